Source: an optimization exercise on an open RTL-to-GDS flow (aim: small area). Production flows keep margins and buffers that such runs may drop. In this exercise RTL edits were held to simulation tests only and were not proved equivalent to the original. The runs stand in the order in which they began. Some may have run side by side, so a run need not build on the results above it, and the first need not be the original design. Some runs may be left out. An edit can pass the tests and still lose a function that they never use. No driver is modelled on the clock port, so clocking that relies on it looks cheaper here than on a real chip. Power figures rest on the tool's default switching activity, not on a simulated workload.

--- run.sh ---
#!/bin/bash
# synth_recipe.tcl (not shown) runs the flow's synth.tcl, then flattens the netlist and writes it again
# the make line also repeats each setting of config.mk as NAME=value (left out here)
make -C /OpenROAD-flow-scripts/flow DESIGN_CONFIG=/design/flow/config.mk WORK_HOME=/design/flow/orfs CLKGATE_MAP_FILE= SYNTH_SCRIPT=/design/flow/synth_recipe.tcl finish
--- config.mk ---
export PLATFORM = sky130hd
export DESIGN_NAME = decode_stage_pipe
export DESIGN_NICKNAME = decode_stage_pipe
export VERILOG_FILES = /design/flow/design.v
export SDC_FILE = /design/flow/constraint.sdc
export NUM_CORES = 4
export LEC_CHECK = 0
export CAP_MARGIN = 20
export CORE_MARGIN = 2
export CORE_UTILIZATION = 40
export SLEW_MARGIN = 20
--- constraint.sdc ---
create_clock -name core_clock -period 5.5 [get_ports {clk}]
set_input_delay 1.1000 -clock core_clock [delete_from_list [all_inputs] [get_ports {clk}]]
set_output_delay 1.1000 -clock core_clock [all_outputs]
set_load 0.01 [all_outputs]
--- design.v ---
module decode_stage_pipe #(
  parameter int          N      = 32,
  parameter logic [3:0]  PC_REG = 4'd15
) (
  input  logic         clk,
  input  logic         rst,
  input  logic         in_valid,
  input  logic [31:0]  inst,
  input  logic [N-1:0] pc,
  input  logic         reg_src_a1,
  input  logic         reg_src_a2,
  input  logic [1:0]   imm_src,
  input  logic         reg_write,
  input  logic [3:0]   a3,
  input  logic [N-1:0] wd3,
  input  logic         ex_stall,
  input  logic         flush,
  output logic [3:0]   a1,
  output logic [3:0]   a2,
  output logic         stall_fd,
  output logic         out_valid,
  output logic [N-1:0] out_rd1,
  output logic [N-1:0] out_rd2,
  output logic [N-1:0] out_imm,
  output logic [3:0]   out_rd,
  output logic [2:0]   out_cond,
  output logic [1:0]   out_op,
  output logic [4:0]   out_cmd,
  output logic         out_imm_flag,
  output logic         out_mem_load,
  output logic [N-1:0] r0,
  output logic [N-1:0] r1
);
  typedef struct packed {
    logic         valid;
    logic [N-1:0] rd1;
    logic [N-1:0] rd2;
    logic [N-1:0] imm;
    logic [3:0]   rd;
    logic [2:0]   cond;
    logic [1:0]   op;
    logic [4:0]   cmd;
    logic         imm_flag;
    logic         mem_load;
  } de_reg_t;
  logic [N-1:0] regs [16];
  de_reg_t      de_q;
  de_reg_t      de_d;
  logic         wr_en;
  logic         load_use;
  assign a1    = reg_src_a1 ? PC_REG : inst[16:13];
  assign a2    = reg_src_a2 ? inst[20:17] : inst[3:0];
  assign wr_en = reg_write && (a3 != PC_REG);
  always_comb begin
    de_d          = '0;
    de_d.valid    = in_valid;
    de_d.cond     = inst[31:29];
    de_d.op       = inst[28:27];
    de_d.imm_flag = inst[26];
    de_d.cmd      = inst[25:21];
    de_d.rd       = inst[20:17];
    de_d.mem_load = (inst[28:27] == 2'b01) && inst[21];
    if (a1 == PC_REG)               de_d.rd1 = pc;
    else if (wr_en && (a3 == a1))   de_d.rd1 = wd3;
    else                            de_d.rd1 = regs[a1];
    if (a2 == PC_REG)               de_d.rd2 = pc;
    else if (wr_en && (a3 == a2))   de_d.rd2 = wd3;
    else                            de_d.rd2 = regs[a2];
    case (imm_src)
      2'b00:   de_d.imm = N'(inst[7:0]);
      2'b01:   de_d.imm = N'(inst[11:0]);
      2'b10:   de_d.imm = N'($signed({inst[23:0], 2'b00}));
      default: de_d.imm = N'($signed(inst[25:0]));
    endcase
  end
  assign load_use = de_q.valid && de_q.mem_load && in_valid &&
                    (((de_q.rd == a1) && (a1 != PC_REG)) ||
                     ((de_q.rd == a2) && (a2 != PC_REG)));
  assign stall_fd = !flush && (ex_stall || load_use);
  always_ff @(posedge clk) begin
    if (rst) begin
      for (int i = 0; i < 16; i++) regs[i] <= '0;
    end else if (wr_en) begin
      regs[a3] <= wd3;
    end
  end
  always_ff @(posedge clk) begin
    if (rst || flush)  de_q <= '0;
    else if (ex_stall) de_q <= de_q;
    else if (load_use) de_q <= '0;
    else               de_q <= de_d;
  end
  assign out_valid    = de_q.valid;
  assign out_rd1      = de_q.rd1;
  assign out_rd2      = de_q.rd2;
  assign out_imm      = de_q.imm;
  assign out_rd       = de_q.rd;
  assign out_cond     = de_q.cond;
  assign out_op       = de_q.op;
  assign out_cmd      = de_q.cmd;
  assign out_imm_flag = de_q.imm_flag;
  assign out_mem_load = de_q.mem_load;
  assign r0           = regs[0];
  assign r1           = regs[1];
endmodule
==> impl_metrics.env, run 1 <==
export IMPL_synth_edf_count=512
export IMPL_power_net_switching_mw=3.23
export IMPL_critPathMostFrequentCell="clkdlybuf4s50_1"
export IMPL_timing_hold_ws_ns=0.468
export IMPL_timing_final_crit_share_pct=88.6
export IMPL_die_y_um=293
export IMPL_synth_area_leaders="edfxtp_1 46%, and2_1 9.1%, mux2i_1 8.5%"
export IMPL_wirelength_um=131000
export IMPL_p_leak_nw=14.6
export IMPL_netlist_area_sq_um=33500
export IMPL_cp_cell_sequence="clkdlybuf4s50_1, mux2i_2, inv_2, xnor2_1, nand2_1, o311a_4, nor2_1, clkdlybuf4s50_1"
export IMPL_setup_violations_final=0
export IMPL_slowest_stage="clkdlybuf4s50_1"
export IMPL_irDropWorstVdd_mv=0.202
export IMPL_cts_root_buf="clkbuf_16"
export IMPL_worst_setup_path_start_kind="primary input"
export IMPL_finalWeightedCongestion=0.904
export IMPL_hold_violations=0
export IMPL_crit_path_max_fanout=6
export IMPL_p_total_mw=12.1
export IMPL_drive_above_1_share_pct=10.2
export IMPL_critPathRequiredTime_ns=4.40
export IMPL_fin_cells=4299
export IMPL_max_cap_violations=0
export IMPL_yosysWarnings=1
export IMPL_clock_power_share_pct=39.6
export IMPL_rows=106
export IMPL_firstDrtPassIters=8
export IMPL_cts_resized=0
export IMPL_synth_async_reset_ratio_pct=0
export IMPL_ys_types=68
export IMPL_io_pins=296
export IMPL_swShare_pct=26.6
export IMPL_overflow=0
export IMPL_r2r_worst_path_cells=8
export IMPL_seq_area_frac_synth_pct=52.3
export IMPL_p_int_mw=8.90
export IMPL_syn_area_per_cell_sq_um=11.2
export IMPL_dieArea_sq_um=86000
export IMPL_synth_top_area_share_pct=45.9
export IMPL_status="finished clean"
export IMPL_first_global_vias=26282
export IMPL_critPathArrivalTime_ns=3.77
export IMPL_ant_nets=0
export IMPL_dieWidth_um=293
export IMPL_path_clk_slew_ns=0.05
export IMPL_cts_setup_buffers=0
export IMPL_hold_class="flop to flop"
export IMPL_rsz0062_at_grt="false"
export IMPL_syn2layout_area_growth_pct=19.0
export IMPL_powerDensity_nw_per_um2=305
export IMPL_vias=27291
export IMPL_place_inst=4165
export IMPL_slew_violations=0
export IMPL_whs_path_depth=2
export IMPL_cts_tree="built"
export IMPL_grt_pass1_wl_um=185000
export IMPL_cts_max_level=3
export IMPL_place_hpwl_um=75500
export IMPL_grt_max_degree=137
export IMPL_relSlewSlack_pct=28.0
export IMPL_cts_made_buffers=72
export IMPL_grt_usage_pct=29.6
export IMPL_pwr_share_comb_pct=14.9
export IMPL_fin_tns_setup_ns=0
export IMPL_pwr_share_seq_pct=45.5
export IMPL_clkSinkCount=619
export IMPL_avgViaCountPerCell=6.35
export IMPL_clock_path_buffers=3
export IMPL_post_drt_wl_per_cell_um=30.4
export IMPL_cp_end_kind="primary output"
export IMPL_cpPeakStageDelay_ns=0.78
export IMPL_tightest_slew_ns=1.08
export IMPL_initial_utilization_pct=40.2
export IMPL_fillCellCount=7402
export IMPL_syn_inst=2977
export IMPL_yosysTopAreaCell="edfxtp_1"
export IMPL_skew_ns=0.0216
export IMPL_coreArea_sq_um=83300
export IMPL_ys_ff_latch=619
export IMPL_critPathKind="primary input to primary output"
export IMPL_drcViolationCount=0
export IMPL_max_freq_mhz=205
export IMPL_final_core_util_pct=47.8
export IMPL_hold_buffers=0
export IMPL_synth_top_flop_cell="edfxtp_1"
export IMPL_antenna_found_initial=10
export IMPL_io_buffer_count=295
export IMPL_insertion_delay_ns=0.62
export IMPL_drt_iter0_drc=3673
export IMPL_fin_crit_ns=4.87
export IMPL_nNetsFinal=3269
[state kept, by name, summed over array words and instances (netlist names)]
signal and count:
regs 512, de_q 107
[placed cells by master (no fill, tap or decap), types with 31 or more instances in the layout]
cell             instances
a221oi_1                31
a22oi_1                 34
a32o_1                 117
a32oi_1                 54
and2_1                 487
buf_4                   79
clkbuf_16               73
clkdlybuf4s50_1        291
conb_1                  32
dfxtp_1                107
edfxtp_1               512
mux2i_1                282
mux4_2                  54
nand2_1                315
nand3_1                135
nor2_1                  88
o21ai_0                 74
o31ai_1                 42
[synthesized netlist by cell type, types with 8 or more instances]
cell type	count
buf_4	19
o21ai_0	74
mux2i_1	283
nand2_1	317
mux2_2	12
nand4_1	23
a222oi_1	25
nand3_1	135
a22o_1	10
or3_1	26
a22oi_1	34
and2_1	488
o31ai_1	42
nor2_1	105
buf_2	55
buf_6	13
dfxtp_1	107
mux4_2	54
a221oi_1	31
buf_1	8
a32oi_1	54
nand2b_1	11
nor3_1	14
a211oi_1	21
nor2b_1	29
xnor2_1	8
a32o_1	117
o21ai_1	8
or2_2	21
edfxtp_1	512
o22a_1	21
a21oi_1	16
a2111oi_0	10
clkbuf_1	214
[critical path: cells and delay by family]
kind / cells / cell delay (ns)
AO/OA/AOI/OAI: 1 / 0.39
XOR/XNOR: 1 / 0.17
buffers and inverters: 3 / 1.47
AND/OR/NAND/NOR: 2 / 0.17
multiplexers: 1 / 0.46
[final cells by class]
type	count	area (sq um)	share of cell area, %
Sequential cell	619	17500	44.0
Multi-Input combinational cell	2072	14800	37.1
Timing Repair Buffer	386	3810	9.56
Clock buffer	94	1960	4.91
Tap cell	1080	1350	3.39
Clock inverter	33	352	0.883
Inverter	8	37.5	0.0943
Antenna cell	7	17.5	0.0440
[power groups by stage]
stage	Sequential (mW)	Combinational, mW	Clock, mW
floorplan	5.57	0.990	0
detailed placement	5.60	1.76	0
finish	5.51	1.81	4.81
global route	5.54	1.89	5.04
global placement	5.60	1.74	0
CTS	5.51	1.77	4.86
[final timing paths]
check                    to  startpoint  slack, ns
setup / recovery   stall_fd  reg_src_a2       0.63
hold / removal    de_q[102]   de_q[102]       0.47
setup reg to reg   de_q[60]    de_q[12]       2.76
hold reg to reg   de_q[102]   de_q[102]       0.47
[logic make-up (layout without fill, tap and decap cells)]
family                 after synthesis  after routing  share of synthesized area [%]
multiplexers                       352            352                           12.6
other                                1             39                         0.0112
buffers and inverters              317            521                           4.26
flip-flops                         619            619                           52.3
AO/OA/AOI/OAI                      489            489                           11.9
XOR/XNOR                            12             12                          0.314
AND/OR/NAND/NOR                   1187           1187                           18.6
[per-layer routing]
metal  wire (um)  part of all wire (%)  track usage, %
met1       51500                    39            40.5
met2       58100                    44            45.6
met3       15800                    12            6.23
met4        5400                   4.1            12.5
met5          21                 0.016           0.227
[metrics by stage]
stage | instance area, sq um | worst slack (ns)
2_1_floorplan | 33600 | 1.72
3_3_place_gp | 37500 | 0.669
3_5_place_dp | 37500 | 0.618
4_1_cts | 39800 | 0.608
5_1_grt | 39800 | 0.469
6_report | 39800 | 0.627
==> run 2, diff against run 1 <==
==> design.v (replaced) <==
module decode_stage_pipe #(
  parameter int          N      = 32,
  parameter logic [3:0]  PC_REG = 4'd15
) (
  input  logic         clk,
  input  logic         rst,
  input  logic         in_valid,
  input  logic [31:0]  inst,
  input  logic [N-1:0] pc,
  input  logic         reg_src_a1,
  input  logic         reg_src_a2,
  input  logic [1:0]   imm_src,
  input  logic         reg_write,
  input  logic [3:0]   a3,
  input  logic [N-1:0] wd3,
  input  logic         ex_stall,
  input  logic         flush,
  output logic [3:0]   a1,
  output logic [3:0]   a2,
  output logic         stall_fd,
  output logic         out_valid,
  output logic [N-1:0] out_rd1,
  output logic [N-1:0] out_rd2,
  output logic [N-1:0] out_imm,
  output logic [3:0]   out_rd,
  output logic [2:0]   out_cond,
  output logic [1:0]   out_op,
  output logic [4:0]   out_cmd,
  output logic         out_imm_flag,
  output logic         out_mem_load,
  output logic [N-1:0] r0,
  output logic [N-1:0] r1
);
  localparam int NR = 15;   
  logic [N-1:0] rf [NR];
  logic [NR-1:0] wm;        
  logic [NR-1:0] we;        
  logic [N-1:0]  wdg;       
  logic          wr_en;
  logic          q_valid;
  logic [N-1:0]  q_rd1, q_rd2;
  logic [31:0]   q_inst;
  logic [1:0]    q_isrc;
  logic          load_use, clr, pen;
  logic          pc1, pc2, byp1, byp2;
  logic [NR-1:0] s1, s2;
  logic [N-1:0]  rd1_n, rd2_n;
  assign a1    = reg_src_a1 ? PC_REG : inst[16:13];
  assign a2    = reg_src_a2 ? inst[20:17] : inst[3:0];
  assign wr_en = reg_write && (a3 != PC_REG);
  assign wdg = wd3 & {N{~rst}};
  for (genvar i = 0; i < NR; i++) begin : g_row
    assign wm[i] = reg_write && (a3 == 4'(i));
    assign we[i] = rst || wm[i];
    always_ff @(posedge clk) begin
      if (we[i]) rf[i] <= wdg;
    end
  end
  assign out_mem_load = (q_inst[28:27] == 2'b01) && q_inst[21];
  assign load_use = q_valid && out_mem_load && in_valid &&
                    (((q_inst[20:17] == a1) && (a1 != PC_REG)) ||
                     ((q_inst[20:17] == a2) && (a2 != PC_REG)));
  assign stall_fd = !flush && (ex_stall || load_use);
  assign clr = rst || flush || load_use;         
  assign pen = !ex_stall || rst || flush;        
  assign pc1  = (a1 == PC_REG) && !clr;
  assign pc2  = (a2 == PC_REG) && !clr;
  assign byp1 = wr_en && (a3 == a1) && !clr;
  assign byp2 = wr_en && (a3 == a2) && !clr;
  for (genvar i = 0; i < NR; i++) begin : g_sel
    assign s1[i] = (a1 == 4'(i)) && !wm[i] && !clr;
    assign s2[i] = (a2 == 4'(i)) && !wm[i] && !clr;
  end
  always_comb begin
    rd1_n = (pc & {N{pc1}}) | (wd3 & {N{byp1}});
    rd2_n = (pc & {N{pc2}}) | (wd3 & {N{byp2}});
    for (int i = 0; i < NR; i++) begin
      rd1_n = rd1_n | (rf[i] & {N{s1[i]}});
      rd2_n = rd2_n | (rf[i] & {N{s2[i]}});
    end
  end
  always_ff @(posedge clk) begin
    if (pen) begin
      q_valid <= in_valid && !clr;
      q_rd1   <= rd1_n;
      q_rd2   <= rd2_n;
      q_inst  <= inst & {32{!clr}};
      q_isrc  <= imm_src & {2{!clr}};
    end
  end
  always_comb begin
    case (q_isrc)
      2'b00:   out_imm = N'(q_inst[7:0]);
      2'b01:   out_imm = N'(q_inst[11:0]);
      2'b10:   out_imm = N'($signed({q_inst[23:0], 2'b00}));
      default: out_imm = N'($signed(q_inst[25:0]));
    endcase
  end
  assign out_valid    = q_valid;
  assign out_rd1      = q_rd1;
  assign out_rd2      = q_rd2;
  assign out_rd       = q_inst[20:17];
  assign out_cond     = q_inst[31:29];
  assign out_op       = q_inst[28:27];
  assign out_cmd      = q_inst[25:21];
  assign out_imm_flag = q_inst[26];
  assign r0           = rf[0];
  assign r1           = rf[1];
endmodule
==> run 2 against run 1 <==
First-iteration DRC count is 40% higher; cell count is 29% lower; core utilization is 2.6 points higher; critical path type unchanged; highest routed layer unchanged.
==> impl_metrics.env, run 2 <==
export IMPL_fillCellCount=5407
export IMPL_worst_setup_path_start_kind="primary input"
export IMPL_rows=93
export IMPL_cp_cell_sequence="clkdlybuf4s50_1, nand3b_1, a22oi_1, nor4_1, nor3b_2, a21o_1, nor2_1, nor2_1, clkdlybuf4s50_1"
export IMPL_largest_register_ffs=480
export IMPL_path_buf_inv=2
export IMPL_post_drt_wl_per_cell_um=36.7
export IMPL_fin_tns_setup_ns=0
export IMPL_dieArea_sq_um=67400
export IMPL_clock_path_buffers=3
export IMPL_coreArea_sq_um=64500
export IMPL_grt_max_degree=53
export IMPL_skew_ns=0.0149
export IMPL_rsz0062_at_grt="false"
export IMPL_pwr_share_seq_pct=50.3
export IMPL_cpPeakStageDelay_ns=0.89
export IMPL_nNetsFinal=2270
export IMPL_slowest_stage="clkdlybuf4s50_1"
export IMPL_seq_area_frac_synth_pct=66.6
export IMPL_p_leak_nw=11.1
export IMPL_io_pins=296
export IMPL_cts_tree="built"
export IMPL_irDropWorstVdd_mv=0.295
export IMPL_first_global_vias=20834
export IMPL_crit_path_max_fanout=20
export IMPL_cp_top_family="buffers and inverters"
export IMPL_drt_iter0_drc=5138
export IMPL_final_cell_mix="579 x edfxtp_1, 294 x clkdlybuf4s50_1, 281 x a22oi_1"
export IMPL_cts_max_level=2
export IMPL_rrSetupSlack_ns=2.11
export IMPL_whs_path_depth=1
export IMPL_cts_resized=0
export IMPL_wirelength_um=112000
export IMPL_drive_above_1_share_pct=11.5
export IMPL_hold_buffers=0
export IMPL_cts_root_buf="clkbuf_16"
export IMPL_ant_nets=0
export IMPL_crit_cells=9
export IMPL_yosysWarnings=2
export IMPL_critPathRequiredTime_ns=4.40
export IMPL_final_core_util_pct=50.4
export IMPL_path_clk_slew_ns=0.07
export IMPL_critPathKind="primary input to primary output"
export IMPL_syn_area_per_cell_sq_um=14.0
export IMPL_clock_power_share_pct=39.2
export IMPL_syn_inst=1863
export IMPL_relSlewSlack_pct=17.5
export IMPL_max_freq_mhz=199
export IMPL_p_int_mw=8.35
export IMPL_avgViaCountPerCell=7.05
export IMPL_post_place_ws_ns=0.445
export IMPL_insertion_delay_ns=0.63
export IMPL_ys_ff_latch=579
export IMPL_power_net_switching_mw=2.74
export IMPL_clkSinkCount=579
export IMPL_drcViolationCount=0
export IMPL_grt_pass1_wl_um=155000
export IMPL_powerDensity_nw_per_um2=341
export IMPL_netlist_area_sq_um=26100
export IMPL_timing_final_crit_share_pct=91.4
export IMPL_vias=21607
export IMPL_syn2layout_area_growth_pct=24.3
export IMPL_pwr_share_comb_pct=10.6
export IMPL_top_register="rf"
export IMPL_setup_violations_final=0
export IMPL_place_hpwl_um=66300
export IMPL_cts_made_buffers=58
export IMPL_grt_usage_pct=32.4
export IMPL_initial_utilization_pct=40.5
export IMPL_cp_end_kind="primary output"
export IMPL_r2r_worst_path_cells=8
export IMPL_ys_types=69
export IMPL_cts_setup_buffers=0
export IMPL_max_cap_violations=0
export IMPL_swShare_pct=24.7
export IMPL_antenna_found_initial=2
export IMPL_die_y_um=260
export IMPL_io_buffer_count=295
export IMPL_synth_most_common_cell="edfxtp_1"
export IMPL_setup_slack_ns=0.476
export IMPL_synth_top_cells_by_count="579 x edfxtp_1, 281 x a22oi_1, 117 x nand2_1"
export IMPL_critPathArrivalTime_ns=3.92
export IMPL_firstDrtPassIters=8
export IMPL_synth_top_area_share_pct=66.6
export IMPL_final_common_cell="edfxtp_1"
export IMPL_synth_top_flop_cell="edfxtp_1"
export IMPL_finalWeightedCongestion=0.965
export IMPL_tightest_slew_ns=1.23
export IMPL_synth_async_reset_ratio_pct=0
export IMPL_dieWidth_um=260
export IMPL_yosysTopAreaCell="edfxtp_1"
export IMPL_synth_edf_count=579
export IMPL_slew_violations=0
export IMPL_hold_violations=0
export IMPL_synth_area_leaders="edfxtp_1 67%, a22oi_1 8.1%, a222oi_1 2.6%"
export IMPL_overflow=0
export IMPL_hold_class="flop to flop"
export IMPL_status="finished clean"
export IMPL_fin_crit_ns=5.02
## run 2: path summary, 6_finish.rpt
path | startpoint | endpoint
max | reg_src_a2 | stall_fd
min | rf[8][25] | q_rd1[25]
max reg2reg | q_inst[19] | q_rd2[9]
min reg2reg | rf[8][25] | q_rd1[25]
## run 2: area by class of cell
cell class                      count  area, sq um  share of cell area, %
Timing Repair Buffer              409         3970                   12.2
Clock inverter                     41          558                   1.72
Inverter                           14         52.6                  0.162
Multi-Input combinational cell   1098         7940                   24.4
Sequential cell                   579        17400                   53.5
Clock buffer                       67         1510                   4.64
Tap cell                          855         1070                   3.29
Antenna cell                        1         2.50                0.00770
## run 2: worst reg2reg max path, cell delays in order (launching register included)
cell and delay [ns]:
edfxtp_1 0.54, xor2_1 0.25, and4b_1 0.29, a21oi_1 0.19
a21boi_4 0.57, buf_4 0.50, and2_1 0.61, a22oi_1 0.14
nand4_1 0.14
## run 2: layer usage
layer / vias to the layer above / wire (um) / GRT usage [%] / part of all wire, %
li1: 8331 / - / - / -
met1: 10461 / 39300 / 42.3 / 35
met2: 2288 / 48000 / 48.4 / 43
met3: 521 / 18400 / 11.2 / 16
met4: 6 / 6630 / 15.6 / 5.9
met5: - / 43 / 0 / 0.038
## run 2: cell families (layout without fill, tap and decap cells)
kind of cell	Yosys count	after routing	synth area share [%]
other cells	0	1	0
mux	18	18	0.718
flops	579	579	66.6
buf+inv	186	531	3.73
simple gates	423	423	8.72
compound gates	642	642	19.8
xor+xnor	15	15	0.503
## run 2: power groups by stage
stage	registers (mW)	logic, mW	clock network (mW)
after detailed placement	5.65	1.13	0
after CTS	5.56	1.14	4.35
final	5.57	1.17	4.34
after global placement	5.64	1.13	0
after global routing	5.60	1.21	4.53
after floorplan	5.59	0.465	0
## run 2: metrics by stage
step | area (sq um) | cells | hold WS (ns) | power [mW]
floorplan | 26100 | 1863 | 0.527 | 6.05
global placement | 30400 | 2953 | 0.556 | 6.77
detailed placement | 30400 | 2954 | 0.545 | 6.78
CTS | 32500 | 3062 | 0.558 | 11.1
global route | 32500 | 3063 | 0.574 | 11.3
finish | 32500 | 3064 | 0.574 | 11.1
==> run 3, diff against run 2 <==
--- a/design.v
+++ b/design.v
@@ -71,13 +71,15 @@
     assign s1[i] = (a1 == 4'(i)) && !wm[i] && !clr;
     assign s2[i] = (a2 == 4'(i)) && !wm[i] && !clr;
   end
-  always_comb begin
-    rd1_n = (pc & {N{pc1}}) | (wd3 & {N{byp1}});
-    rd2_n = (pc & {N{pc2}}) | (wd3 & {N{byp2}});
-    for (int i = 0; i < NR; i++) begin
-      rd1_n = rd1_n | (rf[i] & {N{s1[i]}});
-      rd2_n = rd2_n | (rf[i] & {N{s2[i]}});
-    end
+  for (genvar k = 0; k < N; k++) begin : g_bit
+    dsp_rsel u_rs1 (.s(s1), .d({rf[14][k], rf[13][k], rf[12][k], rf[11][k], rf[10][k],
+                                rf[9][k], rf[8][k], rf[7][k], rf[6][k], rf[5][k],
+                                rf[4][k], rf[3][k], rf[2][k], rf[1][k], rf[0][k]}),
+                    .ps(pc1), .p(pc[k]), .bs(byp1), .b(wd3[k]), .y(rd1_n[k]));
+    dsp_rsel u_rs2 (.s(s2), .d({rf[14][k], rf[13][k], rf[12][k], rf[11][k], rf[10][k],
+                                rf[9][k], rf[8][k], rf[7][k], rf[6][k], rf[5][k],
+                                rf[4][k], rf[3][k], rf[2][k], rf[1][k], rf[0][k]}),
+                    .ps(pc2), .p(pc[k]), .bs(byp2), .b(wd3[k]), .y(rd2_n[k]));
   end
   always_ff @(posedge clk) begin
     if (pen) begin
@@ -107,3 +109,46 @@
   assign r0           = rf[0];
   assign r1           = rf[1];
 endmodule
+module dsp_rsel (
+  input  logic [14:0] s,
+  input  logic [14:0] d,
+  input  logic        ps,
+  input  logic        p,
+  input  logic        bs,
+  input  logic        b,
+  output logic        y
+);
+  logic [5:0] n;
+  logic       t;
+  for (genvar g = 0; g < 5; g++) begin : g_grp
+    dsp_aoi3 u_g (.a0(s[3*g]), .b0(d[3*g]), .a1(s[3*g+1]), .b1(d[3*g+1]),
+                  .a2(s[3*g+2]), .b2(d[3*g+2]), .y(n[g]));
+  end
+  dsp_aoi2 u_pb (.a0(ps), .b0(p), .a1(bs), .b1(b), .y(n[5]));
+  dsp_and3 u_t (.a(n[3]), .b(n[4]), .c(n[5]), .y(t));
+  dsp_nand4 u_y (.a(n[0]), .b(n[1]), .c(n[2]), .d(t), .y(y));
+endmodule
+module dsp_aoi3 (
+  input  logic a0, b0, a1, b1, a2, b2,
+  output logic y
+);
+  assign y = ~((a0 & b0) | (a1 & b1) | (a2 & b2));
+endmodule
+module dsp_aoi2 (
+  input  logic a0, b0, a1, b1,
+  output logic y
+);
+  assign y = ~((a0 & b0) | (a1 & b1));
+endmodule
+module dsp_and3 (
+  input  logic a, b, c,
+  output logic y
+);
+  assign y = a & b & c;
+endmodule
+module dsp_nand4 (
+  input  logic a, b, c, d,
+  output logic y
+);
+  assign y = ~(a & b & c & d);
+endmodule
--- a/config.mk
+++ b/config.mk
@@ -8,4 +8,6 @@
 export CAP_MARGIN = 20
 export CORE_MARGIN = 2
 export CORE_UTILIZATION = 40
+export CTS_BUF_LIST = sky130_fd_sc_hd__clkbuf_4
 export SLEW_MARGIN = 20
+export SYNTH_HIERARCHICAL = 1
==> run 3 against run 2 <==
Worst hold slack lost 0.019 ns; total power shrank 7.6%; combinational power shrank about 20%; register-to-register slack lost 0.45 ns; core utilization grew 0.72 points; critical endpoint unchanged; first-iteration DRC count shrank 24%; critical path depth shrank 1; die area shrank 7.0%; still clean on timing, DRC and antenna; highest routed layer unchanged.
==> impl_metrics.env, run 3 <==
export IMPL_synth_top_cells_by_count="579 x edfxtp_1, 320 x a222oi_1, 66 x nand4_1"
export IMPL_whs_endpoint="q_rd2[0]"
export IMPL_path_buf_inv=3
export IMPL_top_register="rf"
export IMPL_grt_usage_pct=28.2
export IMPL_netlist_area_sq_um=24300
export IMPL_p_leak_nw=10.0
export IMPL_hold_buffers=0
export IMPL_tightest_slew_ns=1.20
export IMPL_antenna_found_initial=3
export IMPL_clock_path_buffers=3
export IMPL_critPathMostFrequentCell="clkdlybuf4s50_1"
export IMPL_synth_edf_count=579
export IMPL_cts_setup_buffers=0
export IMPL_timing_hold_ws_ns=0.554
export IMPL_initial_utilization_pct=40.3
export IMPL_cts_max_level=4
export IMPL_whs_path_depth=2
export IMPL_hold_class="flop to flop"
export IMPL_vias=19161
export IMPL_max_cap_violations=0
export IMPL_synth_top_flop_cell="edfxtp_1"
export IMPL_first_global_vias=19159
export IMPL_r2r_end="q_rd1[24]"
export IMPL_r2r_worst_path_cells=10
export IMPL_synth_area_leaders="edfxtp_1 72%, a222oi_1 13%, a22oi_2 3.3%"
export IMPL_overflow=0
export IMPL_rrSetupSlack_ns=1.66
export IMPL_critPathRequiredTime_ns=4.40
export IMPL_relSlewSlack_pct=19.7
export IMPL_die_y_um=250
export IMPL_max_freq_mhz=205
export IMPL_nNetsFinal=2009
export IMPL_clock_power_share_pct=36.8
export IMPL_largest_register_ffs=480
export IMPL_io_buffer_count=295
export IMPL_synth_top_area_share_pct=71.7
export IMPL_worstHoldStart="rf[4][0]"
export IMPL_io_pins=296
export IMPL_timing_final_crit_share_pct=88.8
export IMPL_coreArea_sq_um=60100
export IMPL_critPathArrivalTime_ns=3.79
export IMPL_insertion_delay_ns=0.99
export IMPL_cpPeakStageDelay_ns=0.58
export IMPL_pwr_share_comb_pct=9.1
export IMPL_status="finished clean"
export IMPL_seq_area_frac_synth_pct=71.7
export IMPL_fin_cells=2779
export IMPL_drt_iter0_drc=3883
export IMPL_final_core_util_pct=51.1
export IMPL_cp_top_family="buffers and inverters"
export IMPL_power_net_switching_mw=2.50
export IMPL_final_cell_mix="579 x edfxtp_1, 320 x a222oi_1, 294 x clkdlybuf4s50_1"
export IMPL_slowest_stage="clkdlybuf4s50_1"
export IMPL_drive_above_1_share_pct=21.6
export IMPL_cp_end_kind="primary output"
export IMPL_grt_pass1_wl_um=127000
export IMPL_finalWeightedCongestion=0.887
export IMPL_rr_startpoint="q_inst[19]"
export IMPL_p_int_mw=7.74
export IMPL_crit_path_max_fanout=13
export IMPL_pwr_share_seq_pct=54.1
export IMPL_syn_area_per_cell_sq_um=17.1
export IMPL_firstDrtPassIters=10
export IMPL_fin_crit_ns=4.89
export IMPL_place_hpwl_um=55300
export IMPL_ys_ff_latch=579
export IMPL_powerDensity_nw_per_um2=333
export IMPL_cp_cell_sequence="clkdlybuf4s50_1, buf_4, mux2i_1, xnor2_1, a21oi_1, a21o_2, o21ba_1, clkdlybuf4s50_1"
export IMPL_rows=90
export IMPL_clkSinkCount=579
export IMPL_synth_most_common_cell="edfxtp_1"
export IMPL_cts_resized=0
export IMPL_hold_violations=0
export IMPL_critical_path_startpoint="reg_src_a2"
export IMPL_cts_tree="built"
export IMPL_drcViolationCount=0
export IMPL_ys_types=45
export IMPL_slew_violations=0
export IMPL_final_common_cell="edfxtp_1"
export IMPL_path_clk_slew_ns=0.06
export IMPL_irDropWorstVdd_mv=0.220
export IMPL_syn2layout_area_growth_pct=26.7
export IMPL_fin_tns_setup_ns=0
export IMPL_cts_made_buffers=150
export IMPL_synth_async_reset_ratio_pct=0
export IMPL_worst_setup_path_start_kind="primary input"
export IMPL_syn_inst=1417
export IMPL_yosysWarnings=8
export IMPL_setup_violations_final=0
export IMPL_swShare_pct=24.4
export IMPL_cts_root_buf="clkbuf_4"
export IMPL_ant_nets=0
export IMPL_rsz0062_at_grt="false"
export IMPL_avgViaCountPerCell=6.89
export IMPL_critPathKind="primary input to primary output"
export IMPL_grt_max_degree=58
export IMPL_dieArea_sq_um=62600
export IMPL_dieWidth_um=250
export IMPL_place_inst=2528
export IMPL_post_drt_wl_per_cell_um=32.6
export IMPL_yosysTopAreaCell="edfxtp_1"
export IMPL_wirelength_um=90500
export IMPL_skew_ns=0.0481
==> run 3: cell count changes in the layout (fill, tap and decap cells not counted), sizes merged, moves of 30 or more <==
cell and delta:
a22oi -217, nand4 +37, nand2 -88, a22o -54
a222oi +251, a21oi -37, buf -32, nor4 +30
nand3 -66, clkbuf +142, and3 +45, a221oi -57
==> run 3: power groups by stage <==
stage | Combinational (mW) | Sequential, mW | Clock, mW
final | 0.932 | 5.54 | 3.77
after global routing | 0.969 | 5.58 | 4.03
after CTS | 0.923 | 5.54 | 3.85
after detailed placement | 0.919 | 5.63 | 0
after global placement | 0.912 | 5.61 | 0
after floorplan | 0.328 | 5.60 | 0
==> run 3: through the flow <==
stage | worst slack (ns) | cell area (sq um) | power [mW]
final | 0.613 | 30700 | 10.2
after global placement | 0.625 | 28800 | 6.52
after global routing | 0.421 | 30700 | 10.6
after floorplan | 0.0425 | 24300 | 5.92
after detailed placement | 0.574 | 28800 | 6.55
after CTS | 0.569 | 30700 | 10.3
==> run 3: layer usage <==
layer  track usage [%]  up-vias  wire length (um)
met1              35.4     9581             32800
li1                  -     7671                 -
met2              44.1     1610             41700
met5                 0        -                35
met3              9.77      295             12200
met4              12.5        4              3770
==> run 3: worst max-delay path by stage <==
stage	end	cells past startpoint	slack, ns
CTS	stall_fd	8	0.57
detailed placement	stall_fd	8	0.57
finish	stall_fd	8	0.61
floorplan	q_rd1[0]	11	0.04
global placement	stall_fd	8	0.62
global route	stall_fd	8	0.42
==> run 3: worst reg2reg max path, stage by stage (launching register included) <==
cell and delay (ns):
edfxtp_1 0.57, xor2_1 0.24, or3_4 0.36, a2111oi_4 0.40, a21o_2 0.33, buf_4 0.42
nor4_4 0.10, buf_4 0.38, a22oi_2 0.30, and3_1 0.22, nand4_1 0.21
==> run 3: per-module statistics from Yosys, one instance, submodules excluded, a selection <==
module	cells	area [sq um]	times used
dsp_aoi2	1	12.5	64
dsp_and3	1	6.26	64
dsp_nand4	1	6.26	64
decode_stage_pipe	905	19500	1
dsp_aoi3	1	10.0	320
==> run 3: layout make-up <==
cell class | count | area (sq um)
Clock inverter | 40 | 330
Multi-Input combinational cell | 783 | 6800
Clock buffer | 209 | 1570
Antenna cell | 1 | 2.50
Sequential cell | 579 | 17400
Tap cell | 782 | 978
Fill cell | 5070 | 29400
Timing Repair Buffer | 377 | 3630
Inverter | 8 | 30.0
==> run 3: cell families after synthesis <==
kind of cell              share of synthesized area (%)
buffers and inverters                              1.35
xor gates and xnor gates                          0.469
AOI/OAI and AO/OA                                  17.3
DFF                                                71.7
and+or+nand+nor                                    8.36
muxes                                             0.815
==> run 4, diff against run 3 <==
--- a/design.v
+++ b/design.v
@@ -32,63 +32,73 @@
   output logic [N-1:0] r1
 );
   localparam int NR = 15;   
-  logic [N-1:0] rf [NR];
+  logic [N-1:0]  rf   [NR];
+  logic [N-1:0]  rf_d [NR];
   logic [NR-1:0] wm;        
-  logic [NR-1:0] we;        
-  logic [N-1:0]  wdg;       
+  logic [NR-1:0] wr;        
+  logic [NR-1:0] kp;        
   logic          wr_en;
   logic          q_valid;
   logic [N-1:0]  q_rd1, q_rd2;
   logic [31:0]   q_inst;
   logic [1:0]    q_isrc;
-  logic          load_use, clr, pen;
+  logic          d_valid;
+  logic [31:0]   d_inst;
+  logic [1:0]    d_isrc;
+  logic          load_use, hold, load;
   logic          pc1, pc2, byp1, byp2;
   logic [NR-1:0] s1, s2;
   logic [N-1:0]  rd1_n, rd2_n;
   assign a1    = reg_src_a1 ? PC_REG : inst[16:13];
   assign a2    = reg_src_a2 ? inst[20:17] : inst[3:0];
   assign wr_en = reg_write && (a3 != PC_REG);
-  assign wdg = wd3 & {N{~rst}};
   for (genvar i = 0; i < NR; i++) begin : g_row
     assign wm[i] = reg_write && (a3 == 4'(i));
-    assign we[i] = rst || wm[i];
-    always_ff @(posedge clk) begin
-      if (we[i]) rf[i] <= wdg;
+    assign wr[i] = wm[i] && !rst;
+    assign kp[i] = !wm[i] && !rst;
+    for (genvar k = 0; k < N; k++) begin : g_bit
+      dsp_ao22 u_d (.a0(wr[i]), .b0(wd3[k]), .a1(kp[i]), .b1(rf[i][k]), .y(rf_d[i][k]));
     end
+    always_ff @(posedge clk) rf[i] <= rf_d[i];
   end
   assign out_mem_load = (q_inst[28:27] == 2'b01) && q_inst[21];
   assign load_use = q_valid && out_mem_load && in_valid &&
                     (((q_inst[20:17] == a1) && (a1 != PC_REG)) ||
                      ((q_inst[20:17] == a2) && (a2 != PC_REG)));
   assign stall_fd = !flush && (ex_stall || load_use);
-  assign clr = rst || flush || load_use;         
-  assign pen = !ex_stall || rst || flush;        
-  assign pc1  = (a1 == PC_REG) && !clr;
-  assign pc2  = (a2 == PC_REG) && !clr;
-  assign byp1 = wr_en && (a3 == a1) && !clr;
-  assign byp2 = wr_en && (a3 == a2) && !clr;
+  assign hold = ex_stall && !rst && !flush;
+  assign load = !ex_stall && !rst && !flush && !load_use;
+  assign pc1  = (a1 == PC_REG) && load;
+  assign pc2  = (a2 == PC_REG) && load;
+  assign byp1 = wr_en && (a3 == a1) && load;
+  assign byp2 = wr_en && (a3 == a2) && load;
   for (genvar i = 0; i < NR; i++) begin : g_sel
-    assign s1[i] = (a1 == 4'(i)) && !wm[i] && !clr;
-    assign s2[i] = (a2 == 4'(i)) && !wm[i] && !clr;
+    assign s1[i] = (a1 == 4'(i)) && !wm[i] && load;
+    assign s2[i] = (a2 == 4'(i)) && !wm[i] && load;
   end
-  for (genvar k = 0; k < N; k++) begin : g_bit
-    dsp_rsel u_rs1 (.s(s1), .d({rf[14][k], rf[13][k], rf[12][k], rf[11][k], rf[10][k],
-                                rf[9][k], rf[8][k], rf[7][k], rf[6][k], rf[5][k],
-                                rf[4][k], rf[3][k], rf[2][k], rf[1][k], rf[0][k]}),
-                    .ps(pc1), .p(pc[k]), .bs(byp1), .b(wd3[k]), .y(rd1_n[k]));
-    dsp_rsel u_rs2 (.s(s2), .d({rf[14][k], rf[13][k], rf[12][k], rf[11][k], rf[10][k],
-                                rf[9][k], rf[8][k], rf[7][k], rf[6][k], rf[5][k],
-                                rf[4][k], rf[3][k], rf[2][k], rf[1][k], rf[0][k]}),
-                    .ps(pc2), .p(pc[k]), .bs(byp2), .b(wd3[k]), .y(rd2_n[k]));
+  for (genvar k = 0; k < N; k++) begin : g_rd
+    logic [NR-1:0] col;
+    for (genvar i = 0; i < NR; i++) begin : g_c
+      assign col[i] = rf[i][k];
+    end
+    dsp_rsel u_rs1 (.s(s1), .d(col), .ps(pc1), .p(pc[k]), .bs(byp1), .b(wd3[k]),
+                    .hs(hold), .h(q_rd1[k]), .y(rd1_n[k]));
+    dsp_rsel u_rs2 (.s(s2), .d(col), .ps(pc2), .p(pc[k]), .bs(byp2), .b(wd3[k]),
+                    .hs(hold), .h(q_rd2[k]), .y(rd2_n[k]));
+  end
+  dsp_ao22 u_v (.a0(load), .b0(in_valid), .a1(hold), .b1(q_valid), .y(d_valid));
+  for (genvar k = 0; k < 32; k++) begin : g_inst
+    dsp_ao22 u_i (.a0(load), .b0(inst[k]), .a1(hold), .b1(q_inst[k]), .y(d_inst[k]));
+  end
+  for (genvar k = 0; k < 2; k++) begin : g_isrc
+    dsp_ao22 u_s (.a0(load), .b0(imm_src[k]), .a1(hold), .b1(q_isrc[k]), .y(d_isrc[k]));
   end
   always_ff @(posedge clk) begin
-    if (pen) begin
-      q_valid <= in_valid && !clr;
-      q_rd1   <= rd1_n;
-      q_rd2   <= rd2_n;
-      q_inst  <= inst & {32{!clr}};
-      q_isrc  <= imm_src & {2{!clr}};
-    end
+    q_valid <= d_valid;
+    q_rd1   <= rd1_n;
+    q_rd2   <= rd2_n;
+    q_inst  <= d_inst;
+    q_isrc  <= d_isrc;
   end
   always_comb begin
     case (q_isrc)
@@ -116,6 +126,8 @@
   input  logic        p,
   input  logic        bs,
   input  logic        b,
+  input  logic        hs,
+  input  logic        h,
   output logic        y
 );
   logic [5:0] n;
@@ -124,7 +136,7 @@
     dsp_aoi3 u_g (.a0(s[3*g]), .b0(d[3*g]), .a1(s[3*g+1]), .b1(d[3*g+1]),
                   .a2(s[3*g+2]), .b2(d[3*g+2]), .y(n[g]));
   end
-  dsp_aoi2 u_pb (.a0(ps), .b0(p), .a1(bs), .b1(b), .y(n[5]));
+  dsp_aoi3 u_pbh (.a0(ps), .b0(p), .a1(bs), .b1(b), .a2(hs), .b2(h), .y(n[5]));
   dsp_and3 u_t (.a(n[3]), .b(n[4]), .c(n[5]), .y(t));
   dsp_nand4 u_y (.a(n[0]), .b(n[1]), .c(n[2]), .d(t), .y(y));
 endmodule
@@ -134,11 +146,11 @@
 );
   assign y = ~((a0 & b0) | (a1 & b1) | (a2 & b2));
 endmodule
-module dsp_aoi2 (
+module dsp_ao22 (
   input  logic a0, b0, a1, b1,
   output logic y
 );
-  assign y = ~((a0 & b0) | (a1 & b1));
+  assign y = (a0 & b0) | (a1 & b1);
 endmodule
 module dsp_and3 (
   input  logic a, b, c,
==> flow/run.sh (new file) <==
#!/bin/bash
# Own layout flow: the standard ORFS layout (standard.sh, unchanged synthesis,
# floorplan, power grid and tap cells), with two changes:
#  - ports are buffered with the smallest buffer (buf_1) instead of ORFS's default pick;
#  - clock tree synthesis uses clkbuf_8, clusters of up to 14 sinks and inserts no dummy loads.
# ORFS writes each tool's full log under orfs/logs/; make's own output goes to make.log.
set -euo pipefail
export BUFFER_PORTS_ARGS="-buffer_cell sky130_fd_sc_hd__buf_1"
export CTS_ARGS="-sink_clustering_enable -sink_clustering_size 14 -sink_clustering_max_diameter 50 -repair_clock_nets -dont_use_dummy_load -buf_list sky130_fd_sc_hd__clkbuf_8"
bash standard.sh > make.log 2>&1
==> standard.sh (new file) <==
#!/bin/bash
# synth_recipe.tcl (not shown) runs the flow's synth.tcl, then flattens the netlist and writes it again
# the make line also repeats each setting of config.mk as NAME=value (left out here)
make -C /OpenROAD-flow-scripts/flow DESIGN_CONFIG=/design/flow/config.mk WORK_HOME=/design/flow/orfs CLKGATE_MAP_FILE= SYNTH_SCRIPT=/design/flow/synth_recipe.tcl "${@:-finish}"
--- a/config.mk
+++ b/config.mk
@@ -8,6 +8,5 @@
 export CAP_MARGIN = 20
 export CORE_MARGIN = 2
 export CORE_UTILIZATION = 40
-export CTS_BUF_LIST = sky130_fd_sc_hd__clkbuf_4
 export SLEW_MARGIN = 20
 export SYNTH_HIERARCHICAL = 1
removed: run.sh
==> run 4 against run 3 <==
Cell area fell by 16%; synthesized cell count rose by 36%; cell count up 8.3%; worst hold slack lost 0.085 ns; total power fell by 29%; still clean; worst setup slack improved by 0.30 ns; clock power shrank 35%; non-clock buffer count is 9 lower; largest cell class unchanged; core utilization fell by 5.2 points; sequential share of layout area fell by 12 points; synthesized area decreased by 5.6%.
==> impl_metrics.env, run 4 <==
export IMPL_hold_violations=0
export IMPL_synth_fa_ha_area_share_pct=0
export IMPL_status="finished clean"
export IMPL_drt_iter0_drc=4916
export IMPL_tightest_slew_ns=1.02
export IMPL_relSlewSlack_pct=31.9
export IMPL_largest_register_ffs=480
export IMPL_drive_above_1_share_pct=9.72
export IMPL_yosysTopAreaCell="dfxtp_1"
export IMPL_syn2layout_area_growth_pct=13.3
export IMPL_place_hpwl_um=55500
export IMPL_final_core_util_pct=45.9
export IMPL_timing_final_crit_share_pct=83.5
export IMPL_fin_tns_setup_ns=0
export IMPL_synth_comb_area_leader="compound AO/OA/AOI/OAI gates"
export IMPL_rrSetupSlack_ns=2.08
export IMPL_overflow=0
export IMPL_critPathMostFrequentCell="buf_1"
export IMPL_die_y_um=243
export IMPL_critPathArrivalTime_ns=3.49
export IMPL_yosysWarnings=10
export IMPL_cp_end_kind="primary output"
export IMPL_synth_top_flop_cell="dfxtp_1"
export IMPL_rsz0062_at_grt="false"
export IMPL_io_pins=296
export IMPL_cts_resized=0
export IMPL_grt_pass1_wl_um=150000
export IMPL_final_common_cell="dfxtp_1"
export IMPL_setup_slack_ns=0.910
export IMPL_rows=87
export IMPL_max_cap_violations=0
export IMPL_cts_made_buffers=61
export IMPL_netlist_area_sq_um=22900
export IMPL_powerDensity_nw_per_um2=280
export IMPL_synth_top_area_share_pct=50.6
export IMPL_post_place_ws_ns=0.774
export IMPL_synth_xor_area_share_pct=0.459
export IMPL_synth_simple_gate_area_share_pct=6.95
export IMPL_hold_class="flop to flop"
export IMPL_seq_area_frac_synth_pct=50.6
export IMPL_synthMuxAreaShare_pct=1.19
export IMPL_ys_types=43
export IMPL_cp_cell_sequence="buf_1, mux2i_2, inv_2, xnor2_1, nand4_1, o211ai_4, and2b_1, buf_1"
export IMPL_synth_area_leaders="dfxtp_1 51%, a22o_1 20%, a222oi_1 17%"
export IMPL_skew_ns=0.0918
export IMPL_path_buf_inv=3
export IMPL_wirelength_um=105000
export IMPL_fin_cells=3010
export IMPL_post_drt_wl_per_cell_um=34.8
export IMPL_dieArea_sq_um=59200
export IMPL_ys_ff_latch=579
export IMPL_insertion_delay_ns=0.75
export IMPL_vias=22963
export IMPL_critPathKind="primary input to primary output"
export IMPL_synth_top_cells_by_count="579 x dfxtp_1, 520 x a22o_1, 384 x a222oi_1"
export IMPL_setup_violations_final=0
export IMPL_cts_setup_buffers=0
export IMPL_place_inst=2948
export IMPL_clock_path_buffers=3
export IMPL_cpPeakStageDelay_ns=0.63
export IMPL_hold_buffers=0
export IMPL_io_buffer_count=295
export IMPL_worst_setup_path_start_kind="primary input"
export IMPL_slew_violations=0
export IMPL_max_freq_mhz=218
export IMPL_synth_async_reset_ratio_pct=0
export IMPL_top_register="rf"
export IMPL_dieWidth_um=243
export IMPL_synth_edf_count=0
export IMPL_cts_max_level=2
export IMPL_syn_inst=1931
export IMPL_cts_root_buf="clkbuf_8"
export IMPL_clkSinkCount=579
export IMPL_drcViolationCount=0
export IMPL_p_leak_nw=8.62
export IMPL_irDropWorstVdd_mv=0.170
export IMPL_nNetsFinal=2365
export IMPL_antenna_found_initial=1
export IMPL_grt_max_degree=65
export IMPL_ant_nets=0
export IMPL_finalWeightedCongestion=0.852
export IMPL_firstDrtPassIters=13
export IMPL_p_total_mw=7.27
export IMPL_syn_area_per_cell_sq_um=11.9
export IMPL_slowest_stage="o211ai_4"
export IMPL_grt_usage_pct=33.7
export IMPL_fin_crit_ns=4.59
export IMPL_synth_most_common_cell="dfxtp_1"
export IMPL_cp_top_family="buffers and inverters"
export IMPL_cts_tree="built"
export IMPL_avgViaCountPerCell=7.63
export IMPL_final_cell_mix="579 x dfxtp_1, 520 x a22o_1, 384 x a222oi_1"
export IMPL_critPathRequiredTime_ns=4.40
export IMPL_coreArea_sq_um=56500
export IMPL_crit_path_max_fanout=19
export IMPL_initial_utilization_pct=40.5
export IMPL_synth_compound_area_share_pct=37.3
export IMPL_first_global_vias=22152
export IMPL_path_clk_slew_ns=0.05
run 4: changes by cell type after synthesis, moves of 14 or more:
cell      change
nor2b_1      -31
nand2_1      -18
nor2_1       +18
buf_4        +63
a22oi_2      -64
dfxtp_1     +579
a22o_1      +515
and2_1       -37
edfxtp_1    -579
a222oi_1     +64
or2_2        -14
run 4: final timing paths:
| path | start | to | cells past startpoint |
|---|---|---|---|
| min reg2reg | q_inst[30] | q_inst[30] | 1 |
| max reg2reg | q_inst[21] | q_rd1[8] | 10 |
| min | q_inst[30] | q_inst[30] | 1 |
| max | reg_src_a2 | stall_fd | 8 |
run 4: cell families (layout without fill, tap and decap cells):
kind of cell           Yosys count  in the layout
multiplexers                    24             24
AND/OR/NAND/NOR                277            277
flip-flops                     579            579
AO/OA/AOI/OAI                  922            922
other                            0              1
XOR/XNOR                        12             12
buffers and inverters          117            439
run 4: Yosys stat by module, one instance, submodules excluded, excerpt:
| module | times used | cells inside | area [sq um] |
|---|---|---|---|
| dsp_ao22 | 515 | 1 | 8.76 |
| dsp_and3 | 64 | 1 | 6.26 |
| dsp_aoi3 | 384 | 1 | 10.0 |
| dsp_nand4 | 64 | 1 | 6.26 |
| decode_stage_pipe | 1 | 904 | 13700 |
run 4: where the power goes:
part	internal, mW	total [mW]	switching [mW]
Sequential	4.25	4.31	0.0545
Clock	0.977	2.46	1.48
Combinational	0.127	0.501	0.374
run 4: layout make-up:
type	count	area, sq um
diodes	1	2.50
clock buffers	61	840
fillers	5260	30600
inverters	10	37.5
multi-input cells	1235	10900
flip-flops and latches	579	11600
well taps	756	946
repair buffers	368	1670
run 4: routing by layer:
layer / up-vias / wire, um / GRT usage [%]
met5: - / 0 / 0.327
met4: 0 / 4870 / 15.4
met3: 352 / 15000 / 9.96
met2: 1959 / 45100 / 50.6
met1: 11333 / 39600 / 44.6
li1: 9319 / - / -
run 4: metrics by stage:
| step | hold slack (ns) | area, sq um |
|---|---|---|
| 6_report | 0.470 | 25900 |
| 5_1_grt | 0.487 | 25900 |
| 4_1_cts | 0.476 | 25900 |
| 3_5_place_dp | 0.458 | 25100 |
| 3_3_place_gp | 0.451 | 25100 |
| 2_1_floorplan | 0.441 | 22900 |
==> run 5, diff against run 4 <==
--- a/design.v
+++ b/design.v
@@ -37,7 +37,6 @@
   logic [NR-1:0] wm;        
   logic [NR-1:0] wr;        
   logic [NR-1:0] kp;        
-  logic          wr_en;
   logic          q_valid;
   logic [N-1:0]  q_rd1, q_rd2;
   logic [31:0]   q_inst;
@@ -46,12 +45,11 @@
   logic [31:0]   d_inst;
   logic [1:0]    d_isrc;
   logic          load_use, hold, load;
-  logic          pc1, pc2, byp1, byp2;
+  logic          pc1, pc2;
   logic [NR-1:0] s1, s2;
   logic [N-1:0]  rd1_n, rd2_n;
   assign a1    = reg_src_a1 ? PC_REG : inst[16:13];
   assign a2    = reg_src_a2 ? inst[20:17] : inst[3:0];
-  assign wr_en = reg_write && (a3 != PC_REG);
   for (genvar i = 0; i < NR; i++) begin : g_row
     assign wm[i] = reg_write && (a3 == 4'(i));
     assign wr[i] = wm[i] && !rst;
@@ -70,21 +68,19 @@
   assign load = !ex_stall && !rst && !flush && !load_use;
   assign pc1  = (a1 == PC_REG) && load;
   assign pc2  = (a2 == PC_REG) && load;
-  assign byp1 = wr_en && (a3 == a1) && load;
-  assign byp2 = wr_en && (a3 == a2) && load;
   for (genvar i = 0; i < NR; i++) begin : g_sel
-    assign s1[i] = (a1 == 4'(i)) && !wm[i] && load;
-    assign s2[i] = (a2 == 4'(i)) && !wm[i] && load;
+    assign s1[i] = (a1 == 4'(i)) && load;
+    assign s2[i] = (a2 == 4'(i)) && load;
   end
   for (genvar k = 0; k < N; k++) begin : g_rd
     logic [NR-1:0] col;
     for (genvar i = 0; i < NR; i++) begin : g_c
-      assign col[i] = rf[i][k];
+      assign col[i] = rf_d[i][k];
     end
-    dsp_rsel u_rs1 (.s(s1), .d(col), .ps(pc1), .p(pc[k]), .bs(byp1), .b(wd3[k]),
-                    .hs(hold), .h(q_rd1[k]), .y(rd1_n[k]));
-    dsp_rsel u_rs2 (.s(s2), .d(col), .ps(pc2), .p(pc[k]), .bs(byp2), .b(wd3[k]),
-                    .hs(hold), .h(q_rd2[k]), .y(rd2_n[k]));
+    dsp_rsel u_rs1 (.s(s1), .d(col), .ps(pc1), .p(pc[k]), .hs(hold), .h(q_rd1[k]),
+                    .y(rd1_n[k]));
+    dsp_rsel u_rs2 (.s(s2), .d(col), .ps(pc2), .p(pc[k]), .hs(hold), .h(q_rd2[k]),
+                    .y(rd2_n[k]));
   end
   dsp_ao22 u_v (.a0(load), .b0(in_valid), .a1(hold), .b1(q_valid), .y(d_valid));
   for (genvar k = 0; k < 32; k++) begin : g_inst
@@ -124,8 +120,6 @@
   input  logic [14:0] d,
   input  logic        ps,
   input  logic        p,
-  input  logic        bs,
-  input  logic        b,
   input  logic        hs,
   input  logic        h,
   output logic        y
@@ -136,15 +130,20 @@
     dsp_aoi3 u_g (.a0(s[3*g]), .b0(d[3*g]), .a1(s[3*g+1]), .b1(d[3*g+1]),
                   .a2(s[3*g+2]), .b2(d[3*g+2]), .y(n[g]));
   end
-  dsp_aoi3 u_pbh (.a0(ps), .b0(p), .a1(bs), .b1(b), .a2(hs), .b2(h), .y(n[5]));
-  dsp_and3 u_t (.a(n[3]), .b(n[4]), .c(n[5]), .y(t));
-  dsp_nand4 u_y (.a(n[0]), .b(n[1]), .c(n[2]), .d(t), .y(y));
+  dsp_fin u_f (.n(n[4:0]), .a0(ps), .b0(p), .a1(hs), .b1(h), .y(y));
 endmodule
 module dsp_aoi3 (
   input  logic a0, b0, a1, b1, a2, b2,
   output logic y
 );
   assign y = ~((a0 & b0) | (a1 & b1) | (a2 & b2));
+endmodule
+module dsp_fin (
+  input  logic [4:0] n,
+  input  logic a0, b0, a1, b1,
+  output logic y
+);
+  assign y = ~(&n) | (a0 & b0) | (a1 & b1);
 endmodule
 module dsp_ao22 (
   input  logic a0, b0, a1, b1,
==> run 5 against run 4 <==
Routed wire length shrank 6.8%; sequential power about the same; global-route usage is 1.6 points lower; clock skew decreased by 0.047 ns; critical path type unchanged.
==> impl_metrics.env, run 5 <==
export IMPL_place_hpwl_um=55800
export IMPL_io_buffer_count=295
export IMPL_clock_path_buffers=3
export IMPL_ys_types=45
export IMPL_final_core_util_pct=47.1
export IMPL_cts_made_buffers=58
export IMPL_fillCellCount=5118
export IMPL_rows=86
export IMPL_critPathMostFrequentCell="buf_1"
export IMPL_p_int_mw=5.30
export IMPL_drive_above_1_share_pct=9.60
export IMPL_drt_iter0_drc=4844
export IMPL_power_net_switching_mw=1.85
export IMPL_top_register="rf"
export IMPL_firstDrtPassIters=13
export IMPL_crit_path_max_fanout=8
export IMPL_clock_power_share_pct=33.3
export IMPL_yosysTopAreaCell="dfxtp_1"
export IMPL_vias=22137
export IMPL_first_global_vias=21255
export IMPL_synth_comb_area_leader="compound AO/OA/AOI/OAI gates"
export IMPL_overflow=0
export IMPL_drcViolationCount=0
export IMPL_synth_top_cells_by_count="582 x a22o_1, 579 x dfxtp_1, 320 x a222oi_1"
export IMPL_post_drt_wl_per_cell_um=32.0
export IMPL_critPathArrivalTime_ns=3.11
export IMPL_synth_top_area_share_pct=51.9
export IMPL_cts_max_level=2
export IMPL_hold_class="flop to flop"
export IMPL_synth_edf_count=0
export IMPL_coreArea_sq_um=55200
export IMPL_largest_register_ffs=480
export IMPL_synthMuxAreaShare_pct=1.13
export IMPL_pwr_share_comb_pct=6.9
export IMPL_grt_usage_pct=32.2
export IMPL_rsz0062_at_grt="false"
export IMPL_setup_violations_final=0
export IMPL_cp_cell_sequence="buf_1, nor2b_1, a32oi_1, o21ai_0, or4_1, o311ai_1, buf_1"
export IMPL_clkSinkCount=579
export IMPL_antenna_found_initial=4
export IMPL_fin_tns_setup_ns=0
export IMPL_grt_pass1_wl_um=140000
export IMPL_swShare_pct=25.9
export IMPL_synth_fa_ha_area_share_pct=0
export IMPL_max_cap_violations=0
export IMPL_die_y_um=240
export IMPL_timing_hold_ws_ns=0.479
export IMPL_syn_inst=1902
export IMPL_worst_setup_path_start_kind="primary input"
export IMPL_critPathRequiredTime_ns=4.40
export IMPL_io_pins=296
export IMPL_initial_utilization_pct=40.5
export IMPL_slowest_stage="a32oi_1"
export IMPL_timing_final_crit_share_pct=76.6
export IMPL_insertion_delay_ns=0.69
export IMPL_synth_top_flop_cell="dfxtp_1"
export IMPL_cpPeakStageDelay_ns=0.64
export IMPL_synth_most_common_cell="a22o_1"
export IMPL_path_clk_slew_ns=0.07
export IMPL_cp_end_kind="primary output"
export IMPL_p_total_mw=7.15
export IMPL_yosysWarnings=10
export IMPL_p_leak_nw=9.60
export IMPL_dieArea_sq_um=57800
export IMPL_critPathKind="primary input to primary output"
export IMPL_cts_resized=0
export IMPL_dieWidth_um=240
export IMPL_synth_area_leaders="dfxtp_1 52%, a22o_1 23%, a222oi_1 14%"
export IMPL_synth_compound_area_share_pct=38.2
export IMPL_slew_violations=0
export IMPL_final_common_cell="a22o_1"
export IMPL_synth_xor_area_share_pct=0.235
export IMPL_finalWeightedCongestion=0.842
export IMPL_fin_crit_ns=4.21
export IMPL_max_freq_mhz=237
export IMPL_synth_simple_gate_area_share_pct=7.28
export IMPL_irDropWorstVdd_mv=0.177
export IMPL_hold_violations=0
export IMPL_grt_max_degree=55
export IMPL_ant_nets=0
export IMPL_avgViaCountPerCell=7.25
export IMPL_synth_async_reset_ratio_pct=0
export IMPL_wirelength_um=97600
export IMPL_netlist_area_sq_um=22300
export IMPL_ys_ff_latch=579
export IMPL_final_cell_mix="582 x a22o_1, 579 x dfxtp_1, 320 x a222oi_1"
export IMPL_syn2layout_area_growth_pct=16.3
export IMPL_skew_ns=0.0444
export IMPL_cts_tree="built"
export IMPL_powerDensity_nw_per_um2=275
export IMPL_relSlewSlack_pct=20.8
export IMPL_cts_setup_buffers=0
export IMPL_status="finished clean"
export IMPL_nNetsFinal=2414
export IMPL_pwr_share_seq_pct=59.8
export IMPL_tightest_slew_ns=1.19
export IMPL_hold_buffers=0
export IMPL_syn_area_per_cell_sq_um=11.7
export IMPL_seq_area_frac_synth_pct=51.9
export IMPL_cts_root_buf="clkbuf_8"
-- run 5: cell types whose count changed in the layout (fill, tap and decap cells not counted), moves of 8 or more --
cell / change
or3_1: +66
nand2_1: +69
nand3_1: +62
buf_4: +8
a22o_1: +62
nor2_2: -10
and3_1: -64
a21oi_2: +9
nand4_1: -67
nor4_2: -18
nor2_1: -13
a222oi_1: -64
-- run 5: per-module statistics from Yosys (local to each module, per instance), excerpt --
| module | times used | flip-flops and latches | cells |
|---|---|---|---|
| dsp_fin | 64 | 0 | 4 |
| decode_stage_pipe | 1 | 579 | 811 |
| dsp_aoi3 | 320 | 0 | 1 |
| dsp_ao22 | 515 | 0 | 1 |
-- run 5: kinds of logic (layout without fill, tap and decap cells) --
| kind of cell | count (synthesis) | after routing |
|---|---|---|
| other | 0 | 2 |
| AO/OA/AOI/OAI | 937 | 937 |
| XOR/XNOR | 6 | 6 |
| multiplexers | 24 | 24 |
| buffers and inverters | 45 | 445 |
| AND/OR/NAND/NOR | 311 | 311 |
| flip-flops | 579 | 579 |
-- run 5: power groups by stage --
stage | Clock [mW] | Combinational, mW | Sequential, mW
final | 2.38 | 0.493 | 4.28
after global routing | 2.56 | 0.510 | 4.28
after CTS | 2.40 | 0.473 | 4.28
after detailed placement | 0 | 0.472 | 4.38
after global placement | 0 | 0.462 | 4.37
after floorplan | 0 | 0.205 | 4.37
-- run 5: final timing paths --
check | from | endpoint | slack (ns) | cells past startpoint
max | reg_src_a2 | stall_fd | 1.29 | 7
min reg2reg | q_inst[30] | q_inst[30] | 0.48 | 1
max reg2reg | q_inst[21] | q_rd1[3] | 1.97 | 10
min | q_inst[30] | q_inst[30] | 0.48 | 1
-- run 5: through the flow --
step | cell area [sq um] | setup slack [ns] | std cells
2_1_floorplan | 22300 | 0.121 | 1902
3_3_place_gp | 25100 | 1.02 | 2990
3_5_place_dp | 25100 | 0.923 | 2990
4_1_cts | 25900 | 1.27 | 3048
5_1_grt | 26000 | 1.11 | 3051
6_report | 26000 | 1.29 | 3052
-- run 5: routing by layer --
layer	wire, um	track usage [%]	share of wire (%)
met5	14	0	0.014
met4	4270	14.8	4.4
met3	12600	7.80	13
met2	42800	49.0	44
met1	37800	42.9	39
-- run 5: cell type report --
class	count	area [sq um]	area share (%)
multi-input combinational	1278	10900	41.8
inverter	9	33.8	0.130
tap	748	936	3.60
antenna	2	5.00	0.0193
sequential	579	11600	44.6
timing repair buffer	378	1780	6.83
clock buffer	58	798	3.07
-- run 5: critical path: cells and delay by family --
kind,cells,cell delay [ns]
compound gates,3,0.93
buf+inv,2,0.56
simple gates,2,0.51
==> run 6, diff against run 5 <==
--- a/config.mk
+++ b/config.mk
@@ -5,8 +5,9 @@
 export SDC_FILE = /design/flow/constraint.sdc
 export NUM_CORES = 4
 export LEC_CHECK = 0
-export CAP_MARGIN = 20
+export CAP_MARGIN = 10
 export CORE_MARGIN = 2
 export CORE_UTILIZATION = 40
-export SLEW_MARGIN = 20
+export PLACE_DENSITY = 0.72
+export SLEW_MARGIN = 10
 export SYNTH_HIERARCHICAL = 1
==> run 6 against run 5 <==
Clock skew is 0.036 ns higher; highest routed layer unchanged; largest power group unchanged; worst setup slack improved by 0.020 ns; core utilization is 0.18 points lower; critical path type unchanged; total power fell by 0.87%.
==> impl_metrics.env, run 6 <==
export IMPL_final_core_util_pct=46.9
export IMPL_regArea_sq_um=11600
export IMPL_synth_most_common_cell="a22o_1"
export IMPL_synth_top_flop_cell="dfxtp_1"
export IMPL_critPathMostFrequentCell="buf_1"
export IMPL_crit_path_max_fanout=8
export IMPL_multi_input_area_sq_um=10900
export IMPL_rrSetupSlack_ns=1.91
export IMPL_fillCellCount=5043
export IMPL_rsz0062_at_grt="false"
export IMPL_tightest_slew_ns=1.31
export IMPL_irDropWorstVdd_mv=0.159
export IMPL_cp_top_family="buffers and inverters"
export IMPL_ys_ff_latch=579
export IMPL_fin_tns_setup_ns=0
export IMPL_post_drt_wl_per_cell_um=31.1
export IMPL_vias=22499
export IMPL_firstDrtPassIters=12
export IMPL_grt_pass1_wl_um=136000
export IMPL_rows=86
export IMPL_grt_usage_pct=31.0
export IMPL_cts_setup_buffers=0
export IMPL_cts_root_buf="clkbuf_8"
export IMPL_wl_met1_um=35800
export IMPL_cpPeakStageDelay_ns=0.48
export IMPL_hold_buffers=0
export IMPL_io_pins=296
export IMPL_overflow=0
export IMPL_die_y_um=240
export IMPL_drive_above_1_share_pct=9.01
export IMPL_clkSinkCount=579
export IMPL_highest_layer="met5"
export IMPL_syn2layout_area_growth_pct=15.9
export IMPL_max_cap_violations=0
export IMPL_insertion_delay_ns=0.73
export IMPL_critPathArrivalTime_ns=3.09
export IMPL_whs_endpoint="q_inst[31]"
export IMPL_rr_startpoint="q_inst[21]"
export IMPL_drcViolationCount=0
export IMPL_slew_violations=0
export IMPL_synth_edf_count=0
export IMPL_io_buffer_count=295
export IMPL_cp_cell_sequence="buf_1, mux2i_1, inv_1, xnor2_1, nand3_2, or4_1, o311ai_1, buf_1"
export IMPL_critPathRequiredTime_ns=4.40
export IMPL_path_clk_slew_ns=0.05
export IMPL_cts_made_buffers=56
export IMPL_cts_max_level=2
export IMPL_fin_crit_ns=4.19
export IMPL_skew_ns=0.0807
export IMPL_hold_class="flop to flop"
export IMPL_avgViaCountPerCell=7.41
export IMPL_syn_inst=1902
export IMPL_whs_path_depth=1
export IMPL_top_register="rf"
export IMPL_synth_top_area_share_pct=51.9
export IMPL_dieWidth_um=240
export IMPL_critPathKind="primary input to primary output"
export IMPL_yosysTopAreaCell="dfxtp_1"
export IMPL_hold_violations=0
export IMPL_largest_register_ffs=480
export IMPL_relSlewSlack_pct=12.2
export IMPL_p_leak_nw=9.52
export IMPL_clock_path_buffers=3
export IMPL_drt_iter0_drc=4277
export IMPL_synth_async_reset_ratio_pct=0
export IMPL_dieArea_sq_um=57800
export IMPL_synth_area_leaders="dfxtp_1 52%, a22o_1 23%, a222oi_1 14%"
export IMPL_status="finished clean"
export IMPL_ant_nets=0
export IMPL_wirelength_um=94500
export IMPL_ys_types=45
export IMPL_timing_final_crit_share_pct=76.2
export IMPL_max_freq_mhz=239
export IMPL_antenna_found_initial=6
export IMPL_grt_max_degree=69
export IMPL_met2_wirelength_um=40000
export IMPL_slowest_stage="or4_1"
export IMPL_syn_area_per_cell_sq_um=11.7
export IMPL_r2r_end="q_rd1[27]"
export IMPL_final_cell_mix="582 x a22o_1, 579 x dfxtp_1, 320 x a222oi_1"
export IMPL_finalWeightedCongestion=0.830
export IMPL_nNetsFinal=2399
export IMPL_worst_setup_path_start_kind="primary input"
export IMPL_final_common_cell="a22o_1"
export IMPL_powerDensity_nw_per_um2=274
export IMPL_first_global_vias=21823
export IMPL_path_buf_inv=3
export IMPL_worstHoldStart="q_inst[31]"
export IMPL_cts_tree="built"
export IMPL_initial_utilization_pct=40.5
export IMPL_met3WireLength_um=14600
export IMPL_synth_top_cells_by_count="582 x a22o_1, 579 x dfxtp_1, 320 x a222oi_1"
export IMPL_seq_area_frac_synth_pct=51.9
export IMPL_yosysWarnings=10
export IMPL_coreArea_sq_um=55200
export IMPL_setup_violations_final=0
export IMPL_cp_end_kind="primary output"
export IMPL_place_hpwl_um=54400
export IMPL_r2r_worst_path_cells=10
export IMPL_cts_resized=0
export IMPL_netlist_area_sq_um=22300
-- run 6: cell counts after synthesis --
Identical to the previous run, type by type.
-- run 6: worst max path at each step --
stage | endpoint | start | depth (start not counted) | slack [ns]
finish | stall_fd | reg_src_a2 | 8 | 1.31
global route | stall_fd | reg_src_a2 | 8 | 1.06
CTS | stall_fd | reg_src_a2 | 8 | 1.31
detailed placement | q_rd2[31] | reg_write | 8 | 1.01
global placement | q_rd2[31] | reg_write | 8 | 1.10
floorplan | q_rd2[0] | inst[13] | 9 | 0.12
-- run 6: area by class of cell --
class | count | area share (%)
sequential | 579 | 44.8
multi-input combinational | 1278 | 42.2
timing repair buffer | 365 | 6.30
tap | 748 | 3.61
clock buffer | 56 | 2.98
inverter | 9 | 0.130
antenna | 1 | 0.00966
-- run 6: stage by stage --
step                area (sq um)  cells  setup WS [ns]  hold slack [ns]  total power [mW]
global route               25900   3035           1.06            0.496              7.26
detailed placement         25100   2979           1.01            0.459              4.84
global placement           25100   2979           1.10            0.451              4.83
CTS                        25900   3035           1.31            0.475              7.08
finish                     25900   3036           1.31            0.474              7.09
floorplan                  22300   1902          0.121            0.441              4.58
-- run 6: kinds of logic (layout without fill, tap and decap cells) --
logic type	Yosys count	in the layout	share of synthesized area, %
AO/OA/AOI/OAI	937	937	38.2
XOR/XNOR	6	6	0.235
buffers and inverters	45	430	1.24
flip-flops	579	579	51.9
multiplexers	24	24	1.13
other	0	1	0
AND/OR/NAND/NOR	311	311	7.28
-- run 6: layer usage --
layer,GRT usage [%],vias up
met5,0,-
met4,14.1,2
met3,11.3,356
met2,45.8,1957
met1,40.3,10963
li1,-,9221
-- run 6: modules after synthesis, one instance, submodules excluded, excerpt --
module	times used	flip-flops and latches
decode_stage_pipe	1	579
dsp_fin	64	0
dsp_aoi3	320	0
dsp_ao22	515	0
-- run 6: power breakdown --
| group | internal, mW | leakage [nW] | switching (mW) |
|---|---|---|---|
| Sequential | 4.25 | 4.68 | 0.0308 |
| Clock | 0.901 | 0.403 | 1.42 |
| Combinational | 0.121 | 4.44 | 0.369 |
| Total | 5.27 | 9.52 | 1.82 |
==> run 7, diff against run 6 <==
--- a/design.v
+++ b/design.v
@@ -77,10 +77,11 @@
     for (genvar i = 0; i < NR; i++) begin : g_c
       assign col[i] = rf_d[i][k];
     end
-    dsp_rsel u_rs1 (.s(s1), .d(col), .ps(pc1), .p(pc[k]), .hs(hold), .h(q_rd1[k]),
-                    .y(rd1_n[k]));
-    dsp_rsel u_rs2 (.s(s2), .d(col), .ps(pc2), .p(pc[k]), .hs(hold), .h(q_rd2[k]),
-                    .y(rd2_n[k]));
+    logic m1, m2;
+    assign m1 = ~((pc1 & pc[k]) | (hold & q_rd1[k]));
+    assign m2 = ~((pc2 & pc[k]) | (hold & q_rd2[k]));
+    dsp_rsel u_rs1 (.s(s1), .d(col), .m(m1), .y(rd1_n[k]));
+    dsp_rsel u_rs2 (.s(s2), .d(col), .m(m2), .y(rd2_n[k]));
   end
   dsp_ao22 u_v (.a0(load), .b0(in_valid), .a1(hold), .b1(q_valid), .y(d_valid));
   for (genvar k = 0; k < 32; k++) begin : g_inst
@@ -118,32 +119,23 @@
 module dsp_rsel (
   input  logic [14:0] s,
   input  logic [14:0] d,
-  input  logic        ps,
-  input  logic        p,
-  input  logic        hs,
-  input  logic        h,
+  input  logic        m,
   output logic        y
 );
-  logic [5:0] n;
+  logic [4:0] n;
   logic       t;
   for (genvar g = 0; g < 5; g++) begin : g_grp
     dsp_aoi3 u_g (.a0(s[3*g]), .b0(d[3*g]), .a1(s[3*g+1]), .b1(d[3*g+1]),
                   .a2(s[3*g+2]), .b2(d[3*g+2]), .y(n[g]));
   end
-  dsp_fin u_f (.n(n[4:0]), .a0(ps), .b0(p), .a1(hs), .b1(h), .y(y));
+  dsp_and3 u_t (.a(n[3]), .b(n[4]), .c(m), .y(t));
+  dsp_nand4 u_y (.a(n[0]), .b(n[1]), .c(n[2]), .d(t), .y(y));
 endmodule
 module dsp_aoi3 (
   input  logic a0, b0, a1, b1, a2, b2,
   output logic y
 );
   assign y = ~((a0 & b0) | (a1 & b1) | (a2 & b2));
-endmodule
-module dsp_fin (
-  input  logic [4:0] n,
-  input  logic a0, b0, a1, b1,
-  output logic y
-);
-  assign y = ~(&n) | (a0 & b0) | (a1 & b1);
 endmodule
 module dsp_ao22 (
   input  logic a0, b0, a1, b1,
==> flow/run.sh (replaced) <==
#!/bin/bash
# Own layout flow: the standard ORFS layout (standard.sh: unchanged synthesis,
# floorplan, power grid and tap cells), with these changes:
#  - ports are buffered with the smallest buffer (buf_1) instead of ORFS's default pick;
#  - clock tree synthesis uses clkbuf_8, clusters of up to 14 sinks and inserts no dummy loads;
#  - after clock tree synthesis, combinational cells that drive a single load (after
#    placement-time buffering) are shrunk to their _1 size (flow/downsize.tcl); the
#    global-route repair steps then fix any slew, capacitance or timing issue;
#  - the global-route stage recovers area on non-critical paths (RECOVER_POWER).
# ORFS writes each tool's full log under orfs/logs/; make's and the downsizing step's
# own output go to make_cts.log, downsize.log and make_finish.log.
set -euo pipefail
export BUFFER_PORTS_ARGS="-buffer_cell sky130_fd_sc_hd__buf_1"
export CTS_ARGS="-sink_clustering_enable -sink_clustering_size 14 -sink_clustering_max_diameter 50 -repair_clock_nets -dont_use_dummy_load -buf_list sky130_fd_sc_hd__clkbuf_8"
export RECOVER_POWER=100
bash standard.sh cts > make_cts.log 2>&1
R=orfs/results/sky130hd/decode_stage_pipe/base
IN_ODB=$R/4_cts.odb OUT_ODB=$R/4_cts_small.odb openroad -no_init -exit flow/downsize.tcl > downsize.log 2>&1
mv -f $R/4_cts_small.odb $R/4_cts.odb
bash standard.sh > make_finish.log 2>&1
==> flow/downsize.tcl (new file) <==
# Shrink combinational cells that drive a single load to their smallest (_1) size.
# Registers, clock nets and port nets are left alone. Cells keep their origin, so the
# placement stays legal; later repair steps fix any slew or capacitance this causes.
read_db $::env(IN_ODB)
set db [ord::get_db]
set block [ord::get_db_block]
set n 0
set saved 0.0
foreach inst [$block getInsts] {
  set m [$inst getMaster]
  set name [$m getName]
  if {![regexp {^(sky130_fd_sc_hd__[a-z0-9]+)_([0-9]+)$} $name -> base size]} continue
  if {$size <= 1} continue
  if {[regexp {__(df|edf|sdf|dl|clk|buf|inv|conb|tap|fill|decap|diode)} $name]} continue
  set outs {}
  foreach it [$inst getITerms] {
    if {[$it isOutputSignal] && [$it getNet] ne "NULL"} { lappend outs [$it getNet] }
  }
  if {[llength $outs] != 1} continue
  set net [lindex $outs 0]
  if {[$net getSigType] eq "CLOCK"} continue
  if {[llength [$net getBTerms]] > 0} continue
  set loads 0
  foreach t [$net getITerms] { if {[$t isInputSignal]} { incr loads } }
  if {$loads != 1} continue
  set small [$db findMaster ${base}_1]
  if {$small eq "NULL"} continue
  set saved [expr {$saved + ([$m getWidth] - [$small getWidth]) * double([$m getHeight])}]
  $inst swapMaster $small
  incr n
}
set dbu [$block getDbUnitsPerMicron]
puts "DOWNSIZE swapped $n cells, [expr {$saved / ($dbu*$dbu)}] um2"
write_db $::env(OUT_ODB)
==> run 7 against run 6 <==
Now fails the layout checks on max-capacitance violations, max-slew violations; clock power grew 3%; cell area shrank 2.5%; critical path depth is the same; routed wire length grew 9.2%; synthesized cell count shrank 2.5%; sequential share of layout area grew 1.1 points; synthesized area is essentially flat; worst hold slack lost 0.010 ns; sequential cell count is the same; combinational power grew 4%.
==> impl_metrics.env, run 7 <==
export IMPL_tightest_slew_ns=3.84
export IMPL_top_register="rf"
export IMPL_cts_max_level=2
export IMPL_largest_register_ffs=480
export IMPL_yosysWarnings=10
export IMPL_grt_max_degree=95
export IMPL_nNetsFinal=2335
export IMPL_seq_area_frac_synth_pct=51.9
export IMPL_hold_class="flop to flop"
export IMPL_insertion_delay_ns=0.74
export IMPL_cts_setup_buffers=0
export IMPL_netlist_area_sq_um=22300
export IMPL_timing_final_crit_share_pct=90.5
export IMPL_ys_ff_latch=579
export IMPL_vias=22784
export IMPL_finalWeightedCongestion=0.894
export IMPL_setup_violations_final=0
export IMPL_rows=86
export IMPL_wirelength_um=103000
export IMPL_dieArea_sq_um=57700
export IMPL_crit_path_max_fanout=24
export IMPL_firstDrtPassIters=14
export IMPL_powerDensity_nw_per_um2=285
export IMPL_multi_input_area_sq_um=10300
export IMPL_irDropWorstVdd_mv=0.215
export IMPL_fin_crit_ns=4.97
export IMPL_rsz0062_at_grt="false"
export IMPL_synth_top_cells_by_count="579 x dfxtp_1, 518 x a22o_1, 320 x a222oi_1"
export IMPL_cts_root_buf="clkbuf_8"
export IMPL_regArea_sq_um=11600
export IMPL_fillCellCount=5091
export IMPL_clock_path_buffers=3
export IMPL_drcViolationCount=0
export IMPL_hold_violations=0
export IMPL_drive_above_1_share_pct=5.58
export IMPL_critPathArrivalTime_ns=5.60
export IMPL_fin_tns_setup_ns=0
export IMPL_status="failed layout checks"
export IMPL_dieWidth_um=240
export IMPL_cts_made_buffers=58
export IMPL_syn_inst=1854
export IMPL_worst_setup_path_start_kind="primary input"
export IMPL_coreArea_sq_um=55100
export IMPL_max_cap_violations=14
export IMPL_synth_area_leaders="dfxtp_1 52%, a22o_1 20%, a222oi_1 14%"
export IMPL_cp_end_kind="flop"
export IMPL_drt_iter0_drc=4610
export IMPL_critPathKind="primary input to flop"
export IMPL_avgViaCountPerCell=7.67
export IMPL_syn_area_per_cell_sq_um=12.0
export IMPL_slew_violations=425
export IMPL_skew_ns=0.0885
export IMPL_post_drt_wl_per_cell_um=34.7
export IMPL_final_core_util_pct=45.8
export IMPL_synth_top_flop_cell="dfxtp_1"
export IMPL_overflow=0
export IMPL_clkSinkCount=579
export IMPL_synth_async_reset_ratio_pct=0
export IMPL_cts_tree="built"
export IMPL_critPathRequiredTime_ns=6.13
export IMPL_ys_types=45
export IMPL_first_global_vias=22766
export IMPL_ant_nets=0
export IMPL_violatedChecks="max-capacitance violations, max-slew violations"
export IMPL_syn2layout_area_growth_pct=13.1
export IMPL_hold_buffers=0
export IMPL_die_y_um=240
export IMPL_p_leak_nw=8.44
export IMPL_yosysTopAreaCell="dfxtp_1"
export IMPL_cts_resized=0
export IMPL_io_buffer_count=295
export IMPL_final_cell_mix="579 x dfxtp_1, 518 x a22o_1, 320 x a222oi_1"
export IMPL_path_clk_slew_ns=0.07
export IMPL_initial_utilization_pct=40.5
export IMPL_synth_top_area_share_pct=51.9
export IMPL_max_freq_mhz=201
export IMPL_io_pins=296
export IMPL_grt_pass1_wl_um=148000
export IMPL_antenna_found_initial=1
export IMPL_relSlewSlack_pct=-157
export IMPL_synth_most_common_cell="dfxtp_1"
export IMPL_grt_usage_pct=34.2
export IMPL_final_common_cell="dfxtp_1"
export IMPL_synth_edf_count=0
export IMPL_place_hpwl_um=56700
==> run 7: cell count changes in the layout (fill, tap and decap cells not counted), moves of 16 or more <==
cell,change
nand3_1,-66
and3_1,+65
or3_1,-65
a22o_1,-64
a32oi_1,+64
nand4_1,+64
nand2_1,-61
clkbuf_1,+22
nor3_1,+22
nor4_2,-17
buf_4,-16
==> run 7: path summary, 6_finish.rpt <==
check,depth (start not counted),slack (ns),endpoint,from
setup reg to reg,9,1.77,q_rd1[13],q_inst[19]
hold / removal,1,0.46,q_inst[29],q_inst[29]
hold reg to reg,1,0.46,q_inst[29],q_inst[29]
setup / recovery,8,0.53,q_rd1[1],a3[2]
==> run 7: cells by family (layout without fill, tap and decap cells) <==
logic type             Yosys count  count (layout)  synth area share (%)
XOR/XNOR                         6               6                 0.235
buffers and inverters           63             432                  1.66
multiplexers                    24              24                  1.16
AND/OR/NAND/NOR                252             252                  6.91
AO/OA/AOI/OAI                  930             930                  38.1
flip-flops                     579             579                  51.9
other                            0               1                     0
==> run 7: layer usage <==
metal | track usage, % | up-vias | share of wire (%)
li1 | - | 9126 | -
met1 | 42.0 | 10860 | 35
met3 | 11.5 | 531 | 16
met5 | 0.346 | - | 0
met4 | 22.4 | 0 | 6.8
met2 | 51.0 | 2267 | 42
==> run 7: final cells by class <==
cell class                      instances  area share, %
Antenna cell                            1        0.00991
Clock buffer                           58           3.16
Inverter                                8          0.119
Multi-Input combinational cell       1212           40.7
Sequential cell                       579           45.9
Tap cell                              748           3.71
Timing Repair Buffer                  366           6.38
==> run 7: stage by stage <==
step	instances	setup slack, ns	cell area [sq um]	hold slack [ns]	power [mW]
3_5_place_dp	2913	0.999	25000	0.454	4.88
2_1_floorplan	1854	0.208	22300	0.441	4.59
4_1_cts	2971	0.969	25800	0.472	7.17
5_1_grt	2971	0.625	25200	0.480	7.34
3_3_place_gp	2913	1.06	25000	0.451	4.86
6_report	2972	0.525	25200	0.464	7.19
==> run 7: where the power goes <==
group          internal, mW  switching (mW)  total [mW]  leakage (nW)
Combinational         0.121           0.390       0.511          3.34
Sequential             4.25          0.0308        4.28          4.68
Clock                 0.930            1.46        2.39         0.417
==> run 7: critical path: stages <==
cell and delay (ns):
clkbuf_1 0.26, nor2b_1 0.39, nand2b_1 0.18, nor2_1 2.38, clkbuf_1 0.69, a22o_1 0.30, a222oi_1 0.14, nand4_1 0.14
==> run 7: per-module statistics from Yosys (local to each module, per instance), excerpt <==
module / flops+latches / copies in the design
dsp_nand4: 0 / 64
dsp_and3: 0 / 64
decode_stage_pipe: 579 / 1
dsp_aoi3: 0 / 320
dsp_ao22: 0 / 515
==> run 8, diff against run 7 <==
--- a/flow/run.sh
+++ b/flow/run.sh
@@ -2,7 +2,7 @@
 # Own layout flow: the standard ORFS layout (standard.sh: unchanged synthesis,
 # floorplan, power grid and tap cells), with these changes:
 #  - ports are buffered with the smallest buffer (buf_1) instead of ORFS's default pick;
-#  - clock tree synthesis uses clkbuf_8, clusters of up to 14 sinks and inserts no dummy loads;
+#  - clock tree synthesis uses clkbuf_4, clusters of up to 8 sinks and inserts no dummy loads;
 #  - after clock tree synthesis, combinational cells that drive a single load (after
 #    placement-time buffering) are shrunk to their _1 size (flow/downsize.tcl); the
 #    global-route repair steps then fix any slew, capacitance or timing issue;
@@ -11,7 +11,7 @@
 # own output go to make_cts.log, downsize.log and make_finish.log.
 set -euo pipefail
 export BUFFER_PORTS_ARGS="-buffer_cell sky130_fd_sc_hd__buf_1"
-export CTS_ARGS="-sink_clustering_enable -sink_clustering_size 14 -sink_clustering_max_diameter 50 -repair_clock_nets -dont_use_dummy_load -buf_list sky130_fd_sc_hd__clkbuf_8"
+export CTS_ARGS="-sink_clustering_enable -sink_clustering_size 8 -sink_clustering_max_diameter 60 -repair_clock_nets -dont_use_dummy_load -buf_list sky130_fd_sc_hd__clkbuf_4"
 export RECOVER_POWER=100
 bash standard.sh cts > make_cts.log 2>&1
 R=orfs/results/sky130hd/decode_stage_pipe/base
==> run 8 against run 7 <==
Register-to-register slack is essentially flat; via count grew 1.8%; non-clock buffer count is the same; critical path depth is the same; fmax grew 3.4%; core utilization shrank 0.31 points; the layout still fails its checks (max-capacitance violations, max-slew violations); routed wire length grew 0.61%; largest power group unchanged; critical path type unchanged.
==> impl_metrics.env, run 8 <==
export IMPL_whs_path_depth=1
export IMPL_grt_usage_pct=34.5
export IMPL_seq_area_frac_synth_pct=51.9
export IMPL_vias=23187
export IMPL_path_clk_slew_ns=0.10
export IMPL_firstDrtPassIters=13
export IMPL_syn_inst=1854
export IMPL_rsz0062_at_grt="false"
export IMPL_r2r_worst_path_cells=9
export IMPL_io_buffer_count=295
export IMPL_netlist_area_sq_um=22300
export IMPL_rr_startpoint="q_inst[19]"
export IMPL_initial_utilization_pct=40.5
export IMPL_tightest_slew_ns=3.78
export IMPL_clkSinkCount=579
export IMPL_nNetsFinal=2361
export IMPL_place_hpwl_um=56700
export IMPL_synth_edf_count=0
export IMPL_rows=86
export IMPL_synth_most_common_cell="dfxtp_1"
export IMPL_whs_endpoint="q_inst[30]"
export IMPL_hold_violations=0
export IMPL_first_global_vias=23014
export IMPL_relSlewSlack_pct=-153
export IMPL_cts_root_buf="clkbuf_4"
export IMPL_irDropWorstVdd_mv=0.168
export IMPL_status="failed layout checks"
export IMPL_dieWidth_um=240
export IMPL_clock_path_buffers=3
export IMPL_p_leak_nw=8.40
export IMPL_finalWeightedCongestion=0.894
export IMPL_cts_max_level=3
export IMPL_synth_top_cells_by_count="579 x dfxtp_1, 518 x a22o_1, 320 x a222oi_1"
export IMPL_synth_async_reset_ratio_pct=0
export IMPL_grt_max_degree=95
export IMPL_hold_buffers=0
export IMPL_slew_violations=425
export IMPL_final_cell_mix="579 x dfxtp_1, 518 x a22o_1, 320 x a222oi_1"
export IMPL_syn2layout_area_growth_pct=12.3
export IMPL_drcViolationCount=0
export IMPL_dieArea_sq_um=57700
export IMPL_insertion_delay_ns=0.90
export IMPL_max_cap_violations=14
export IMPL_drt_iter0_drc=4647
export IMPL_ys_ff_latch=579
export IMPL_coreArea_sq_um=55100
export IMPL_post_place_ws_ns=0.999
export IMPL_io_pins=296
export IMPL_ant_nets=0
export IMPL_antenna_found_initial=4
export IMPL_critPathArrivalTime_ns=5.60
export IMPL_critPathRequiredTime_ns=6.29
export IMPL_fillCellCount=5143
export IMPL_fin_tns_setup_ns=0
export IMPL_setup_violations_final=0
export IMPL_cts_setup_buffers=0
export IMPL_largest_register_ffs=480
export IMPL_grt_pass1_wl_um=149000
export IMPL_cts_tree="built"
export IMPL_rrSetupSlack_ns=1.78
export IMPL_yosysTopAreaCell="dfxtp_1"
export IMPL_critPathKind="primary input to flop"
export IMPL_skew_ns=0.144
export IMPL_yosysWarnings=10
export IMPL_ys_types=45
export IMPL_synth_top_flop_cell="dfxtp_1"
export IMPL_avgViaCountPerCell=7.73
export IMPL_top_register="rf"
export IMPL_cp_cell_sequence="clkbuf_1, nor2b_1, nand2b_1, nor2_1, clkbuf_1, a22o_1, a222oi_1, nand4_1"
export IMPL_violatedChecks="max-capacitance violations, max-slew violations"
export IMPL_p_total_mw=6.94
export IMPL_cts_resized=0
export IMPL_r2r_end="q_rd1[3]"
export IMPL_slowest_stage="nor2_1"
export IMPL_synth_area_leaders="dfxtp_1 52%, a22o_1 20%, a222oi_1 14%"
export IMPL_cp_end_kind="flop"
export IMPL_post_drt_wl_per_cell_um=34.6
export IMPL_wirelength_um=104000
export IMPL_crit_path_max_fanout=24
export IMPL_die_y_um=240
export IMPL_critPathMostFrequentCell="clkbuf_1"
export IMPL_worstHoldStart="q_inst[30]"
export IMPL_synth_top_area_share_pct=51.9
export IMPL_setup_slack_ns=0.686
export IMPL_cpPeakStageDelay_ns=2.28
export IMPL_max_freq_mhz=208
export IMPL_syn_area_per_cell_sq_um=12.0
export IMPL_hold_class="flop to flop"
export IMPL_powerDensity_nw_per_um2=277
export IMPL_worst_setup_path_start_kind="primary input"
export IMPL_final_common_cell="dfxtp_1"
export IMPL_fin_crit_ns=4.81
export IMPL_drive_above_1_share_pct=6.63
export IMPL_timing_final_crit_share_pct=87.5
export IMPL_cts_made_buffers=84
export IMPL_overflow=0
export IMPL_timing_hold_ws_ns=0.473
==> run 8: cell types whose count changed in the layout (fill, tap and decap cells not counted), sizes merged <==
cell    delta
buf        -1
diode      +1
clkbuf    +27
==> run 8: worst max-delay path by stage <==
stage,from,to,slack (ns),depth (start not counted)
finish,a3[2],q_rd2[8],0.69,8
global route,reg_src_a2,stall_fd,0.67,8
CTS,reg_src_a2,stall_fd,0.97,8
detailed placement,reg_src_a2,stall_fd,1.0,8
global placement,reg_src_a2,stall_fd,1.06,8
floorplan,reg_src_a2,q_rd2[0],0.21,9
==> run 8: cells by family after synthesis <==
family,Yosys count,synth area share (%)
xor gates and xnor gates,6,0.235
muxes,24,1.16
AOI/OAI and AO/OA,930,38.1
DFF,579,51.9
buffers and inverters,63,1.66
and+or+nand+nor,252,6.91
==> run 8: cell type report <==
type	instances	area, sq um	share of cell area [%]
Inverter	8	30.0	0.120
Timing Repair Buffer	366	1610	6.41
Multi-Input combinational cell	1212	10300	41.0
Clock buffer	84	631	2.51
Tap cell	748	936	3.73
Antenna cell	2	5.00	0.0200
Sequential cell	579	11600	46.2
==> run 8: stage by stage <==
step	std cells	util (%)	area [sq um]
final	2999	45.5	25100
after global routing	2999	45.5	25100
after CTS	2997	46.4	25600
after detailed placement	2913	45.3	25000
after global placement	2913	45.3	25000
after floorplan	1854	-	22300
==> run 8: modules after synthesis, one instance, submodules excluded, a selection <==
module             times used  cells
decode_stage_pipe           1    891
dsp_and3                   64      1
dsp_aoi3                  320      1
dsp_ao22                  515      1
dsp_nand4                  64      1
==> run 8: power by group <==
part | switching, mW | internal (mW)
clock | 1.45 | 0.699
sequential | 0.0308 | 4.25
combinational | 0.390 | 0.121
total | 1.87 | 5.07
==> run 8: critical path, delay by kind of cell <==
family / cells / cell delay (ns)
buffers and inverters: 2 / 0.99
AND/OR/NAND/NOR: 4 / 3.00
AO/OA/AOI/OAI: 2 / 0.48
==> run 8: routing by layer <==
layer  GRT usage, %  wire [um]
met5              0         11
met4           20.9       7090
met3           13.1      16900
met2           51.4      43400
met1           42.0      36300
==> run 9, diff against run 8 <==
--- a/flow/run.sh
+++ b/flow/run.sh
@@ -5,14 +5,12 @@
 #  - clock tree synthesis uses clkbuf_4, clusters of up to 8 sinks and inserts no dummy loads;
 #  - after clock tree synthesis, combinational cells that drive a single load (after
 #    placement-time buffering) are shrunk to their _1 size (flow/downsize.tcl); the
-#    global-route repair steps then fix any slew, capacitance or timing issue;
-#  - the global-route stage recovers area on non-critical paths (RECOVER_POWER).
+#    global-route repair steps then fix any slew, capacitance or timing issue.
 # ORFS writes each tool's full log under orfs/logs/; make's and the downsizing step's
 # own output go to make_cts.log, downsize.log and make_finish.log.
 set -euo pipefail
 export BUFFER_PORTS_ARGS="-buffer_cell sky130_fd_sc_hd__buf_1"
 export CTS_ARGS="-sink_clustering_enable -sink_clustering_size 8 -sink_clustering_max_diameter 60 -repair_clock_nets -dont_use_dummy_load -buf_list sky130_fd_sc_hd__clkbuf_4"
-export RECOVER_POWER=100
 bash standard.sh cts > make_cts.log 2>&1
 R=orfs/results/sky130hd/decode_stage_pipe/base
 IN_ODB=$R/4_cts.odb OUT_ODB=$R/4_cts_small.odb openroad -no_init -exit flow/downsize.tcl > downsize.log 2>&1
==> run 9 against run 8 <==
Worst setup slack better by 0.65 ns; sequential cell count unchanged; total power about the same; now clean on timing, DRC and antenna; highest routed layer unchanged; synthesized cell count unchanged; worst hold slack worse by 0.00080 ns; largest cell class unchanged.
==> impl_metrics.env, run 9 <==
export IMPL_drt_iter0_drc=4638
export IMPL_clock_path_buffers=3
export IMPL_critPathArrivalTime_ns=3.06
export IMPL_fin_crit_ns=4.16
export IMPL_synth_area_leaders="dfxtp_1 52%, a22o_1 20%, a222oi_1 14%"
export IMPL_cts_root_buf="clkbuf_4"
export IMPL_netlist_area_sq_um=22300
export IMPL_critPathKind="primary input to primary output"
export IMPL_cts_resized=0
export IMPL_overflow=0
export IMPL_critPathRequiredTime_ns=4.40
export IMPL_timing_final_crit_share_pct=75.6
export IMPL_top_register="rf"
export IMPL_hold_violations=0
export IMPL_wirelength_um=104000
export IMPL_die_y_um=240
export IMPL_avgViaCountPerCell=7.73
export IMPL_irDropWorstVdd_mv=0.170
export IMPL_post_drt_wl_per_cell_um=34.5
export IMPL_dieWidth_um=240
export IMPL_place_hpwl_um=56700
export IMPL_insertion_delay_ns=0.90
export IMPL_r2r_end="q_rd1[3]"
export IMPL_slew_violations=0
export IMPL_syn2layout_area_growth_pct=12.9
export IMPL_crit_path_max_fanout=32
export IMPL_p_total_mw=6.95
export IMPL_io_buffer_count=295
export IMPL_ys_ff_latch=579
export IMPL_drcViolationCount=0
export IMPL_rr_startpoint="q_inst[19]"
export IMPL_synth_edf_count=0
export IMPL_whs_endpoint="q_inst[30]"
export IMPL_fillCellCount=5112
export IMPL_setup_violations_final=0
export IMPL_cts_setup_buffers=0
export IMPL_fin_tns_setup_ns=0
export IMPL_dieArea_sq_um=57700
export IMPL_synth_most_common_cell="dfxtp_1"
export IMPL_clkSinkCount=579
export IMPL_synth_top_area_share_pct=51.9
export IMPL_cts_tree="built"
export IMPL_p_leak_nw=8.48
export IMPL_finalWeightedCongestion=0.894
export IMPL_path_clk_slew_ns=0.07
export IMPL_antenna_found_initial=4
export IMPL_synth_top_flop_cell="dfxtp_1"
export IMPL_tightest_slew_ns=1.36
export IMPL_hold_class="flop to flop"
export IMPL_skew_ns=0.147
export IMPL_synth_top_cells_by_count="579 x dfxtp_1, 518 x a22o_1, 320 x a222oi_1"
export IMPL_coreArea_sq_um=55100
export IMPL_cts_max_level=3
export IMPL_syn_area_per_cell_sq_um=12.0
export IMPL_ys_types=45
export IMPL_rows=86
export IMPL_firstDrtPassIters=15
export IMPL_max_cap_violations=0
export IMPL_powerDensity_nw_per_um2=276
export IMPL_final_common_cell="dfxtp_1"
export IMPL_nNetsFinal=2361
export IMPL_vias=23178
export IMPL_first_global_vias=23014
export IMPL_grt_usage_pct=34.5
export IMPL_grt_max_degree=95
export IMPL_worstHoldStart="q_inst[30]"
export IMPL_grt_pass1_wl_um=149000
export IMPL_max_freq_mhz=240
export IMPL_status="finished clean"
export IMPL_seq_area_frac_synth_pct=51.9
export IMPL_cp_end_kind="primary output"
export IMPL_relSlewSlack_pct=8.72
export IMPL_syn_inst=1854
export IMPL_dpl_instance_area_sq_um=25000
export IMPL_largest_register_ffs=480
export IMPL_rsz0062_at_grt="false"
export IMPL_drive_above_1_share_pct=7.78
export IMPL_initial_utilization_pct=40.5
export IMPL_yosysWarnings=10
export IMPL_timing_hold_ws_ns=0.472
export IMPL_synth_async_reset_ratio_pct=0
export IMPL_r2r_worst_path_cells=9
export IMPL_ant_nets=0
export IMPL_whs_path_depth=1
export IMPL_yosysTopAreaCell="dfxtp_1"
export IMPL_cts_made_buffers=84
export IMPL_rrSetupSlack_ns=2.38
export IMPL_stdcell_area_sq_um=25200
export IMPL_final_cell_mix="579 x dfxtp_1, 518 x a22o_1, 320 x a222oi_1"
export IMPL_io_pins=296
export IMPL_worst_setup_path_start_kind="primary input"
export IMPL_hold_buffers=0
run 9: power by group:
| group | internal [mW] | switching [mW] |
|---|---|---|
| clock network | 0.699 | 1.45 |
| registers | 4.25 | 0.0310 |
| logic | 0.122 | 0.393 |
run 9: metrics by stage:
step                      setup slack (ns)  utilization (%)  instances
after floorplan                      0.208                -       1854
after global placement                1.06             45.3       2913
after detailed placement             0.999             45.3       2913
after CTS                            0.969             46.4       2997
after global routing                  1.22             45.7       2999
final                                 1.34             45.7       2999
run 9: worst max-delay path by stage:
stage	start	to	slack (ns)	cells after the start
6_report	reg_src_a2	stall_fd	1.34	8
5_1_grt	reg_src_a2	stall_fd	1.22	8
4_1_cts	reg_src_a2	stall_fd	0.97	8
3_5_place_dp	reg_src_a2	stall_fd	1.0	8
3_3_place_gp	reg_src_a2	stall_fd	1.06	8
2_1_floorplan	reg_src_a2	q_rd2[0]	0.21	9
run 9: final cells by class:
type | instances | area [sq um] | share of cell area [%]
Tap cell | 748 | 936 | 3.71
Timing Repair Buffer | 366 | 1670 | 6.61
Sequential cell | 579 | 11600 | 46.0
Clock buffer | 84 | 631 | 2.50
Antenna cell | 2 | 5.00 | 0.0199
Multi-Input combinational cell | 1212 | 10300 | 41.0
Inverter | 8 | 30.0 | 0.119
run 9: critical path: stages:
cell,delay [ns]
buf_1,0.39
mux2i_2,0.39
inv_2,0.11
xnor2_1,0.14
and2_4,0.17
a31o_4,0.38
o21ba_1,0.19
buf_1,0.18
run 9: kinds of logic (layout without fill, tap and decap cells):
kind of cell | count (synthesis) | after routing | synth area share (%)
flip-flops | 579 | 579 | 51.9
XOR/XNOR | 6 | 6 | 0.235
other | 0 | 2 | 0
buffers and inverters | 63 | 458 | 1.66
AND/OR/NAND/NOR | 252 | 252 | 6.91
multiplexers | 24 | 24 | 1.16
AO/OA/AOI/OAI | 930 | 930 | 38.1
run 9: modules after synthesis, one instance, submodules excluded, excerpt:
module	flops+latches	area, sq um
decode_stage_pipe	579	13800
dsp_and3	0	6.26
dsp_ao22	0	8.76
dsp_aoi3	0	10.0
dsp_nand4	0	6.26
run 9: routing by layer:
layer / vias to the layer above / wire, um / global-route usage (%)
met1: 11018 / 35600 / 42.0
met2: 2407 / 43700 / 51.4
met4: 2 / 6820 / 20.9
met3: 536 / 17500 / 13.1
li1: 9215 / - / -
met5: - / 11 / 0
==> run 10, diff against run 9 <==
==> flow/run.sh (replaced) <==
#!/bin/bash
# Own layout flow: the standard ORFS layout (standard.sh: unchanged synthesis,
# floorplan, power grid and tap cells), with these changes:
#  - ports are buffered with the smallest buffer (buf_1) instead of ORFS's default pick;
#  - clock tree synthesis uses clkbuf_8, clusters of up to 14 sinks and inserts no dummy loads;
#  - after clock tree synthesis, combinational cells that drive a single load (after
#    placement-time buffering) are shrunk to their _1 size (flow/downsize.tcl); the
#    global-route repair steps then fix any slew, capacitance or timing issue.
# ORFS writes each tool's full log under orfs/logs/; make's and the downsizing step's
# own output go to make_cts.log, downsize.log and make_finish.log.
set -euo pipefail
export BUFFER_PORTS_ARGS="-buffer_cell sky130_fd_sc_hd__buf_1"
export CTS_ARGS="-sink_clustering_enable -sink_clustering_size 14 -sink_clustering_max_diameter 50 -repair_clock_nets -dont_use_dummy_load -buf_list sky130_fd_sc_hd__clkbuf_8"
bash standard.sh cts > make_cts.log 2>&1
R=orfs/results/sky130hd/decode_stage_pipe/base
IN_ODB=$R/4_cts.odb OUT_ODB=$R/4_cts_small.odb openroad -no_init -exit flow/downsize.tcl > downsize.log 2>&1
mv -f $R/4_cts_small.odb $R/4_cts.odb
bash standard.sh > make_finish.log 2>&1
==> run 10 against run 9 <==
Sequential share of layout area shrank 0.30 points; combinational power hardly changed; first-iteration DRC count down 3.9%; cell count fell by 0.90%; clock power rose by 12%; still clean on timing, DRC and antenna; via count down 0.90%; largest power group unchanged; synthesized cell count is the same; clock skew down 0.056 ns; synthesized area is the same; total power is 3.5% higher; sequential power about the same.
==> impl_metrics.env, run 10 <==
export IMPL_fin_tns_setup_ns=0
export IMPL_synth_top_flop_cell="dfxtp_1"
export IMPL_die_y_um=240
export IMPL_crit_path_max_fanout=32
export IMPL_drive_above_1_share_pct=6.70
export IMPL_powerDensity_nw_per_um2=284
export IMPL_p_int_mw=5.30
export IMPL_vias=22969
export IMPL_power_net_switching_mw=1.89
export IMPL_yosysWarnings=10
export IMPL_top_register="rf"
export IMPL_first_global_vias=22766
export IMPL_critPathKind="primary input to primary output"
export IMPL_cts_resized=0
export IMPL_r2r_end="q_rd1[3]"
export IMPL_pwr_share_comb_pct=7.2
export IMPL_pwr_share_seq_pct=59.5
export IMPL_netlist_area_sq_um=22300
export IMPL_ys_types=45
export IMPL_clock_power_share_pct=33.3
export IMPL_critPathRequiredTime_ns=4.40
export IMPL_syn_area_per_cell_sq_um=12.0
export IMPL_stdcell_area_sq_um=25400
export IMPL_grt_max_degree=95
export IMPL_max_cap_violations=0
export IMPL_met3WireLength_um=16800
export IMPL_rrSetupSlack_ns=2.37
export IMPL_insertion_delay_ns=0.75
export IMPL_post_place_ws_ns=0.999
export IMPL_syn2layout_area_growth_pct=13.6
export IMPL_dpl_instance_area_sq_um=25000
export IMPL_hold_violations=0
export IMPL_timing_final_crit_share_pct=76.0
export IMPL_wl_met1_um=35900
export IMPL_dieWidth_um=240
export IMPL_irDropWorstVdd_mv=0.219
export IMPL_place_hpwl_um=56700
export IMPL_grt_pass1_wl_um=148000
export IMPL_wirelength_um=103000
export IMPL_rows=86
export IMPL_final_common_cell="dfxtp_1"
export IMPL_whs_path_depth=1
export IMPL_synth_edf_count=0
export IMPL_cts_setup_buffers=0
export IMPL_cts_tree="built"
export IMPL_drcViolationCount=0
export IMPL_synth_async_reset_ratio_pct=0
export IMPL_synth_top_cells_by_count="579 x dfxtp_1, 518 x a22o_1, 320 x a222oi_1"
export IMPL_rsz0062_at_grt="false"
export IMPL_antenna_found_initial=1
export IMPL_cts_made_buffers=58
export IMPL_p_total_mw=7.19
export IMPL_nNetsFinal=2335
export IMPL_swShare_pct=26.3
export IMPL_final_core_util_pct=46.0
export IMPL_path_clk_slew_ns=0.03
export IMPL_finalWeightedCongestion=0.894
export IMPL_hold_class="flop to flop"
export IMPL_seq_area_frac_synth_pct=51.9
export IMPL_coreArea_sq_um=55100
export IMPL_met2_wirelength_um=43400
export IMPL_dieArea_sq_um=57700
export IMPL_overflow=0
export IMPL_synth_area_leaders="dfxtp_1 52%, a22o_1 20%, a222oi_1 14%"
export IMPL_tightest_slew_ns=1.34
export IMPL_ys_ff_latch=579
export IMPL_ant_nets=0
export IMPL_clkSinkCount=579
export IMPL_worstHoldStart="q_inst[29]"
export IMPL_largest_register_ffs=480
export IMPL_post_drt_wl_per_cell_um=34.8
export IMPL_relSlewSlack_pct=10.6
export IMPL_skew_ns=0.0906
export IMPL_r2r_worst_path_cells=9
export IMPL_avgViaCountPerCell=7.73
export IMPL_hold_buffers=0
export IMPL_setup_slack_ns=1.32
export IMPL_cts_root_buf="clkbuf_8"
export IMPL_worst_setup_path_start_kind="primary input"
export IMPL_synth_top_area_share_pct=51.9
export IMPL_slew_violations=0
export IMPL_cts_max_level=2
export IMPL_highest_layer="met4"
export IMPL_io_buffer_count=295
export IMPL_io_pins=296
export IMPL_whs_endpoint="q_inst[29]"
export IMPL_max_freq_mhz=239
export IMPL_multi_input_area_sq_um=10300
export IMPL_fin_crit_ns=4.18
export IMPL_cp_end_kind="primary output"
export IMPL_setup_violations_final=0
export IMPL_firstDrtPassIters=12
export IMPL_grt_usage_pct=34.2
export IMPL_rr_startpoint="q_inst[19]"
export IMPL_drt_iter0_drc=4459
export IMPL_critPathArrivalTime_ns=3.08
export IMPL_yosysTopAreaCell="dfxtp_1"
export IMPL_regArea_sq_um=11600
export IMPL_syn_inst=1854
export IMPL_initial_utilization_pct=40.5
export IMPL_status="finished clean"
export IMPL_p_leak_nw=8.51
export IMPL_synth_most_common_cell="dfxtp_1"
export IMPL_fillCellCount=5062
export IMPL_final_cell_mix="579 x dfxtp_1, 518 x a22o_1, 320 x a222oi_1"
export IMPL_clock_path_buffers=3
## run 10: worst max path at each step
stage | start | to | slack (ns) | cells past startpoint
finish | reg_src_a2 | stall_fd | 1.32 | 8
global route | reg_src_a2 | stall_fd | 1.22 | 8
CTS | reg_src_a2 | stall_fd | 0.97 | 8
detailed placement | reg_src_a2 | stall_fd | 1.0 | 8
global placement | reg_src_a2 | stall_fd | 1.06 | 8
floorplan | reg_src_a2 | q_rd2[0] | 0.21 | 9
## run 10: metrics by stage
stage	hold slack [ns]	cells
global route	0.480	2971
CTS	0.472	2971
finish	0.464	2972
global placement	0.451	2913
detailed placement	0.454	2913
floorplan	0.441	1854
## run 10: area by class of cell
type,instances,area share (%)
tap,748,3.69
multi-input combinational,1212,40.8
clock buffer,58,3.15
antenna,1,0.00987
sequential,579,45.7
timing repair buffer,366,6.57
inverter,8,0.118
## run 10: power by group through the flow
stage / Sequential (mW) / Combinational, mW / Clock (mW)
after floorplan: 4.37 / 0.221 / 0
after global placement: 4.38 / 0.489 / 0
after detailed placement: 4.38 / 0.503 / 0
after CTS: 4.28 / 0.505 / 2.38
after global routing: 4.29 / 0.524 / 2.54
final: 4.28 / 0.514 / 2.40
## run 10: Yosys stat by module, one instance, submodules excluded, a selection
module	cells	flops+latches	copies in the design
decode_stage_pipe	891	579	1
dsp_ao22	1	0	515
dsp_and3	1	0	64
dsp_aoi3	1	0	320
dsp_nand4	1	0	64
## run 10: metal layers
metal / up-vias / track usage (%)
li1: 9129 / -
met1: 10918 / 42.0
met2: 2345 / 51.0
met3: 577 / 11.5
met4: 0 / 22.4
met5: - / 0.346
## run 10: cells by family after synthesis
logic type	after synthesis	share of synthesized area (%)
AO/OA/AOI/OAI	930	38.1
XOR/XNOR	6	0.235
buffers and inverters	63	1.66
flip-flops	579	51.9
multiplexers	24	1.16
AND/OR/NAND/NOR	252	6.91
## run 10: critical path: stages
cell and delay, ns:
buf_1 0.39, mux2i_2 0.39, inv_2 0.11, xnor2_1 0.14, and2_4 0.17, a31o_4 0.39
o21ba_1 0.19, buf_1 0.19

-- port drivers added, routing unchanged --
No port has a modelled driver above. Below, the same layouts with a new extraction and two added sets of constraints.
Step 1 (the two cells are an assumption about what drives the block):
set clk [get_ports {clk}]
set_driving_cell -lib_cell sky130_fd_sc_hd__clkbuf_16 $clk
set_driving_cell -lib_cell sky130_fd_sc_hd__buf_2 [delete_from_list [all_inputs] $clk]
Step 2, shift: input delay + t, output delay - t, t = (earliest + latest rising clock arrival at the registers) / 2. This alone moves slack from input paths to output paths.
a / b / c = ideal ports / drivers / drivers and shift; a / b = the first two.
run | t, ns | slack for setup (ns) | worst hold slack (ns) | worst slew at a driven data input, ns
run 1 | 0.673 | 0.627 / 0.587 / 0.587 | 0.468 / 0.468 / 0.468 | 0.12
run 2 | 0.700 | 0.476 / 0.416 / 0.301 | 0.574 / 0.574 / 0.574 | 0.06
run 3 | 1.026 | 0.613 / 0.540 / 0.452 | 0.554 / 0.554 / 0.554 | 0.10
run 4 | 0.768 | 0.910 / 0.864 / 0.613 | 0.470 / 0.470 / 0.470 | 0.06
run 5 | 0.737 | 1.289 / 1.233 / 0.817 | 0.479 / 0.479 / 0.479 | 0.10
run 6 | 0.748 | 1.308 / 1.271 / 0.829 | 0.474 / 0.474 / 0.474 | 0.13
run 7 | 0.752 | 0.525 / 0.561 / -0.191 | 0.464 / 0.464 / 0.464 | 0.18
run 8 | 0.883 | 0.686 / 0.719 / -0.164 | 0.473 / 0.473 / 0.473 | 0.17
run 9 | 0.881 | 1.341 / 1.302 / 1.196 | 0.472 / 0.472 / 0.472 | 0.15
run 10 | 0.757 | 1.322 / 1.282 / 1.227 | 0.464 / 0.464 / 0.464 | 0.18
The setup slack of run 8, which loses most, moves by +0.033 ns with the drivers and by -0.850 ns with both steps.
